Background: an optimization exercise with open tools, aiming at small area. Do not read the settings as production practice.
At most, simulation tests tie the RTL to the original design; equivalence was not proved.
Runs are listed by start time; runs that overlapped did not see each other's results, and the first one shown may already differ from the original design.
Some runs may be left out. An edit can pass the tests and still lose a function that they never use.
Function not checked in run 2: the RTL went through the layout flow alone.
No driver is modelled on the clock port, so clocking that relies on it looks cheaper here than on a real chip.
Power figures rest on the tool's default switching activity, not on a simulated workload.

$ cat design/flow/config.mk
export PLATFORM = sky130hd
export DESIGN_NAME = decode_stage_reg
export DESIGN_NICKNAME = decode_stage_reg
export VERILOG_FILES = /design/flow/design.v
export SDC_FILE = /design/flow/constraint.sdc
export NUM_CORES = 4
export LEC_CHECK = 0
export CAP_MARGIN = 20
export CORE_MARGIN = 2
export CORE_UTILIZATION = 40
export SLEW_MARGIN = 20
$ cat design/flow/constraint.sdc
create_clock -name core_clock -period 12.0 [get_ports {clk}]
set_input_delay 2.4000 -clock core_clock [delete_from_list [all_inputs] [get_ports {clk}]]
set_output_delay 2.4000 -clock core_clock [all_outputs]
set_load 0.01 [all_outputs]
$ cat design/flow/design.v
module decode_stage_reg #(
  parameter int DATA_W = 32,
  parameter int CNT_W  = 16
) (
  input  logic              clk,
  input  logic              reset,
  input  logic [31:0]       instr_d,
  input  logic [DATA_W-1:0] pc_plus_4_d,
  input  logic              valid_d,
  input  logic              stall_d,
  input  logic              flush_e,
  input  logic              branch_ne_d,
  input  logic              reg_we_w,
  input  logic [4:0]        reg_write_addr_w,
  input  logic [DATA_W-1:0] reg_write_data_w,
  input  logic [DATA_W-1:0] alu_result_m,
  input  logic [1:0]        forward_a_d,
  input  logic [1:0]        forward_b_d,
  output logic              branch_cond_d,
  output logic [DATA_W-1:0] pc_branch_d,
  output logic [DATA_W-1:0] reg_data_1_e,
  output logic [DATA_W-1:0] reg_data_2_e,
  output logic [4:0]        rs_e,
  output logic [4:0]        rt_e,
  output logic [4:0]        rd_e,
  output logic [DATA_W-1:0] imm_e,
  output logic [DATA_W-1:0] shamt_e,
  output logic [DATA_W-1:0] pc_plus_4_e,
  output logic              valid_e,
  output logic [CNT_W-1:0]  bubble_count
);
  function automatic logic [DATA_W-1:0] rf_read(
    input logic [4:0]        addr,
    input logic              we,
    input logic [4:0]        waddr,
    input logic [DATA_W-1:0] wdata,
    input logic [DATA_W-1:0] stored
  );
    logic [DATA_W-1:0] val;
    val = {DATA_W{1'b0}};
    if (addr == 5'd0) begin
      val = {DATA_W{1'b0}};
    end else if (we && (waddr == addr)) begin
      val = wdata;
    end else begin
      val = stored;
    end
    rf_read = val;
  endfunction
  function automatic logic [DATA_W-1:0] fwd_sel(
    input logic [1:0]        sel,
    input logic [DATA_W-1:0] rf_val,
    input logic [DATA_W-1:0] mem_val,
    input logic [DATA_W-1:0] wb_val
  );
    logic [DATA_W-1:0] val;
    val = rf_val;
    case (sel)
      2'd0:    val = rf_val;
      2'd1:    val = mem_val;
      2'd2:    val = wb_val;
      default: val = rf_val;
    endcase
    fwd_sel = val;
  endfunction
  logic [DATA_W-1:0] r_regs [0:31];
  logic [DATA_W-1:0] r_reg_data_1;
  logic [DATA_W-1:0] r_reg_data_2;
  logic [4:0]        r_rs;
  logic [4:0]        r_rt;
  logic [4:0]        r_rd;
  logic [DATA_W-1:0] r_imm;
  logic [DATA_W-1:0] r_shamt;
  logic [DATA_W-1:0] r_pc_plus_4;
  logic              r_valid;
  logic [CNT_W-1:0]  r_bubble_count;
  logic [4:0]        w_rs;
  logic [4:0]        w_rt;
  logic [4:0]        w_rd;
  logic [DATA_W-1:0] w_imm;
  logic [DATA_W-1:0] w_shamt;
  logic [DATA_W-1:0] w_rd1;
  logic [DATA_W-1:0] w_rd2;
  logic [DATA_W-1:0] w_op_a;
  logic [DATA_W-1:0] w_op_b;
  logic              w_bubble;
  logic              w_unused_opcode;
  assign w_rs    = instr_d[25:21];
  assign w_rt    = instr_d[20:16];
  assign w_rd    = instr_d[15:11];
  assign w_imm   = {{(DATA_W-16){instr_d[15]}}, instr_d[15:0]};
  assign w_shamt = {{(DATA_W-5){1'b0}}, instr_d[10:6]};
  assign w_unused_opcode = ^instr_d[31:26];
  assign w_bubble = flush_e | stall_d;
  always_comb begin
    w_rd1  = rf_read(w_rs, reg_we_w, reg_write_addr_w, reg_write_data_w, r_regs[w_rs]);
    w_rd2  = rf_read(w_rt, reg_we_w, reg_write_addr_w, reg_write_data_w, r_regs[w_rt]);
    w_op_a = fwd_sel(forward_a_d, w_rd1, alu_result_m, reg_write_data_w);
    w_op_b = fwd_sel(forward_b_d, w_rd2, alu_result_m, reg_write_data_w);
  end
  always_comb begin
    branch_cond_d = (w_op_a == w_op_b) ^ branch_ne_d;
    pc_branch_d   = pc_plus_4_d + {w_imm[DATA_W-3:0], 2'b00};
  end
  always_ff @(posedge clk or posedge reset) begin
    if (reset) begin
      for (int i = 0; i < 32; i++) begin
        r_regs[i] <= {DATA_W{1'b0}};
      end
    end else if (reg_we_w && (reg_write_addr_w != 5'd0)) begin
      r_regs[reg_write_addr_w] <= reg_write_data_w;
    end
  end
  always_ff @(posedge clk or posedge reset) begin
    if (reset) begin
      r_reg_data_1 <= {DATA_W{1'b0}};
      r_reg_data_2 <= {DATA_W{1'b0}};
      r_rs         <= 5'd0;
      r_rt         <= 5'd0;
      r_rd         <= 5'd0;
      r_imm        <= {DATA_W{1'b0}};
      r_shamt      <= {DATA_W{1'b0}};
      r_pc_plus_4  <= {DATA_W{1'b0}};
      r_valid      <= 1'b0;
    end else if (w_bubble) begin
      r_reg_data_1 <= {DATA_W{1'b0}};
      r_reg_data_2 <= {DATA_W{1'b0}};
      r_rs         <= 5'd0;
      r_rt         <= 5'd0;
      r_rd         <= 5'd0;
      r_imm        <= {DATA_W{1'b0}};
      r_shamt      <= {DATA_W{1'b0}};
      r_pc_plus_4  <= {DATA_W{1'b0}};
      r_valid      <= 1'b0;
    end else begin
      r_reg_data_1 <= w_rd1;
      r_reg_data_2 <= w_rd2;
      r_rs         <= w_rs;
      r_rt         <= w_rt;
      r_rd         <= w_rd;
      r_imm        <= w_imm;
      r_shamt      <= w_shamt;
      r_pc_plus_4  <= pc_plus_4_d;
      r_valid      <= valid_d;
    end
  end
  always_ff @(posedge clk or posedge reset) begin
    if (reset) begin
      r_bubble_count <= {CNT_W{1'b0}};
    end else if (w_bubble && (r_bubble_count != {CNT_W{1'b1}})) begin
      r_bubble_count <= r_bubble_count + {{(CNT_W-1){1'b0}}, 1'b1};
    end else begin
      r_bubble_count <= r_bubble_count;
    end
  end
  assign reg_data_1_e = r_reg_data_1;
  assign reg_data_2_e = r_reg_data_2;
  assign rs_e         = r_rs;
  assign rt_e         = r_rt;
  assign rd_e         = r_rd;
  assign imm_e        = r_imm;
  assign shamt_e      = r_shamt;
  assign pc_plus_4_e  = r_pc_plus_4;
  assign valid_e      = r_valid;
  assign bubble_count = r_bubble_count;
endmodule
$ cat design/flow/run.sh
#!/bin/bash
# synth_recipe.tcl (not shown) runs the flow's synth.tcl, then flattens the netlist and writes it again
# the make line also repeats each setting of config.mk as NAME=value (left out here)
make -C /OpenROAD-flow-scripts/flow DESIGN_CONFIG=/design/flow/config.mk WORK_HOME=/design/flow/orfs CLKGATE_MAP_FILE= SYNTH_SCRIPT=/design/flow/synth_recipe.tcl finish
==> results.sh, run 1 <==
export IMPL_avgSynthCellArea_um2=10.95
export IMPL_wl_um=330300
export IMPL_period_minus_slack_ns=11.64
export IMPL_ctsResizeCount=0
export IMPL_cts_made_buffers=132
export IMPL_async_reset_ff_share_pct=100.0
export IMPL_combPwrFrac_pct=17.9
export IMPL_track_usage_pct=42.01
export IMPL_critPathKind="in -> out"
export IMPL_hold_viol=0
export IMPL_drc=0
export IMPL_worst_slew_pin_slew_ns=1.371
export IMPL_tritoncts="done"
export IMPL_gp_congestion=1.029
export IMPL_fin_crit_sh_pct=97.00
export IMPL_core_area_um2=148000
export IMPL_p_per_area_nw_per_um2=161.5
export IMPL_clk_path_buf_depth=3
export IMPL_dieArea_um2=152600
export IMPL_htree_levels=4
export IMPL_fp_dieW_um=390.6
export IMPL_skew_ns=0.03936
export IMPL_fill_cells=13540
export IMPL_yosysWarnings=2
export IMPL_area_delta_synth_final_pct=18.00
export IMPL_start_util_pct=40.39
export IMPL_hold_path_class="reg -> reg"
export IMPL_cts_setup_buffers=0
export IMPL_synthCells=5462
export IMPL_holdWs_ns=0.4961
export IMPL_antenna_found_initial=41
export IMPL_vias=58120
export IMPL_instances_no_fill=7721
export IMPL_vias_per_cell=7.528
export IMPL_drive_above_1_share_pct=28.13
export IMPL_hpwl_um=200100
export IMPL_max_freq_mhz=85.91
export IMPL_numPortBuffers=335
export IMPL_post_place_cells=7439
export IMPL_final_antenna_net_count=0
export IMPL_slew_limit_headroom_pct=8.619
export IMPL_fp_dieH_um=390.6
export IMPL_cp_end_kind="primary output"
export IMPL_crit_fanout=21
export IMPL_rows=141
export IMPL_ctsRootBufferMaster="clkbuf_16"
export IMPL_dr_pass1_iters=17
export IMPL_synth_seq_area_share_pct=47.34
export IMPL_cts_sinks=1131
export IMPL_synth_seq_cells=1131
export IMPL_leakage_nw=31.43
export IMPL_pwr_share_seq_pct=45.3
export IMPL_ctsHoldBuffers=0
export IMPL_grt_remaining_overflow=0
export IMPL_cap_viol_max_count=0
export IMPL_status="no timing/DRC/antenna violations"
export IMPL_finalMaxSlewViolations=0
export IMPL_insertion_delay_ns=0.81
export IMPL_setup_viol=0
export IMPL_synth_cell_types=82
export IMPL_grt_pass1_vias=53620
export IMPL_critical_path_startpoint_type="input port"
export IMPL_fin_nets=5822
export IMPL_clkSlewWorstSetupHoldPaths_ns=0.05
export IMPL_grt_max_degree=178
export IMPL_ir_worst_vdd_mv=0.1678
export IMPL_grt_first_pass_wirelength_um=445300
export IMPL_syn_area_um2=59780
export IMPL_drt_initial_drc_count=12450
export IMPL_sw_frac_of_total_pct=31.06
export IMPL_switchingPower_mw=3.539
export IMPL_p_total_mw=11.39
export IMPL_io_pins=369
export IMPL_required_ns=9.60
export IMPL_cp_arrival_ns=9.24
export IMPL_post_drt_wl_per_cell_um=42.78
export IMPL_intPower_mw=7.854
export IMPL_rsz0062_at_grt="no"
export IMPL_synthFlopType="dfrtp_1"
export IMPL_synth_edf_count=0
export IMPL_p_clk_share_pct=36.8
cells in the final DEF (no fill, tap or decap), types with 34 or more instances in the layout:
| cell type | count |
|---|---|
| o21ai_0 | 63 |
| nand4_1 | 166 |
| clkbuf_16 | 137 |
| clkdlybuf4s50_1 | 329 |
| xnor2_1 | 35 |
| a22oi_1 | 465 |
| and3_1 | 335 |
| nand2_1 | 122 |
| and2_1 | 64 |
| a21oi_1 | 96 |
| diode_2 | 49 |
| nor2_4 | 44 |
| buf_4 | 266 |
| a31oi_1 | 44 |
| and4_1 | 39 |
| a222oi_1 | 44 |
| nor4_1 | 55 |
| a2111oi_0 | 87 |
| mux2i_1 | 34 |
| nor2_1 | 131 |
| dfrtp_1 | 1131 |
| mux2_2 | 974 |
| nand3_1 | 398 |
layer usage:
| metal | wire length, um | vias up | track usage (%) |
|---|---|---|---|
| li1 | - | 21150 | - |
| met1 | 115400 | 28710 | 50.80 |
| met5 | 436 | - | 1.563 |
| met2 | 126000 | 6262 | 55.22 |
| met4 | 32960 | 28 | 32.45 |
| met3 | 55510 | 1972 | 22.20 |
power groups by stage:
stage                     sequential [mW]  combinational, mW  clock, mW
after global routing                 5.20               2.09       4.35
after detailed placement             5.17               1.94          0
after floorplan                      4.96               1.19          0
final                                5.16               2.04       4.20
after global placement               5.15               1.90          0
after CTS                            5.11               1.94       4.19
cell usage after synthesis, types with 7 or more instances:
cell type / number / area share, %
a221o_1: 23 / 0.39
nand4b_1: 9 / 0.13
a22o_1: 33 / 0.48
a2bb2oi_1: 9 / 0.13
a211oi_1: 18 / 0.23
and2_1: 68 / 0.71
a222oi_1: 44 / 0.74
and4_1: 39 / 0.57
a22oi_1: 465 / 5.8
o32a_1: 7 / 0.12
ha_1: 34 / 0.71
buf_4: 56 / 0.70
buf_2: 64 / 0.54
nand2b_1: 29 / 0.30
xnor2_1: 35 / 0.51
a21o_1: 16 / 0.20
nor4_1: 58 / 0.61
a21oi_1: 96 / 0.80
nor2_1: 191 / 1.2
buf_6: 12 / 0.23
o21ai_0: 63 / 0.53
buf_1: 47 / 0.30
o211ai_1: 12 / 0.15
mux2_2: 974 / 18
or3_1: 15 / 0.16
a32oi_1: 7 / 0.10
a221oi_1: 33 / 0.48
nand4_1: 166 / 1.7
o311ai_0: 9 / 0.13
nand2_1: 136 / 0.85
a2111oi_0: 87 / 1.3
xor2_1: 26 / 0.38
and3_1: 338 / 3.5
inv_1: 28 / 0.18
mux2i_1: 34 / 0.57
nor2b_1: 16 / 0.17
or4_1: 14 / 0.18
dfrtp_1: 1131 / 47
a31oi_1: 44 / 0.46
nand3b_1: 14 / 0.18
nand3_1: 403 / 3.4
clkbuf_1: 420 / 2.6
nor3_1: 36 / 0.30
a2111o_1: 7 / 0.13
final timing paths:
| kind | startpoint | endpoint | slack [ns] | cells after the start |
|---|---|---|---|---|
| min in group asynchronous | reset | r_regs[21][25] | 2.03 | 2 |
| max in group asynchronous | reset | r_regs[15][12] | 7.68 | 4 |
| min | r_bubble_count[11] | r_bubble_count[11] | 0.50 | 1 |
| max reg2reg | r_regs[7][14] | r_reg_data_2[14] | 8.68 | 6 |
| max | instr_d[18] | branch_cond_d | 0.36 | 16 |
| min reg2reg | r_bubble_count[11] | r_bubble_count[11] | 0.50 | 1 |
cells by family after synthesis:
group / Yosys count / synth area share [%]
mux: 1008 / 18.92
xor+xnor: 61 / 0.8937
other cells: 1 / 0.006273
flops: 1131 / 47.34
compound gates: 1026 / 12.93
fa+ha+maj: 35 / 0.7451
buf+inv: 627 / 4.573
simple gates: 1573 / 14.59
flip-flops by register name, summed over array words and instances, names as in the netlist:
signal / count
r_imm: 12
r_bubble_count: 16
r_rs: 5
r_regs: 992
r_valid: 1
r_rt: 5
r_reg_data_1: 32
r_shamt: 4
r_reg_data_2: 32
r_pc_plus_4: 32
critical path, stage by stage:
cell and delay, ns:
buf_2 0.53, nand3b_1 0.89, nor2_2 1.29, a22oi_1 0.17, nand4_1 0.18, nor4_2 0.11
o311ai_0 0.80, a31oi_1 0.19, nor4_1 0.92, buf_4 0.28, nand4b_1 0.12, nor4_1 0.28
o221ai_1 0.15, buf_4 0.19, xnor2_1 0.13, clkdlybuf4s50_1 0.55
final cells by class:
| class | instances | area [um^2] | share of cell area, % |
|---|---|---|---|
| Timing Repair Buffer | 620 | 5700 | 8.081 |
| Tap cell | 1930 | 2415 | 3.423 |
| Multi-Input combinational cell | 3730 | 29480 | 41.80 |
| Sequential cell | 1131 | 28300 | 40.12 |
| Clock inverter | 48 | 560.5 | 0.7946 |
| Inverter | 28 | 108.9 | 0.1543 |
| Antenna cell | 49 | 122.6 | 0.1738 |
| Clock buffer | 185 | 3849 | 5.456 |
stage by stage:
stage / util (%) / setup TNS (ns) / worst slack [ns] / instance area (um^2)
floorplan: - / -6797.99 / -6.011 / 59880
global placement: 44.59 / 0 / 0.7299 / 66000
detailed placement: 44.59 / 0 / 0.7286 / 66000
CTS: 47.57 / 0 / 0.7110 / 70410
global route: 47.58 / 0 / 0.4754 / 70430
finish: 47.66 / 0 / 0.3596 / 70540
==> run 2, diff against run 1 <==
==> design/flow/design.v (replaced) <==
module decode_stage_reg #(
  parameter int DATA_W = 32,
  parameter int CNT_W  = 16
) (
  input  logic              clk,
  input  logic              reset,
  input  logic [31:0]       instr_d,
  input  logic [DATA_W-1:0] pc_plus_4_d,
  input  logic              valid_d,
  input  logic              stall_d,
  input  logic              flush_e,
  input  logic              branch_ne_d,
  input  logic              reg_we_w,
  input  logic [4:0]        reg_write_addr_w,
  input  logic [DATA_W-1:0] reg_write_data_w,
  input  logic [DATA_W-1:0] alu_result_m,
  input  logic [1:0]        forward_a_d,
  input  logic [1:0]        forward_b_d,
  output logic              branch_cond_d,
  output logic [DATA_W-1:0] pc_branch_d,
  output logic [DATA_W-1:0] reg_data_1_e,
  output logic [DATA_W-1:0] reg_data_2_e,
  output logic [4:0]        rs_e,
  output logic [4:0]        rt_e,
  output logic [4:0]        rd_e,
  output logic [DATA_W-1:0] imm_e,
  output logic [DATA_W-1:0] shamt_e,
  output logic [DATA_W-1:0] pc_plus_4_e,
  output logic              valid_e,
  output logic [CNT_W-1:0]  bubble_count
);
  logic [4:0] w_rs, w_rt;
  assign w_rs = instr_d[25:21];
  assign w_rt = instr_d[20:16];
  logic [31:1]       r_wr;             
  logic [31:1][DATA_W-1:0] r_mem;     
  logic [31:1]       w_wdec;           
  logic [31:1]       w_live;           
  logic [31:1]       w_dec1, w_dec2;   
  always_comb begin
    for (int i = 1; i < 32; i++) begin
      w_wdec[i] = reg_we_w & (reg_write_addr_w == i[4:0]);
      w_live[i] = r_wr[i] & ~w_wdec[i];
      w_dec1[i] = (w_rs == i[4:0]);
      w_dec2[i] = (w_rt == i[4:0]);
    end
  end
  always_ff @(posedge clk or posedge reset) begin
    if (reset) r_wr <= '0;
    else       r_wr <= r_wr | w_wdec;
  end
  always_ff @(posedge clk) begin
    for (int i = 1; i < 32; i++) begin
      r_mem[i] <= (r_mem[i] & {DATA_W{~w_wdec[i]}}) |
                  (reg_write_data_w & {DATA_W{w_wdec[i]}});
    end
  end
  logic [DATA_W-1:0] w_rd1, w_rd2;
  logic              w_byp1, w_byp2;
  always_comb begin
    w_byp1 = 1'b0;
    w_byp2 = 1'b0;
    for (int i = 1; i < 32; i++) begin
      w_byp1 = w_byp1 | (w_dec1[i] & w_wdec[i]);
      w_byp2 = w_byp2 | (w_dec2[i] & w_wdec[i]);
    end
    w_rd1 = reg_write_data_w & {DATA_W{w_byp1}};
    w_rd2 = reg_write_data_w & {DATA_W{w_byp2}};
    for (int i = 1; i < 32; i++) begin
      w_rd1 = w_rd1 | (r_mem[i] & {DATA_W{w_dec1[i] & w_live[i]}});
      w_rd2 = w_rd2 | (r_mem[i] & {DATA_W{w_dec2[i] & w_live[i]}});
    end
  end
  logic [DATA_W-1:0] w_op_a, w_op_b;
  always_comb begin
    w_op_a = (forward_a_d == 2'd1) ? alu_result_m :
             (forward_a_d == 2'd2) ? reg_write_data_w : w_rd1;
    w_op_b = (forward_b_d == 2'd1) ? alu_result_m :
             (forward_b_d == 2'd2) ? reg_write_data_w : w_rd2;
    branch_cond_d = (w_op_a == w_op_b) ^ branch_ne_d;
  end
  logic [15:0] w_aa, w_ab;
  logic [16:0] w_c;
  logic [13:0] w_hi, w_run;
  logic        w_gh, w_ph, w_flip;
  always_comb begin
    w_aa = pc_plus_4_d[17:2];
    w_ab = instr_d[15:0];
    pc_branch_d[1:0] = pc_plus_4_d[1:0];
    w_c[0] = 1'b0;
    for (int k = 0; k < 16; k++) begin
      pc_branch_d[k+2] = w_aa[k] ^ w_ab[k] ^ w_c[k];
      w_c[k+1]         = (w_aa[k] & w_ab[k]) | (w_c[k] & (w_aa[k] ^ w_ab[k]));
    end
    w_gh = 1'b0;
    w_ph = 1'b1;
    for (int k = 8; k < 16; k++) begin
      w_gh = (w_aa[k] & w_ab[k]) | ((w_aa[k] | w_ab[k]) & w_gh);
      w_ph = w_ph & (w_aa[k] | w_ab[k]);
    end
    w_flip = (w_gh | (w_ph & w_c[8])) ^ instr_d[15];
    w_hi   = pc_plus_4_d[31:18];
    w_run[0] = 1'b1;
    for (int k = 1; k < 14; k++) begin
      w_run[k] = w_run[k-1] & (w_hi[k-1] ^ instr_d[15]);
    end
    pc_branch_d[31:18] = w_hi ^ ({14{w_flip}} & w_run);
  end
  logic              w_bubble;
  logic              r_full;
  logic [DATA_W-1:0] r_reg_data_1;
  logic [DATA_W-1:0] r_reg_data_2;
  logic [4:0]        r_rs;
  logic [4:0]        r_rt;
  logic [15:0]       r_imm;            
  logic [DATA_W-1:0] r_pc_plus_4;
  logic              r_valid;
  assign w_bubble = flush_e | stall_d;
  always_ff @(posedge clk or posedge reset) begin
    if (reset) r_full <= 1'b0;
    else       r_full <= ~w_bubble;
  end
  always_ff @(posedge clk) begin
    r_reg_data_1 <= w_rd1;
    r_reg_data_2 <= w_rd2;
    r_rs         <= w_rs;
    r_rt         <= w_rt;
    r_imm        <= instr_d[15:0];
    r_pc_plus_4  <= pc_plus_4_d;
    r_valid      <= valid_d;
  end
  logic [15:0] w_imm_e;
  assign w_imm_e      = r_imm & {16{r_full}};
  assign reg_data_1_e = r_reg_data_1 & {DATA_W{r_full}};
  assign reg_data_2_e = r_reg_data_2 & {DATA_W{r_full}};
  assign rs_e         = r_rs & {5{r_full}};
  assign rt_e         = r_rt & {5{r_full}};
  assign rd_e         = w_imm_e[15:11];
  assign imm_e        = {{(DATA_W-16){w_imm_e[15]}}, w_imm_e};
  assign shamt_e      = {{(DATA_W-5){1'b0}}, w_imm_e[10:6]};
  assign pc_plus_4_e  = r_pc_plus_4 & {DATA_W{r_full}};
  assign valid_e      = r_valid & r_full;
  logic [CNT_W-1:0] r_bubble_count;
  always_ff @(posedge clk or posedge reset) begin
    if (reset) begin
      r_bubble_count <= {CNT_W{1'b0}};
    end else if (w_bubble && (r_bubble_count != {CNT_W{1'b1}})) begin
      r_bubble_count <= r_bubble_count + {{(CNT_W-1){1'b0}}, 1'b1};
    end
  end
  assign bubble_count = r_bubble_count;
endmodule
==> design/flow/flow/run.sh (new file) <==
#!/bin/bash
# Own layout flow: the standard ORFS flow (standard.sh) with
#  - an area-oriented ABC script for the combinational mapping and full
#    adders only from extract_fa (registers are mapped by the unchanged
#    dfflibmap step, so they keep the standard synthesis's names and cells),
#  - the smallest buffer on each port,
#  - clock tree synthesis with small clock buffers and no dummy loads.
# make's full output goes to flow_make.log here; ORFS keeps each step's log
# under orfs/logs.
set -euo pipefail
W=$PWD
rm -rf "$W/scripts_local"
cp -r "$FLOW_HOME/scripts" "$W/scripts_local"
cp "$W/flow/abc_area.script" "$W/scripts_local/abc_area.script"
sed -i 's/^  extract_fa {\*}\[dont_use_extract_fa_args\]$/  extract_fa -fa/' "$W/scripts_local/synth.tcl"
grep -q '^  extract_fa -fa$' "$W/scripts_local/synth.tcl"
bash standard.sh \
  SCRIPTS_DIR="$W/scripts_local" \
  ABC_AREA=1 \
  "BUFFER_PORTS_ARGS=-buffer_cell sky130_fd_sc_hd__buf_1" \
  "CTS_ARGS=-sink_clustering_enable -repair_clock_nets -dont_use_dummy_load -buf_list {sky130_fd_sc_hd__clkbuf_4 sky130_fd_sc_hd__clkbuf_8}" \
  finish > "$W/flow_make.log" 2>&1
==> design/flow/flow/abc_area.script (new file) <==
&get -n
&st
&dch -f
&nf -a -R 1000
&put
==> design/flow/standard.sh (new file) <==
#!/bin/bash
# synth_recipe.tcl (not shown) runs the flow's synth.tcl, then flattens the netlist and writes it again
# the make line also repeats each setting of config.mk as NAME=value (left out here)
make -C /OpenROAD-flow-scripts/flow DESIGN_CONFIG=/design/flow/config.mk WORK_HOME=/design/flow/orfs CLKGATE_MAP_FILE= SYNTH_SCRIPT=/design/flow/synth_recipe.tcl "${@:-finish}"
removed: design/flow/run.sh
==> run 2 against run 1 <==
Total power decreased by 29%. Final area decreased by 20%. Maximum frequency increased by 1.5%. Still clean on timing, DRC and antenna. Setup slack improved by 0.17 ns. Largest power group unchanged. Flip-flop and latch count increased by 32. Critical path type unchanged. Synthesized area decreased by 18%. Critical endpoint unchanged. Register-to-register slack improved by 0.09 ns. Routed wire length decreased by 44%. Clock power decreased by 35%.
==> results.sh, run 2 <==
export IMPL_status="no timing/DRC/antenna violations"
export IMPL_antenna_found_initial=6
export IMPL_cp_end_kind="primary output"
export IMPL_leakage_nw=18.09
export IMPL_r2r_end="r_reg_data_2[9]"
export IMPL_fin_tns_setup_ns=0
export IMPL_synthAdderAreaFrac_pct=0.5728
export IMPL_yosys_area_top_type="edfxtp_1"
export IMPL_fp_dieH_um=353.7
export IMPL_clkSlewWorstSetupHoldPaths_ns=0.05
export IMPL_use_met3_pct=8.180
export IMPL_finalMaxSlewViolations=0
export IMPL_ctsRootBufferMaster="clkbuf_8"
export IMPL_grt_max_degree=93
export IMPL_synth_cell_types=41
export IMPL_hp_start="r_wr[2]"
export IMPL_hpwl_um=111000
export IMPL_synth_compound_area_share_pct=18.06
export IMPL_hold_viol=0
export IMPL_synth_commonest_cells="992 x edfxtp_1, 461 x a22oi_1, 220 x a221oi_1, 218 x a22o_1, 197 x nand2_1"
export IMPL_hold_path_class="reg -> reg"
export IMPL_cts_setup_buffers=0
export IMPL_async_reset_ff_share_pct=4.127
export IMPL_p_per_area_nw_per_um2=144.2
export IMPL_ctsResizeCount=0
export IMPL_drt_initial_drc_count=5699
export IMPL_grt_pass1_vias=36330
export IMPL_wl_um=186500
export IMPL_numPortBuffers=335
export IMPL_grt_remaining_overflow=0
export IMPL_start_util_pct=40.25
export IMPL_synth_top_cell_area_share_pct=60.88
export IMPL_htree_levels=4
export IMPL_critical_path_startpoint_type="input port"
export IMPL_track_usage_pct=28.77
export IMPL_holdWs_ns=0.4608
export IMPL_fin_crit_sh_pct=95.56
export IMPL_use_met1_pct=35.23
export IMPL_fp_dieW_um=353.7
export IMPL_drc=0
export IMPL_cp_arrival_ns=9.07
export IMPL_synthCells=3419
export IMPL_yosys_top_cells_area="edfxtp_1 61%, a22oi_1 7.1%, dfxtp_1 5.0%, a221oi_1 3.9%, a22o_1 3.9%"
export IMPL_vias_per_cell=6.618
export IMPL_synth_xor_area_share_pct=1.253
export IMPL_insertion_delay_ns=0.89
export IMPL_avgSynthCellArea_um2=14.31
export IMPL_setup_viol=0
export IMPL_synth_comb_area_leader="compound AO/OA/AOI/OAI gates"
export IMPL_fin_nets=4242
export IMPL_final_common_cell="edfxtp_1"
export IMPL_slowest_delay_ns=0.53
export IMPL_grt_first_pass_wirelength_um=257500
export IMPL_synth_seq_cells=1163
export IMPL_slowest_stage="or4b_1"
export IMPL_top_usage_layer="met2"
export IMPL_required_ns=9.60
export IMPL_gp_congestion=0.9456
export IMPL_reg2reg_from="r_wr[23]"
export IMPL_synth_edf_count=992
export IMPL_reg2reg_depth=9
export IMPL_slew_limit_headroom_pct=20.44
export IMPL_reg2reg_setup_slack_ns=8.77
export IMPL_clk_path_buf_depth=3
export IMPL_rsz0062_at_grt="no"
export IMPL_cts_sinks=1163
export IMPL_yosysMostFrequentCell="edfxtp_1"
export IMPL_cts_made_buffers=183
export IMPL_synth_simple_area_share_pct=9.541
export IMPL_tritoncts="done"
export IMPL_skew_ns=0.06974
export IMPL_synth_area_mux_share_pct=0.9615
export IMPL_final_cell_mix="992 x edfxtp_1, 461 x a22oi_1, 329 x buf_1"
export IMPL_core_area_um2=121600
export IMPL_ctsHoldBuffers=0
export IMPL_dr_pass1_iters=12
export IMPL_period_minus_slack_ns=11.47
export IMPL_io_pins=369
export IMPL_rows=128
export IMPL_synthFlopType="edfxtp_1"
export IMPL_drive_above_1_share_pct=10.85
export IMPL_worst_hold_path_endpoint="r_wr[2]"
export IMPL_dieArea_um2=125100
export IMPL_vias=37780
export IMPL_worst_slew_pin_slew_ns=1.187
export IMPL_max_freq_mhz=87.21
export IMPL_yosysWarnings=1
export IMPL_synth_seq_area_share_pct=68.37
export IMPL_cap_viol_max_count=0
export IMPL_critPathKind="in -> out"
export IMPL_ir_worst_vdd_mv=0.1223
export IMPL_final_antenna_net_count=0
export IMPL_area_delta_synth_final_pct=14.98
export IMPL_p_total_mw=8.113
export IMPL_post_drt_wl_per_cell_um=32.67
export IMPL_crit_fanout=32
export IMPL_min_path_cells=1
export IMPL_syn_area_um2=48930
export IMPL_crit_start="reg_write_addr_w[0]"
export IMPL_use_met2_pct=46.52
[run 2: changes by cell type in the layout (fill, tap and decap cells not counted), sizes merged, moves of 90 or more]
cell	previous run	this run
dfrtp	1131	48
edfxtp	0	992
mux2	974	0
and3	339	9
clkdlybuf4s50	329	0
nand3	403	138
buf	291	503
a221oi	33	220
a22o	33	218
nor2	193	58
dfxtp	0	123
a2111oi	90	0
[run 2: layout make-up]
class / count / area [um^2]
multi-input combinational: 2176 / 15470
fill: 10830 / 65300
antenna: 1 / 2.502
sequential: 1163 / 33460
tap: 1625 / 2033
clock buffer: 183 / 2519
inverter: 51 / 193.9
timing repair buffer: 509 / 2584
[run 2: metal layers]
| metal | up-vias | routed length (um) |
|---|---|---|
| li1 | 15640 | - |
| met1 | 18720 | 66500 |
| met2 | 2852 | 86800 |
| met3 | 555 | 23600 |
| met4 | 8 | 9515 |
| met5 | - | 61 |
[run 2: through the flow]
step / worst slack [ns] / instances / utilization [%] / instance area, um^2
2_1_floorplan: 1.717 / 3445 / - / 49030
3_3_place_gp: 0.4659 / 5524 / 44.19 / 53710
5_1_grt: 0.03768 / 5708 / 46.28 / 56260
4_1_cts: 0.5160 / 5707 / 46.26 / 56240
3_5_place_dp: 0.5641 / 5524 / 44.19 / 53720
6_report: 0.5333 / 5708 / 46.28 / 56260
[run 2: how the worst max path moves through the flow]
stage | endpoint | cells past startpoint
6_report | branch_cond_d | 36
5_1_grt | branch_cond_d | 36
4_1_cts | branch_cond_d | 35
3_5_place_dp | branch_cond_d | 35
3_3_place_gp | branch_cond_d | 35
2_1_floorplan | pc_branch_d[17] | 17
[run 2: cells by family after synthesis]
family          count (synthesis)
simple gates                  886
fa+ha+maj                      14
other cells                     1
buf+inv                       106
compound gates               1132
mux                            47
flops                        1163
xor+xnor                       70
[run 2: critical path: cells and delay by family]
kind,cells,cell delay (ns)
xor+xnor,2,0.55
buf+inv,5,0.97
mux,1,0.13
compound gates,12,1.70
simple gates,16,3.27
[run 2: where the power goes]
part / internal (mW) / leakage (nW) / switching (mW) / total (mW)
Clock: 1.34 / 1.32 / 1.40 / 2.74
Combinational: 0.230 / 6.24 / 0.561 / 0.791
Sequential: 4.52 / 10.5 / 0.0650 / 4.58
==> run 3, diff against run 2 <==
--- a/design/flow/design.v
+++ b/design/flow/design.v
@@ -1,3 +1,23 @@
+module decode_stage_reg_rfbit (
+  input  logic [31:0] d,
+  input  logic [31:0] s1,
+  input  logic [31:0] s2,
+  input  logic        alu,
+  input  logic [2:0]  src_a,
+  input  logic [2:0]  src_b,
+  output logic        nrd1,
+  output logic        nrd2,
+  output logic        neq
+);
+  logic rd1, rd2, op_a, op_b;
+  assign rd1  = |(d & s1);
+  assign rd2  = |(d & s2);
+  assign nrd1 = ~rd1;
+  assign nrd2 = ~rd2;
+  assign op_a = (rd1 & src_a[0]) | (alu & src_a[1]) | (d[0] & src_a[2]);
+  assign op_b = (rd2 & src_b[0]) | (alu & src_b[1]) | (d[0] & src_b[2]);
+  assign neq  = op_a ^ op_b;
+endmodule
 module decode_stage_reg #(
   parameter int DATA_W = 32,
   parameter int CNT_W  = 16
@@ -49,36 +69,47 @@
     if (reset) r_wr <= '0;
     else       r_wr <= r_wr | w_wdec;
   end
-  always_ff @(posedge clk) begin
+  for (genvar i = 1; i < 32; i++) begin : g_reg
+    logic [DATA_W-1:0] r_q;
+    always_ff @(posedge clk) begin
+      if (w_wdec[i]) r_q <= reg_write_data_w;
+    end
+    assign r_mem[i] = r_q;
+  end
+  logic [31:0] w_sel1, w_sel2;
+  always_comb begin
+    w_sel1[0] = reg_we_w & (reg_write_addr_w == w_rs) & (w_rs != 5'd0);
+    w_sel2[0] = reg_we_w & (reg_write_addr_w == w_rt) & (w_rt != 5'd0);
     for (int i = 1; i < 32; i++) begin
-      r_mem[i] <= (r_mem[i] & {DATA_W{~w_wdec[i]}}) |
-                  (reg_write_data_w & {DATA_W{w_wdec[i]}});
+      w_sel1[i] = w_dec1[i] & w_live[i];
+      w_sel2[i] = w_dec2[i] & w_live[i];
     end
   end
-  logic [DATA_W-1:0] w_rd1, w_rd2;
-  logic              w_byp1, w_byp2;
-  always_comb begin
-    w_byp1 = 1'b0;
-    w_byp2 = 1'b0;
-    for (int i = 1; i < 32; i++) begin
-      w_byp1 = w_byp1 | (w_dec1[i] & w_wdec[i]);
-      w_byp2 = w_byp2 | (w_dec2[i] & w_wdec[i]);
+  logic [2:0] w_src_a, w_src_b;
+  assign w_src_a = {forward_a_d == 2'd2, forward_a_d == 2'd1,
+                    forward_a_d == 2'd0 || forward_a_d == 2'd3};
+  assign w_src_b = {forward_b_d == 2'd2, forward_b_d == 2'd1,
+                    forward_b_d == 2'd0 || forward_b_d == 2'd3};
+  logic [DATA_W-1:0] w_nrd1, w_nrd2, w_neq;
+  for (genvar j = 0; j < DATA_W; j++) begin : g_bit
+    logic [31:0] w_col;
+    assign w_col[0] = reg_write_data_w[j];
+    for (genvar i = 1; i < 32; i++) begin : g_col
+      assign w_col[i] = r_mem[i][j];
     end
-    w_rd1 = reg_write_data_w & {DATA_W{w_byp1}};
-    w_rd2 = reg_write_data_w & {DATA_W{w_byp2}};
-    for (int i = 1; i < 32; i++) begin
-      w_rd1 = w_rd1 | (r_mem[i] & {DATA_W{w_dec1[i] & w_live[i]}});
-      w_rd2 = w_rd2 | (r_mem[i] & {DATA_W{w_dec2[i] & w_live[i]}});
-    end
+    decode_stage_reg_rfbit u_bit (
+      .d    (w_col),
+      .s1   (w_sel1),
+      .s2   (w_sel2),
+      .alu  (alu_result_m[j]),
+      .src_a(w_src_a),
+      .src_b(w_src_b),
+      .nrd1 (w_nrd1[j]),
+      .nrd2 (w_nrd2[j]),
+      .neq  (w_neq[j])
+    );
   end
-  logic [DATA_W-1:0] w_op_a, w_op_b;
-  always_comb begin
-    w_op_a = (forward_a_d == 2'd1) ? alu_result_m :
-             (forward_a_d == 2'd2) ? reg_write_data_w : w_rd1;
-    w_op_b = (forward_b_d == 2'd1) ? alu_result_m :
-             (forward_b_d == 2'd2) ? reg_write_data_w : w_rd2;
-    branch_cond_d = (w_op_a == w_op_b) ^ branch_ne_d;
-  end
+  assign branch_cond_d = ~(|w_neq) ^ branch_ne_d;
   logic [15:0] w_aa, w_ab;
   logic [16:0] w_c;
   logic [13:0] w_hi, w_run;
@@ -108,7 +139,7 @@
   end
   logic              w_bubble;
   logic              r_full;
-  logic [DATA_W-1:0] r_reg_data_1;
+  logic [DATA_W-1:0] r_reg_data_1;     
   logic [DATA_W-1:0] r_reg_data_2;
   logic [4:0]        r_rs;
   logic [4:0]        r_rt;
@@ -120,9 +151,14 @@
     if (reset) r_full <= 1'b0;
     else       r_full <= ~w_bubble;
   end
+  logic r_empty;
+  always_ff @(posedge clk or posedge reset) begin
+    if (reset) r_empty <= 1'b1;
+    else       r_empty <= w_bubble;
+  end
   always_ff @(posedge clk) begin
-    r_reg_data_1 <= w_rd1;
-    r_reg_data_2 <= w_rd2;
+    r_reg_data_1 <= w_nrd1;
+    r_reg_data_2 <= w_nrd2;
     r_rs         <= w_rs;
     r_rt         <= w_rt;
     r_imm        <= instr_d[15:0];
@@ -131,8 +167,8 @@
   end
   logic [15:0] w_imm_e;
   assign w_imm_e      = r_imm & {16{r_full}};
-  assign reg_data_1_e = r_reg_data_1 & {DATA_W{r_full}};
-  assign reg_data_2_e = r_reg_data_2 & {DATA_W{r_full}};
+  assign reg_data_1_e = ~(r_reg_data_1 | {DATA_W{r_empty}});
+  assign reg_data_2_e = ~(r_reg_data_2 | {DATA_W{r_empty}});
   assign rs_e         = r_rs & {5{r_full}};
   assign rt_e         = r_rt & {5{r_full}};
   assign rd_e         = w_imm_e[15:11];
==> design/flow/flow/run.sh (replaced) <==
#!/bin/bash
# Own layout flow: the standard ORFS flow (standard.sh) with
#  - the register-file read slice (decode_stage_reg_rfbit) mapped by hand
#    to cells (flow/rfbit_cells.v, swapped in by flow/rfbit.tcl),
#  - an area-oriented ABC script for the rest of the combinational logic and
#    full adders only from extract_fa (registers are mapped by the unchanged
#    dfflibmap step, so they keep the standard synthesis's names and cells),
#  - the smallest buffer on each port,
#  - clock tree synthesis with sink clusters of up to 16 flip-flops, clkbuf_8
#    buffers and
#    no dummy loads.
# make's full output goes to flow_make.log here; ORFS keeps each step's log
# under orfs/logs.
set -euo pipefail
W=$PWD
rm -rf "$W/scripts_local"
cp -r "$FLOW_HOME/scripts" "$W/scripts_local"
cp "$W/flow/abc_area.script" "$W/scripts_local/abc_area.script"
sed -i 's/^  extract_fa {\*}\[dont_use_extract_fa_args\]$/  extract_fa -fa/' "$W/scripts_local/synth.tcl"
grep -q '^  extract_fa -fa$' "$W/scripts_local/synth.tcl"
bash standard.sh \
  SCRIPTS_DIR="$W/scripts_local" \
  SYNTH_CANONICALIZE_TCL="$W/flow/rfbit.tcl" \
  ABC_AREA=1 \
  "BUFFER_PORTS_ARGS=-buffer_cell sky130_fd_sc_hd__buf_1" \
  "CTS_ARGS=-sink_clustering_enable -repair_clock_nets -dont_use_dummy_load -sink_clustering_size 16 -sink_clustering_max_diameter 60 -buf_list {sky130_fd_sc_hd__clkbuf_8}" \
  finish > "$W/flow_make.log" 2>&1
==> design/flow/flow/rfbit.tcl (new file) <==
# Sourced by ORFS's synthesis front end (SYNTH_CANONICALIZE_TCL): replaces
# the behavioural decode_stage_reg_rfbit with its cell-level mapping
# (rfbit_cells.v, generated by gen/rfbit_cells.py), which is flattened into
# the top like the behavioural module would be.
read_verilog -overwrite [file join [file dirname [info script]] rfbit_cells.v]
hierarchy -check -top $::env(DESIGN_NAME)
==> design/flow/flow/rfbit_cells.v (new file) <==
// Generated by gen/rfbit_cells.py: decode_stage_reg_rfbit mapped to cells.
module decode_stage_reg_rfbit (d, s1, s2, alu, src_a, src_b, nrd1, nrd2, neq);
  input [31:0] d;
  input [31:0] s1;
  input [31:0] s2;
  input alu;
  input [2:0] src_a;
  input [2:0] src_b;
  output nrd1;
  output nrd2;
  output neq;
  wire g1_0;
  wire g1_1;
  wire g1_2;
  wire g1_3;
  wire g1_4;
  wire g1_5;
  wire g1_6;
  wire g1_7;
  wire g1_8;
  wire g1_9;
  wire g1_10;
  wire g2_0;
  wire g2_1;
  wire g2_2;
  wire g2_3;
  wire g2_4;
  wire g2_5;
  wire g2_6;
  wire g2_7;
  wire g2_8;
  wire g2_9;
  wire g2_10;
  wire h1_0;
  wire h1_1;
  wire h1_2;
  wire h2_0;
  wire h2_1;
  wire h2_2;
  wire rd1;
  wire rd2;
  wire nop1;
  wire nop2;
  sky130_fd_sc_hd__a222oi_1 c1 (.A1(d[0]), .A2(s1[0]), .B1(d[1]), .B2(s1[1]), .C1(d[2]), .C2(s1[2]), .Y(g1_0));
  sky130_fd_sc_hd__a222oi_1 c2 (.A1(d[3]), .A2(s1[3]), .B1(d[4]), .B2(s1[4]), .C1(d[5]), .C2(s1[5]), .Y(g1_1));
  sky130_fd_sc_hd__a222oi_1 c3 (.A1(d[6]), .A2(s1[6]), .B1(d[7]), .B2(s1[7]), .C1(d[8]), .C2(s1[8]), .Y(g1_2));
  sky130_fd_sc_hd__a222oi_1 c4 (.A1(d[9]), .A2(s1[9]), .B1(d[10]), .B2(s1[10]), .C1(d[11]), .C2(s1[11]), .Y(g1_3));
  sky130_fd_sc_hd__a222oi_1 c5 (.A1(d[12]), .A2(s1[12]), .B1(d[13]), .B2(s1[13]), .C1(d[14]), .C2(s1[14]), .Y(g1_4));
  sky130_fd_sc_hd__a222oi_1 c6 (.A1(d[15]), .A2(s1[15]), .B1(d[16]), .B2(s1[16]), .C1(d[17]), .C2(s1[17]), .Y(g1_5));
  sky130_fd_sc_hd__a222oi_1 c7 (.A1(d[18]), .A2(s1[18]), .B1(d[19]), .B2(s1[19]), .C1(d[20]), .C2(s1[20]), .Y(g1_6));
  sky130_fd_sc_hd__a222oi_1 c8 (.A1(d[21]), .A2(s1[21]), .B1(d[22]), .B2(s1[22]), .C1(d[23]), .C2(s1[23]), .Y(g1_7));
  sky130_fd_sc_hd__a222oi_1 c9 (.A1(d[24]), .A2(s1[24]), .B1(d[25]), .B2(s1[25]), .C1(d[26]), .C2(s1[26]), .Y(g1_8));
  sky130_fd_sc_hd__a222oi_1 c10 (.A1(d[27]), .A2(s1[27]), .B1(d[28]), .B2(s1[28]), .C1(d[29]), .C2(s1[29]), .Y(g1_9));
  sky130_fd_sc_hd__a22oi_1 c11 (.A1(d[30]), .A2(s1[30]), .B1(d[31]), .B2(s1[31]), .Y(g1_10));
  sky130_fd_sc_hd__nand4_1 c12 (.A(g1_0), .B(g1_1), .C(g1_2), .D(g1_3), .Y(h1_0));
  sky130_fd_sc_hd__nand4_1 c13 (.A(g1_4), .B(g1_5), .C(g1_6), .D(g1_7), .Y(h1_1));
  sky130_fd_sc_hd__nand3_1 c14 (.A(g1_8), .B(g1_9), .C(g1_10), .Y(h1_2));
  sky130_fd_sc_hd__nor3_1 c15 (.A(h1_0), .B(h1_1), .C(h1_2), .Y(nrd1));
  sky130_fd_sc_hd__inv_1 c16 (.A(nrd1), .Y(rd1));
  sky130_fd_sc_hd__a222oi_1 c17 (.A1(rd1), .A2(src_a[0]), .B1(alu), .B2(src_a[1]), .C1(d[0]), .C2(src_a[2]), .Y(nop1));
  sky130_fd_sc_hd__a222oi_1 c18 (.A1(d[0]), .A2(s2[0]), .B1(d[1]), .B2(s2[1]), .C1(d[2]), .C2(s2[2]), .Y(g2_0));
  sky130_fd_sc_hd__a222oi_1 c19 (.A1(d[3]), .A2(s2[3]), .B1(d[4]), .B2(s2[4]), .C1(d[5]), .C2(s2[5]), .Y(g2_1));
  sky130_fd_sc_hd__a222oi_1 c20 (.A1(d[6]), .A2(s2[6]), .B1(d[7]), .B2(s2[7]), .C1(d[8]), .C2(s2[8]), .Y(g2_2));
  sky130_fd_sc_hd__a222oi_1 c21 (.A1(d[9]), .A2(s2[9]), .B1(d[10]), .B2(s2[10]), .C1(d[11]), .C2(s2[11]), .Y(g2_3));
  sky130_fd_sc_hd__a222oi_1 c22 (.A1(d[12]), .A2(s2[12]), .B1(d[13]), .B2(s2[13]), .C1(d[14]), .C2(s2[14]), .Y(g2_4));
  sky130_fd_sc_hd__a222oi_1 c23 (.A1(d[15]), .A2(s2[15]), .B1(d[16]), .B2(s2[16]), .C1(d[17]), .C2(s2[17]), .Y(g2_5));
  sky130_fd_sc_hd__a222oi_1 c24 (.A1(d[18]), .A2(s2[18]), .B1(d[19]), .B2(s2[19]), .C1(d[20]), .C2(s2[20]), .Y(g2_6));
  sky130_fd_sc_hd__a222oi_1 c25 (.A1(d[21]), .A2(s2[21]), .B1(d[22]), .B2(s2[22]), .C1(d[23]), .C2(s2[23]), .Y(g2_7));
  sky130_fd_sc_hd__a222oi_1 c26 (.A1(d[24]), .A2(s2[24]), .B1(d[25]), .B2(s2[25]), .C1(d[26]), .C2(s2[26]), .Y(g2_8));
  sky130_fd_sc_hd__a222oi_1 c27 (.A1(d[27]), .A2(s2[27]), .B1(d[28]), .B2(s2[28]), .C1(d[29]), .C2(s2[29]), .Y(g2_9));
  sky130_fd_sc_hd__a22oi_1 c28 (.A1(d[30]), .A2(s2[30]), .B1(d[31]), .B2(s2[31]), .Y(g2_10));
  sky130_fd_sc_hd__nand4_1 c29 (.A(g2_0), .B(g2_1), .C(g2_2), .D(g2_3), .Y(h2_0));
  sky130_fd_sc_hd__nand4_1 c30 (.A(g2_4), .B(g2_5), .C(g2_6), .D(g2_7), .Y(h2_1));
  sky130_fd_sc_hd__nand3_1 c31 (.A(g2_8), .B(g2_9), .C(g2_10), .Y(h2_2));
  sky130_fd_sc_hd__nor3_1 c32 (.A(h2_0), .B(h2_1), .C(h2_2), .Y(nrd2));
  sky130_fd_sc_hd__inv_1 c33 (.A(nrd2), .Y(rd2));
  sky130_fd_sc_hd__a222oi_1 c34 (.A1(rd2), .A2(src_b[0]), .B1(alu), .B2(src_b[1]), .C1(d[0]), .C2(src_b[2]), .Y(nop2));
  sky130_fd_sc_hd__xor2_1 c35 (.A(nop1), .B(nop2), .X(neq));
endmodule
--- a/design/flow/config.mk
+++ b/design/flow/config.mk
@@ -7,5 +7,5 @@
 export LEC_CHECK = 0
 export CAP_MARGIN = 20
 export CORE_MARGIN = 2
-export CORE_UTILIZATION = 40
+export CORE_UTILIZATION = 65
 export SLEW_MARGIN = 20
==> run 3 against run 2 <==
First-iteration DRC count is 69% higher. Register-to-register slack better by 0.42 ns. Sequential power hardly changed. Combinational power is 9.4% lower. Non-clock buffer count is 39 lower. Die area is 41% lower. Synthesized area is 4.9% lower. Maximum frequency is 2.4% higher. Critical path depth is 15 lower. Flip-flop and latch count is 1 higher. Via count is 4.5% lower. Worst hold slack better by 0.0067 ns. Largest cell class unchanged. Largest power group unchanged. Highest routed layer is now met4.
==> results.sh, run 3 <==
export IMPL_hold_path_class="reg -> reg"
export IMPL_cp_depth=21
export IMPL_clkSlewWorstSetupHoldPaths_ns=0.07
export IMPL_cp_top_family="adder cells"
export IMPL_design_area_um2=51320
export IMPL_clk_path_buf_depth=3
export IMPL_core_area_um2=71240
export IMPL_synth_commonest_cells="992 x edfxtp_1, 704 x a222oi_1, 135 x nand4_1, 123 x dfxtp_1, 108 x nor2_1"
export IMPL_vias=36080
export IMPL_grt_pass1_vias=35770
export IMPL_cts_made_buffers=85
export IMPL_slew_limit_headroom_pct=5.827
export IMPL_yosys_top_cells_area="edfxtp_1 64%, a222oi_1 15%, dfxtp_1 5.3%, dfrtp_1 2.6%, nand4_1 1.8%"
export IMPL_synthFlopType="edfxtp_1"
export IMPL_critPathKind="in -> out"
export IMPL_post_drt_wl_per_cell_um=38.70
export IMPL_min_path_cells=1
export IMPL_cts_sinks=1164
export IMPL_worst_slew_pin_slew_ns=1.400
export IMPL_slowest_delay_ns=0.66
export IMPL_insertion_delay_ns=0.73
export IMPL_final_antenna_net_count=0
export IMPL_p_per_area_nw_per_um2=138.9
export IMPL_grt_max_degree=65
export IMPL_finalMaxSlewViolations=0
export IMPL_rsz0062_at_grt="no"
export IMPL_synth_cell_types=39
export IMPL_rows=98
export IMPL_crit_fanout=5
export IMPL_track_usage_pct=44.83
export IMPL_start_util_pct=65.33
export IMPL_period_minus_slack_ns=11.20
export IMPL_antenna_found_initial=2
export IMPL_yosys_area_top_type="edfxtp_1"
export IMPL_synth_seq_cells=1164
export IMPL_wl_um=168900
export IMPL_status="no timing/DRC/antenna violations"
export IMPL_yosysMostFrequentCell="edfxtp_1"
export IMPL_tritoncts="done"
export IMPL_reg2reg_depth=6
export IMPL_ctsRootBufferMaster="clkbuf_8"
export IMPL_area_delta_synth_final_pct=10.26
export IMPL_cts_setup_buffers=0
export IMPL_grt_first_pass_wirelength_um=236000
export IMPL_fin_nets=3574
export IMPL_numPortBuffers=335
export IMPL_cap_viol_max_count=0
export IMPL_top_usage_layer="met2"
export IMPL_synth_edf_count=992
export IMPL_max_freq_mhz=89.28
export IMPL_ctsHoldBuffers=0
export IMPL_slowest_stage="or4b_1"
export IMPL_crit_top_cell="fa_1"
export IMPL_fin_crit_sh_pct=93.34
export IMPL_yosysWarnings=1
export IMPL_synth_top_cell_area_share_pct=64.01
export IMPL_use_met1_pct=56.97
export IMPL_ir_worst_vdd_mv=0.1411
export IMPL_pre_cts_slack_ns=0.7831
export IMPL_critical_path_startpoint_type="input port"
export IMPL_hpwl_um=91870
export IMPL_ctsResizeCount=0
export IMPL_htree_levels=3
export IMPL_cp_cell_sequence="buf_1 > and2_0 > fa_1 > fa_1 > fa_1 > fa_1 > fa_1 > fa_1 > fa_1 > o221ai_1 > nor3_1 > a221o_1 > o22ai_1 > o21ai_0 > or4b_1 > nor3_1 > nand3_1 > nand2b_1 > nor3_1 > xor2_1 > buf_1"
export IMPL_async_reset_ff_share_pct=4.210
export IMPL_use_met3_pct=14.88
export IMPL_reg2reg_from="r_wr[13]"
export IMPL_fill_cells=4674
export IMPL_gp_congestion=0.9394
export IMPL_worst_path_buf_inv=2
export IMPL_fin_tns_setup_ns=0
export IMPL_io_pins=369
export IMPL_holdWs_ns=0.4675
export IMPL_setup_slack_ns=0.7990
export IMPL_crit_start="pc_plus_4_d[2]"
export IMPL_drive_above_1_share_pct=8.905
export IMPL_largest_register="g.r_q"
export IMPL_synthCells=2888
export IMPL_dieArea_um2=73760
export IMPL_setup_viol=0
export IMPL_avgSynthCellArea_um2=16.11
export IMPL_final_common_cell="edfxtp_1"
export IMPL_largest_reg_flops=992
export IMPL_final_cell_mix="992 x edfxtp_1, 704 x a222oi_1, 333 x buf_1"
export IMPL_fp_dieW_um=271.6
export IMPL_use_met2_pct=65.36
export IMPL_fp_dieH_um=271.6
export IMPL_drt_initial_drc_count=9652
export IMPL_hold_viol=0
export IMPL_hp_start="r_wr[28]"
export IMPL_multiInputGateArea_um2=12840
export IMPL_seq_area_um2=33480
export IMPL_grt_remaining_overflow=0
export IMPL_dr_pass1_iters=14
export IMPL_synth_seq_area_share_pct=71.94
export IMPL_cp_end_kind="primary output"
export IMPL_syn_area_um2=46540
export IMPL_leakage_nw=16.33
export IMPL_drc=0
export IMPL_vias_per_cell=8.266
export IMPL_dpl_cell_area_um2=50140
export IMPL_skew_ns=0.05816
export IMPL_p_total_mw=7.128
export IMPL_cp_arrival_ns=8.80
export IMPL_required_ns=9.60
-- run 3: cell count changes after synthesis, moves of 40 or more --
cell      previous run  this run
and2_0             128        72
inv_1                0        64
nor2_1              58       108
a21oi_1             49         9
nand2_1            197        71
a22o_1             218         0
o21ai_0             99         6
a22oi_1            461        66
a222oi_1            64       704
a221oi_1           220         0
mux2i_1             47         1
nand3_1            138        74
-- run 3: final cells by class --
class                           instances  share of cell area [%]
Multi-Input combinational cell       1598                   25.02
Clock buffer                           85                   2.280
Inverter                               97                  0.7120
Tap cell                              950                   2.316
Timing Repair Buffer                  470                   4.430
Sequential cell                      1164                   65.24
Antenna cell                            1                0.004876
-- run 3: report_power, final --
part	leakage (nW)	internal, mW	switching, mW
Sequential	10.6	4.51	0.0682
Clock	0.611	0.636	1.20
Combinational	5.17	0.205	0.512
Total	16.3	5.35	1.78
-- run 3: logic make-up after synthesis --
group / after synthesis / synth area share [%]
compound gates: 799 / 16.60
xor+xnor: 77 / 1.449
fa+ha+maj: 14 / 0.6022
buf+inv: 152 / 1.670
flops: 1164 / 71.94
mux: 1 / 0.02151
other cells: 1 / 0.008058
simple gates: 680 / 7.719
-- run 3: per-stage QoR --
step | util (%) | cells
2_1_floorplan | - | 2914
3_3_place_gp | 70.39 | 4279
3_5_place_dp | 70.39 | 4279
4_1_cts | 72.03 | 4364
5_1_grt | 72.03 | 4365
6_report | 72.03 | 4365
-- run 3: worst paths after layout --
kind,end,slack [ns]
setup / recovery,pc_branch_d[31],0.80
setup reg to reg,r_reg_data_2[2],9.19
hold reg to reg,r_wr[28],0.47
min in group asynchronous,r_bubble_count[0],1.82
max in group asynchronous,r_wr[5],9.58
hold / removal,r_wr[28],0.47
-- run 3: metal layers --
metal,up-vias,wire length [um]
li1,14090,-
met1,17160,51480
met2,4021,71950
met3,805,30960
met4,0,14530
met5,-,0
==> run 4, diff against run 3 <==
--- a/design/flow/design.v
+++ b/design/flow/design.v
@@ -55,14 +55,9 @@
   logic [31:1]       r_wr;             
   logic [31:1][DATA_W-1:0] r_mem;     
   logic [31:1]       w_wdec;           
-  logic [31:1]       w_live;           
-  logic [31:1]       w_dec1, w_dec2;   
   always_comb begin
     for (int i = 1; i < 32; i++) begin
       w_wdec[i] = reg_we_w & (reg_write_addr_w == i[4:0]);
-      w_live[i] = r_wr[i] & ~w_wdec[i];
-      w_dec1[i] = (w_rs == i[4:0]);
-      w_dec2[i] = (w_rt == i[4:0]);
     end
   end
   always_ff @(posedge clk or posedge reset) begin
@@ -77,12 +72,22 @@
     assign r_mem[i] = r_q;
   end
   logic [31:0] w_sel1, w_sel2;
+  logic [3:0]  w_hi1, w_hi2;    
+  logic [7:0]  w_lo1, w_lo2;    
   always_comb begin
     w_sel1[0] = reg_we_w & (reg_write_addr_w == w_rs) & (w_rs != 5'd0);
     w_sel2[0] = reg_we_w & (reg_write_addr_w == w_rt) & (w_rt != 5'd0);
+    for (int k = 0; k < 4; k++) begin
+      w_hi1[k] = (w_rs[4:3] == k[1:0]) & ~w_sel1[0];
+      w_hi2[k] = (w_rt[4:3] == k[1:0]) & ~w_sel2[0];
+    end
+    for (int m = 0; m < 8; m++) begin
+      w_lo1[m] = (w_rs[2:0] == m[2:0]);
+      w_lo2[m] = (w_rt[2:0] == m[2:0]);
+    end
     for (int i = 1; i < 32; i++) begin
-      w_sel1[i] = w_dec1[i] & w_live[i];
-      w_sel2[i] = w_dec2[i] & w_live[i];
+      w_sel1[i] = w_hi1[i/8] & w_lo1[i%8] & r_wr[i];
+      w_sel2[i] = w_hi2[i/8] & w_lo2[i%8] & r_wr[i];
     end
   end
   logic [2:0] w_src_a, w_src_b;
==> run 4 against run 3 <==
Sequential power about the same. Utilization increased by 0.42 points. Via count decreased by 0.32%. Total power increased by 0.20%. Worst hold slack improved by 0.029 ns. Combinational power about the same. Largest power group unchanged.
==> results.sh, run 4 <==
export IMPL_status="no timing/DRC/antenna violations"
export IMPL_hpwl_um=101500
export IMPL_p_total_mw=7.142
export IMPL_dr_pass1_iters=15
export IMPL_vias_per_cell=8.400
export IMPL_ctsRootBufferMaster="clkbuf_8"
export IMPL_tritoncts="done"
export IMPL_final_common_cell="edfxtp_1"
export IMPL_cp_end_kind="primary output"
export IMPL_slew_limit_headroom_pct=19.80
export IMPL_p_per_area_nw_per_um2=140.3
export IMPL_yosys_top_cells_area="edfxtp_1 64%, a222oi_1 15%, dfxtp_1 5.3%, dfrtp_1 2.6%, nand4_1 1.8%"
export IMPL_grt_pass1_vias=34290
export IMPL_skew_ns=0.09580
export IMPL_max_freq_mhz=88.38
export IMPL_htree_levels=3
export IMPL_vias=35970
export IMPL_drc=0
export IMPL_async_reset_ff_share_pct=4.210
export IMPL_rows=97
export IMPL_worst_path_buf_inv=5
export IMPL_antenna_found_initial=9
export IMPL_fill_cells=4428
export IMPL_hold_viol=0
export IMPL_synth_cell_types=37
export IMPL_slowest_stage="nor3_1"
export IMPL_yosys_area_top_type="edfxtp_1"
export IMPL_cts_sinks=1164
export IMPL_required_ns=9.60
export IMPL_fin_crit_sh_pct=94.29
export IMPL_multiInputGateArea_um2=12460
export IMPL_clkSlewWorstSetupHoldPaths_ns=0.07
export IMPL_synthCells=2805
export IMPL_track_usage_pct=45.47
export IMPL_synth_seq_cells=1164
export IMPL_worst_slew_pin_slew_ns=1.203
export IMPL_core_area_um2=70270
export IMPL_synth_top_cell_area_share_pct=64.41
export IMPL_dieArea_um2=73300
export IMPL_seq_area_um2=33480
export IMPL_fp_dieH_um=270.7
export IMPL_crit_fanout=33
export IMPL_start_util_pct=65.81
export IMPL_largest_register="g.r_q"
export IMPL_grt_max_degree=65
export IMPL_ir_worst_vdd_mv=0.1488
export IMPL_avgSynthCellArea_um2=16.49
export IMPL_fin_tns_setup_ns=0
export IMPL_io_pins=369
export IMPL_synth_edf_count=992
export IMPL_critPathKind="in -> out"
export IMPL_leakage_nw=16.45
export IMPL_post_drt_wl_per_cell_um=39.97
export IMPL_grt_remaining_overflow=0
export IMPL_synthFlopType="edfxtp_1"
export IMPL_clk_path_buf_depth=3
export IMPL_synth_seq_area_share_pct=72.39
export IMPL_rsz0062_at_grt="no"
export IMPL_period_minus_slack_ns=11.31
export IMPL_cts_setup_buffers=0
export IMPL_cp_cell_sequence="buf_1 > xor2_1 > nor4_1 > nand3_1 > a21oi_4 > buf_4 > nor3_1 > and3_1 > buf_4 > a222oi_1 > nand4_1 > nor3_1 > inv_1 > a222oi_1 > xor2_1 > nor4_1 > nand4_1 > nor2_1 > xor2_1 > buf_1"
export IMPL_cts_made_buffers=85
export IMPL_wl_um=171100
export IMPL_hold_path_class="reg -> reg"
export IMPL_drt_initial_drc_count=10200
export IMPL_numPortBuffers=335
export IMPL_dpl_cell_area_um2=49720
export IMPL_cap_viol_max_count=0
export IMPL_cp_top_family="simple AND/OR/NAND/NOR gates"
export IMPL_fp_dieW_um=270.7
export IMPL_fin_nets=3500
export IMPL_holdWs_ns=0.4965
export IMPL_gp_congestion=0.9766
export IMPL_drive_above_1_share_pct=8.353
export IMPL_largest_reg_flops=992
export IMPL_crit_top_cell="xor2_1"
export IMPL_grt_first_pass_wirelength_um=237000
export IMPL_cp_arrival_ns=8.91
export IMPL_final_cell_mix="992 x edfxtp_1, 704 x a222oi_1, 335 x buf_1"
export IMPL_yosysMostFrequentCell="edfxtp_1"
export IMPL_ctsResizeCount=0
export IMPL_synth_commonest_cells="992 x edfxtp_1, 704 x a222oi_1, 136 x nand4_1, 123 x dfxtp_1, 113 x nor2_1"
export IMPL_insertion_delay_ns=0.76
export IMPL_syn_area_um2=46250
export IMPL_setup_viol=0
export IMPL_finalMaxSlewViolations=0
export IMPL_slowest_delay_ns=0.74
export IMPL_design_area_um2=50910
export IMPL_yosysWarnings=1
export IMPL_ctsHoldBuffers=0
export IMPL_area_delta_synth_final_pct=10.08
export IMPL_critical_path_startpoint_type="input port"
export IMPL_final_antenna_net_count=0
## run 4: cell count changes after synthesis, sizes merged, moves of 20 or more
cell	previous run	this run
or2	12	32
nor3	104	71
nand2	71	19
nor4	31	11
clkinv	33	12
and3	3	70
nand2b	38	3
## run 4: area by class of cell
cell class	instances	share of cell area, %
sequential	1164	65.76
clock buffer	85	2.298
multi-input combinational	1536	24.47
antenna	2	0.009830
inverter	76	0.5628
tap	940	2.310
timing repair buffer	479	4.593
## run 4: final timing paths
check	startpoint	depth (start not counted)	endpoint	slack, ns
min in group asynchronous	reset	2	r_wr[16]	1.83
min reg2reg	r_wr[27]	1	r_wr[27]	0.50
max reg2reg	r_wr[6]	5	r_reg_data_2[31]	8.84
max	reg_write_addr_w[3]	20	branch_cond_d	0.69
max in group asynchronous	reset	2	r_wr[24]	9.58
min	r_wr[27]	1	r_wr[27]	0.50
## run 4: per-layer routing
layer / global-route usage, % / vias to the layer above / wire length [um]
met3: 16.62 / 796 / 31940
met5: 0.2632 / - / 58
met2: 65.94 / 4020 / 72980
li1: - / 13890 / -
met4: 28.99 / 10 / 13430
met1: 58.37 / 17250 / 52730
## run 4: logic make-up (layout without fill, tap and decap cells)
| kind of cell | after synthesis | after routing | synth area share (%) |
|---|---|---|---|
| buffers and inverters | 131 | 640 | 1.510 |
| DFF | 1164 | 1164 | 72.39 |
| xor gates and xnor gates | 78 | 78 | 1.477 |
| adders and majority gates | 14 | 14 | 0.6060 |
| other | 1 | 29 | 0.008108 |
| AOI/OAI and AO/OA | 794 | 794 | 16.64 |
| and+or+nand+nor | 623 | 623 | 7.367 |
## run 4: per-stage QoR
stage,worst slack [ns],instances,util (%)
6_report,0.6857,4282,72.45
5_1_grt,0.4556,4281,72.45
4_1_cts,1.018,4280,72.42
3_5_place_dp,1.072,4195,70.76
3_3_place_gp,1.123,4195,70.75
2_1_floorplan,1.573,2831,-
## run 4: where the power goes
group	internal (mW)	switching, mW
Combinational	0.200	0.519
Clock	0.636	1.20
Sequential	4.51	0.0745
Total	5.35	1.79
==> run 5, diff against run 4 <==
--- a/design/flow/flow/run.sh
+++ b/design/flow/flow/run.sh
@@ -5,10 +5,10 @@
 #  - an area-oriented ABC script for the rest of the combinational logic and
 #    full adders only from extract_fa (registers are mapped by the unchanged
 #    dfflibmap step, so they keep the standard synthesis's names and cells),
-#  - the smallest buffer on each port,
+#  - the smallest buffer on each port, and one tie cell for all the constant
+#    outputs (shamt_e[31:5]) instead of one each,
 #  - clock tree synthesis with sink clusters of up to 16 flip-flops, clkbuf_8
-#    buffers and
-#    no dummy loads.
+#    buffers and no dummy loads.
 # make's full output goes to flow_make.log here; ORFS keeps each step's log
 # under orfs/logs.
 set -euo pipefail
@@ -22,6 +22,7 @@
   SCRIPTS_DIR="$W/scripts_local" \
   SYNTH_CANONICALIZE_TCL="$W/flow/rfbit.tcl" \
   ABC_AREA=1 \
+  SKIP_REPAIR_TIE_FANOUT=1 \
   "BUFFER_PORTS_ARGS=-buffer_cell sky130_fd_sc_hd__buf_1" \
   "CTS_ARGS=-sink_clustering_enable -repair_clock_nets -dont_use_dummy_load -sink_clustering_size 16 -sink_clustering_max_diameter 60 -buf_list {sky130_fd_sc_hd__clkbuf_8}" \
   finish > "$W/flow_make.log" 2>&1
--- a/design/flow/config.mk
+++ b/design/flow/config.mk
@@ -7,5 +7,5 @@
 export LEC_CHECK = 0
 export CAP_MARGIN = 20
 export CORE_MARGIN = 2
-export CORE_UTILIZATION = 65
+export CORE_UTILIZATION = 75
 export SLEW_MARGIN = 20
==> run 5 against run 4 <==
Critical path depth is the same. Largest power group unchanged. Critical endpoint unchanged. Via count rose by 1.3%. Maximum frequency up 0.43%. Still clean on timing, DRC and antenna. Combinational power hardly changed. Clock skew is 0.020 ns lower. Total power down 0.26%. Routed wire length is 2.8% lower.
==> results.sh, run 5 <==
export IMPL_holdWs_ns=0.4931
export IMPL_final_antenna_net_count=0
export IMPL_synth_seq_cells=1164
export IMPL_reg2reg_from="r_wr[13]"
export IMPL_largest_reg_flops=992
export IMPL_crit_fanout=33
export IMPL_hpwl_um=96140
export IMPL_ir_worst_vdd_mv=0.1151
export IMPL_p_per_area_nw_per_um2=140.9
export IMPL_core_area_um2=61370
export IMPL_slowest_delay_ns=0.64
export IMPL_yosys_top_cells_area="edfxtp_1 64%, a222oi_1 15%, dfxtp_1 5.3%, dfrtp_1 2.6%, nand4_1 1.8%"
export IMPL_vias_per_cell=8.878
export IMPL_fill_cells=3140
export IMPL_grt_max_degree=65
export IMPL_dieArea_um2=63670
export IMPL_cp_cell_sequence="buf_1 > xor2_1 > nor4_1 > nand3_1 > a21oi_4 > buf_4 > nor3_1 > and3_1 > buf_4 > a222oi_1 > nand4_1 > nor3_1 > inv_1 > a222oi_1 > xor2_1 > nor4_1 > nand4_1 > nor2_1 > xor2_1 > buf_1"
export IMPL_yosysWarnings=1
export IMPL_synth_commonest_cells="992 x edfxtp_1, 704 x a222oi_1, 136 x nand4_1, 123 x dfxtp_1, 113 x nor2_1"
export IMPL_status="no timing/DRC/antenna violations"
export IMPL_synth_seq_area_share_pct=72.39
export IMPL_avgSynthCellArea_um2=16.49
export IMPL_dr_pass1_iters=17
export IMPL_numPortBuffers=335
export IMPL_worst_slew_pin_slew_ns=1.217
export IMPL_period_minus_slack_ns=11.27
export IMPL_critical_path_startpoint_type="input port"
export IMPL_synth_cell_types=37
export IMPL_rows=91
export IMPL_top_usage_layer="met2"
export IMPL_fin_tns_setup_ns=0
export IMPL_required_ns=9.60
export IMPL_gp_congestion=0.9677
export IMPL_reg2reg_depth=5
export IMPL_clkSlewWorstSetupHoldPaths_ns=0.10
export IMPL_cts_setup_buffers=0
export IMPL_cap_viol_max_count=0
export IMPL_use_met2_pct=72.22
export IMPL_track_usage_pct=51.57
export IMPL_ctsResizeCount=0
export IMPL_finalMaxSlewViolations=0
export IMPL_clk_path_buf_depth=3
export IMPL_area_delta_synth_final_pct=9.312
export IMPL_synthFlopType="edfxtp_1"
export IMPL_max_freq_mhz=88.76
export IMPL_synthCells=2805
export IMPL_fin_nets=3466
export IMPL_cp_arrival_ns=8.87
export IMPL_grt_first_pass_wirelength_um=231200
export IMPL_pre_cts_slack_ns=1.044
export IMPL_wl_um=166400
export IMPL_hp_start="r_wr[28]"
export IMPL_ctsRootBufferMaster="clkbuf_8"
export IMPL_drt_initial_drc_count=11260
export IMPL_start_util_pct=75.36
export IMPL_fin_crit_sh_pct=93.88
export IMPL_io_pins=369
export IMPL_yosys_area_top_type="edfxtp_1"
export IMPL_syn_area_um2=46250
export IMPL_antenna_found_initial=11
export IMPL_drive_above_1_share_pct=8.016
export IMPL_crit_start="reg_write_addr_w[3]"
export IMPL_vias=36440
export IMPL_cp_depth=20
export IMPL_setup_viol=0
export IMPL_post_drt_wl_per_cell_um=40.54
export IMPL_cts_sinks=1164
export IMPL_cp_top_family="simple AND/OR/NAND/NOR gates"
export IMPL_slowest_stage="and3_1"
export IMPL_slew_limit_headroom_pct=18.84
export IMPL_final_cell_mix="992 x edfxtp_1, 704 x a222oi_1, 335 x buf_1"
export IMPL_final_common_cell="edfxtp_1"
export IMPL_cts_made_buffers=83
export IMPL_skew_ns=0.07594
export IMPL_rsz0062_at_grt="no"
export IMPL_ctsHoldBuffers=0
export IMPL_hold_viol=0
export IMPL_synth_edf_count=992
export IMPL_setup_slack_ns=0.7339
export IMPL_critPathKind="in -> out"
export IMPL_worst_path_buf_inv=5
export IMPL_drc=0
export IMPL_crit_top_cell="xor2_1"
export IMPL_grt_remaining_overflow=0
export IMPL_dpl_cell_area_um2=49380
export IMPL_htree_levels=3
export IMPL_design_area_um2=50550
export IMPL_hold_path_class="reg -> reg"
export IMPL_cp_end_kind="primary output"
export IMPL_grt_pass1_vias=34950
export IMPL_use_met1_pct=64.02
export IMPL_largest_register="g.r_q"
export IMPL_leakage_nw=16.32
export IMPL_use_met3_pct=23.03
export IMPL_min_path_cells=1
export IMPL_tritoncts="done"
export IMPL_async_reset_ff_share_pct=4.210
export IMPL_synth_top_cell_area_share_pct=64.41
export IMPL_yosysMostFrequentCell="edfxtp_1"
export IMPL_insertion_delay_ns=0.75
export IMPL_fp_dieH_um=252.3
export IMPL_fp_dieW_um=252.3
[run 5: cell types whose count changed in the layout (fill, tap and decap cells not counted)]
cell	previous run	this run
nor3b_1	10	12
clkbuf_8	85	83
and3_1	64	67
nand2_2	1	0
conb_1	27	1
nor3b_2	2	0
nand2_1	18	19
and3_2	6	3
diode_2	2	9
buf_4	144	138
[run 5: kinds of logic after synthesis]
kind of cell / share of synthesized area, %
XOR/XNOR: 1.477
flip-flops: 72.39
other: 0.008108
buffers and inverters: 1.510
AO/OA/AOI/OAI: 16.64
AND/OR/NAND/NOR: 7.367
adder cells (fa/ha/maj): 0.6060
[run 5: final cells by class]
| cell class | count | area (um^2) | share of cell area, % |
|---|---|---|---|
| Antenna cell | 9 | 22.52 | 0.04455 |
| Timing Repair Buffer | 473 | 2293 | 4.537 |
| Sequential cell | 1164 | 33480 | 66.22 |
| Tap cell | 790 | 988.4 | 1.955 |
| Multi-Input combinational cell | 1510 | 12340 | 24.42 |
| Inverter | 76 | 286.5 | 0.5668 |
| Clock buffer | 83 | 1142 | 2.260 |
[run 5: per-layer routing]
metal	part of all wire (%)	wire, um
met5	0.053	88
met4	9.3	15410
met2	41	68800
met3	21	35430
met1	28	46700
[run 5: power by group]
group / total, mW / internal (mW) / switching (mW)
sequential: 4.59 / 4.51 / 0.0782
clock: 1.81 / 0.622 / 1.19
combinational: 0.721 / 0.199 / 0.522
total: 7.12 / 5.33 / 1.79
[run 5: per-stage QoR]
step	util, %	std cells	power [mW]
after global routing	82.35	4099	7.227
after floorplan	-	2805	4.982
final	82.38	4105	7.123
after CTS	82.33	4096	7.021
after detailed placement	80.47	4013	5.340
after global placement	80.47	4013	5.307
[run 5: path summary, 6_finish.rpt]
kind / end / slack, ns
max: branch_cond_d / 0.73
min reg2reg: r_wr[28] / 0.49
max reg2reg: r_reg_data_2[14] / 9.10
min: r_wr[28] / 0.49
max in group asynchronous: r_bubble_count[2] / 9.56
min in group asynchronous: r_wr[14] / 1.85
==> run 6, diff against run 5 <==
--- a/design/flow/flow/run.sh
+++ b/design/flow/flow/run.sh
@@ -8,7 +8,9 @@
 #  - the smallest buffer on each port, and one tie cell for all the constant
 #    outputs (shamt_e[31:5]) instead of one each,
 #  - clock tree synthesis with sink clusters of up to 16 flip-flops, clkbuf_8
-#    buffers and no dummy loads.
+#    buffers and no dummy loads,
+#  - after clock tree synthesis, gates enlarged by the repair steps that now
+#    drive a single buffer set back to size 1 (flow/downsize.tcl).
 # make's full output goes to flow_make.log here; ORFS keeps each step's log
 # under orfs/logs.
 set -euo pipefail
@@ -23,6 +25,7 @@
   SYNTH_CANONICALIZE_TCL="$W/flow/rfbit.tcl" \
   ABC_AREA=1 \
   SKIP_REPAIR_TIE_FANOUT=1 \
+  POST_CTS_TCL="$W/flow/downsize.tcl" \
   "BUFFER_PORTS_ARGS=-buffer_cell sky130_fd_sc_hd__buf_1" \
   "CTS_ARGS=-sink_clustering_enable -repair_clock_nets -dont_use_dummy_load -sink_clustering_size 16 -sink_clustering_max_diameter 60 -buf_list {sky130_fd_sc_hd__clkbuf_8}" \
   finish > "$W/flow_make.log" 2>&1
==> design/flow/flow/downsize.tcl (new file) <==
# Sourced after clock tree synthesis (POST_CTS_TCL): gates that the repair
# steps enlarged but that now drive a single buffer are set back to their
# smallest size; the buffer carries the load. Flip-flops, buffers,
# inverters of the clock tree and tie cells are left alone.
set downsized 0
set saved 0.0
foreach inst [get_cells *] {
  set ref [get_property $inst ref_name]
  if {![regexp {^(sky130_fd_sc_hd__[a-z0-9]+)_([0-9]+)$} $ref -> base size]} { continue }
  if {$size <= 1} { continue }
  if {[regexp {__(buf|clkbuf|clkinv|clkdly|dly|df|edf|sdf|dl|conb|tap|fill|decap|diode)} $base]} { continue }
  set small [get_lib_cells -quiet */${base}_1]
  if {[llength $small] == 0} { continue }
  set outs [get_pins -of_objects $inst -filter "direction==output"]
  if {[llength $outs] != 1} { continue }
  set net [get_nets -of_objects $outs]
  if {[llength [get_ports -quiet -of_objects $net]] != 0} { continue }
  set loads [get_pins -of_objects $net -filter "direction==input"]
  if {[llength $loads] != 1} { continue }
  set lref [get_property [get_cells -of_objects $loads] ref_name]
  if {![regexp {__(buf|clkbuf)_[0-9]+$} $lref]} { continue }
  set before [get_property [get_lib_cells */$ref] area]
  replace_cell $inst [lindex $small 0]
  set saved [expr {$saved + $before - [get_property [lindex $small 0] area]}]
  incr downsized
}
puts "downsize.tcl: $downsized gates set back to size 1, [format %.1f $saved] um2"
==> run 6 against run 5 <==
Global-route usage barely moved. Clock-buffer cell count did not move. Clock power barely moved. Critical path depth did not move. Total power fell by 0.18%. Flip-flop and latch count did not move. Non-clock buffer count did not move. Final cell count barely moved. Clock skew fell by 0.0022 ns. Highest routed layer unchanged.
==> results.sh, run 6 <==
export IMPL_design_area_um2=50310
export IMPL_critPathKind="in -> out"
export IMPL_max_freq_mhz=89.49
export IMPL_insertion_delay_ns=0.74
export IMPL_worst_slew_pin_slew_ns=1.228
export IMPL_yosysWarnings=1
export IMPL_vias=36390
export IMPL_status="no timing/DRC/antenna violations"
export IMPL_fp_dieW_um=252.3
export IMPL_cp_arrival_ns=8.77
export IMPL_dpl_cell_area_um2=49380
export IMPL_leakage_nw=16.31
export IMPL_seq_area_um2=33480
export IMPL_final_cell_mix="992 x edfxtp_1, 704 x a222oi_1, 335 x buf_1"
export IMPL_setup_slack_ns=0.8259
export IMPL_hold_path_class="reg -> reg"
export IMPL_wl_um=166300
export IMPL_cp_cell_sequence="buf_1 > xor2_1 > nor4_1 > nand3_1 > a21oi_4 > buf_4 > nor3_1 > and3_1 > buf_4 > a222oi_1 > nand4_1 > nor3_1 > inv_1 > a222oi_1 > xor2_1 > nor4_1 > nand4_1 > nor2_1 > xor2_1 > buf_1"
export IMPL_grt_pass1_vias=35020
export IMPL_cp_end_kind="primary output"
export IMPL_syn_area_um2=46250
export IMPL_synthFlopType="edfxtp_1"
export IMPL_pre_cts_slack_ns=1.044
export IMPL_p_per_area_nw_per_um2=141.3
export IMPL_instances_no_fill=4104
export IMPL_synth_seq_area_share_pct=72.39
export IMPL_skew_ns=0.07373
export IMPL_largest_register="g.r_q"
export IMPL_finalMaxSlewViolations=0
export IMPL_drt_initial_drc_count=11530
export IMPL_async_reset_ff_share_pct=4.210
export IMPL_slew_limit_headroom_pct=18.16
export IMPL_hold_viol=0
export IMPL_synth_edf_count=992
export IMPL_final_common_cell="edfxtp_1"
export IMPL_synth_top_cell_area_share_pct=64.41
export IMPL_worst_path_buf_inv=5
export IMPL_crit_fanout=33
export IMPL_largest_reg_flops=992
export IMPL_fin_nets=3466
export IMPL_grt_first_pass_wirelength_um=231000
export IMPL_rows=91
export IMPL_track_usage_pct=51.53
export IMPL_period_minus_slack_ns=11.17
export IMPL_grt_max_degree=65
export IMPL_grt_remaining_overflow=0
export IMPL_multiInputGateArea_um2=12100
export IMPL_required_ns=9.60
export IMPL_holdWs_ns=0.4913
export IMPL_final_antenna_net_count=0
export IMPL_yosysMostFrequentCell="edfxtp_1"
export IMPL_gp_congestion=0.9677
export IMPL_synthCells=2805
export IMPL_drive_above_1_share_pct=6.957
export IMPL_vias_per_cell=8.868
export IMPL_fin_crit_sh_pct=93.12
export IMPL_critical_path_startpoint_type="input port"
export IMPL_ir_worst_vdd_mv=0.1143
export IMPL_hpwl_um=96140
export IMPL_cp_top_family="simple AND/OR/NAND/NOR gates"
export IMPL_tritoncts="done"
export IMPL_setup_viol=0
export IMPL_slowest_delay_ns=0.64
export IMPL_dr_pass1_iters=17
export IMPL_fin_tns_setup_ns=0
export IMPL_clkSlewWorstSetupHoldPaths_ns=0.09
export IMPL_rsz0062_at_grt="no"
export IMPL_io_pins=369
export IMPL_yosys_area_top_type="edfxtp_1"
export IMPL_core_area_um2=61370
export IMPL_start_util_pct=75.36
export IMPL_slowest_stage="and3_1"
export IMPL_antenna_found_initial=11
export IMPL_avgSynthCellArea_um2=16.49
export IMPL_post_drt_wl_per_cell_um=40.51
export IMPL_synth_cell_types=37
export IMPL_cap_viol_max_count=0
export IMPL_cts_sinks=1164
export IMPL_drc=0
export IMPL_synth_seq_cells=1164
export IMPL_area_delta_synth_final_pct=8.787
export IMPL_numPortBuffers=335
export IMPL_fp_dieH_um=252.3
export IMPL_crit_top_cell="xor2_1"
export IMPL_yosys_top_cells_area="edfxtp_1 64%, a222oi_1 15%, dfxtp_1 5.3%, dfrtp_1 2.6%, nand4_1 1.8%"
export IMPL_post_place_cells=4013
export IMPL_fill_cells=3190
export IMPL_synth_commonest_cells="992 x edfxtp_1, 704 x a222oi_1, 136 x nand4_1, 123 x dfxtp_1, 113 x nor2_1"
export IMPL_dieArea_um2=63670
==> run 6: cell types whose count changed in the layout (fill, tap and decap cells not counted) <==
cell     before  now
nor2_1       81  111
nor2_4       30    0
nor2b_1       6   10
nor2b_2       4    0
diode_2       9    8
nor3_1       70   71
nor3_2        1    0
==> run 6: power breakdown <==
part / total (mW) / internal (mW) / switching, mW
Combinational: 0.714 / 0.198 / 0.516
Sequential: 4.59 / 4.51 / 0.0787
Clock: 1.80 / 0.622 / 1.18
Total: 7.11 / 5.33 / 1.78
==> run 6: final cells by class <==
cell class                 count  share of cell area (%)
timing repair buffer         473                   4.558
sequential                  1164                   66.54
tap                          790                   1.965
clock buffer                  83                   2.271
multi-input combinational   1510                   24.06
antenna                        8                 0.03979
inverter                      76                  0.5695
==> run 6: cell families after synthesis <==
group,share of synthesized area (%)
AOI/OAI and AO/OA,16.64
DFF,72.39
xor gates and xnor gates,1.477
other,0.008108
buffers and inverters,1.510
adders and majority gates,0.6060
and+or+nand+nor,7.367
==> run 6: metal layers <==
| layer | up-vias | part of all wire, % | global-route usage [%] |
|---|---|---|---|
| li1 | 13840 | - | - |
| met1 | 16900 | 28 | 63.93 |
| met2 | 4636 | 41 | 72.16 |
| met3 | 1006 | 21 | 22.94 |
| met4 | 4 | 9.4 | 37.65 |
| met5 | - | 0.041 | 0.6950 |
==> run 6: worst paths after layout <==
check,startpoint,endpoint,slack [ns],depth (start not counted)
max in group asynchronous,reset,r_bubble_count[2],9.56,2
hold reg to reg,r_wr[28],r_wr[28],0.49,1
min in group asynchronous,reset,r_wr[14],1.86,2
setup / recovery,reg_write_addr_w[3],branch_cond_d,0.83,20
setup reg to reg,r_wr[13],r_reg_data_2[14],9.04,5
hold / removal,r_wr[28],r_wr[28],0.49,1
==> run 6: metrics by stage <==
stage / total power [mW] / util, %
2_1_floorplan: 4.982 / -
3_3_place_gp: 5.307 / 80.47
3_5_place_dp: 5.340 / 80.47
5_1_grt: 7.220 / 81.96
6_report: 7.110 / 81.98
==> run 7, diff against run 6 <==
--- a/design/flow/flow/run.sh
+++ b/design/flow/flow/run.sh
@@ -10,7 +10,9 @@
 #  - clock tree synthesis with sink clusters of up to 16 flip-flops, clkbuf_8
 #    buffers and no dummy loads,
 #  - after clock tree synthesis, gates enlarged by the repair steps that now
-#    drive a single buffer set back to size 1 (flow/downsize.tcl).
+#    drive a single buffer set back to size 1 (flow/downsize.tcl), and an
+#    input port buffer that feeds a single further buffer takes that
+#    buffer's size in its place (flow/portbuf.tcl).
 # make's full output goes to flow_make.log here; ORFS keeps each step's log
 # under orfs/logs.
 set -euo pipefail
@@ -25,7 +27,7 @@
   SYNTH_CANONICALIZE_TCL="$W/flow/rfbit.tcl" \
   ABC_AREA=1 \
   SKIP_REPAIR_TIE_FANOUT=1 \
-  POST_CTS_TCL="$W/flow/downsize.tcl" \
+  POST_CTS_TCL="$W/flow/post_cts.tcl" \
   "BUFFER_PORTS_ARGS=-buffer_cell sky130_fd_sc_hd__buf_1" \
   "CTS_ARGS=-sink_clustering_enable -repair_clock_nets -dont_use_dummy_load -sink_clustering_size 16 -sink_clustering_max_diameter 60 -buf_list {sky130_fd_sc_hd__clkbuf_8}" \
   finish > "$W/flow_make.log" 2>&1
==> design/flow/flow/portbuf.tcl (new file) <==
# Input ports whose buffer feeds only a second buffer: the second buffer is
# removed and the port's buffer takes its size, so each port keeps one buffer.
set merged 0
set saved 0.0
proc pb_loads {net} {
  set r {}
  foreach it [$net getITerms] { if {[$it isInputSignal]} { lappend r $it } }
  return $r
}
foreach bt [[ord::get_db_block] getBTerms] {
  if {[$bt getIoType] ne "INPUT"} { continue }
  set pnet [$bt getNet]
  if {$pnet eq "NULL"} { continue }
  set l1 [pb_loads $pnet]
  if {[llength $l1] != 1} { continue }
  set pb [[lindex $l1 0] getInst]
  if {![regexp {__buf_1$} [[$pb getMaster] getName]]} { continue }
  set n1 ""
  foreach it [$pb getITerms] { if {[$it isOutputSignal]} { set n1 [$it getNet] } }
  if {$n1 eq "" || $n1 eq "NULL"} { continue }
  if {[llength [$n1 getBTerms]] != 0} { continue }
  set l2 [pb_loads $n1]
  if {[llength $l2] != 1} { continue }
  set b2 [[lindex $l2 0] getInst]
  set ref2 [[$b2 getMaster] getName]
  if {![regexp {__buf_[0-9]+$} $ref2]} { continue }
  set big [lindex [get_lib_cells */$ref2] 0]
  set a0 [expr {[get_property [get_lib_cells */[[$pb getMaster] getName]] area] + [get_property $big area]}]
  remove_buffers [get_cells [$b2 getName]]
  replace_cell [get_cells [$pb getName]] $big
  set saved [expr {$saved + $a0 - [get_property $big area]}]
  incr merged
}
puts "portbuf.tcl: $merged input buffer pairs merged, [format %.1f $saved] um2"
==> design/flow/flow/post_cts.tcl (new file) <==
# POST_CTS_TCL hook: area clean-ups after clock tree synthesis, then the
# placement is legalised again.
source [file join [file dirname [info script]] downsize.tcl]
source [file join [file dirname [info script]] portbuf.tcl]
detailed_placement
check_placement -verbose
==> run 7 against run 6 <==
Synthesized area is the same. Utilization down 0.16 points. Clock-buffer cell count did not move. Setup slack got worse by 0.19 ns.
==> results.sh, run 7 <==
export IMPL_numPortBuffers=335
export IMPL_critical_path_startpoint_type="input port"
export IMPL_clkSlewWorstSetupHoldPaths_ns=0.09
export IMPL_crit_top_cell="xor2_1"
export IMPL_synthCells=2805
export IMPL_sw_frac_of_total_pct=25.02
export IMPL_drive_above_1_share_pct=7.012
export IMPL_max_freq_mhz=87.98
export IMPL_leakage_nw=16.28
export IMPL_insertion_delay_ns=0.75
export IMPL_final_common_cell="edfxtp_1"
export IMPL_async_reset_ff_share_pct=4.210
export IMPL_fill_cells=3202
export IMPL_rsz0062_at_grt="no"
export IMPL_rows=91
export IMPL_synth_cell_types=37
export IMPL_skew_ns=0.07720
export IMPL_worst_path_buf_inv=5
export IMPL_required_ns=9.60
export IMPL_vias_per_cell=8.905
export IMPL_pre_cts_slack_ns=1.044
export IMPL_largest_reg_flops=992
export IMPL_yosys_area_top_type="edfxtp_1"
export IMPL_slew_limit_headroom_pct=20.74
export IMPL_synthFlopType="edfxtp_1"
export IMPL_ir_worst_vdd_mv=0.1143
export IMPL_switchingPower_mw=1.779
export IMPL_gp_congestion=0.9677
export IMPL_cp_cell_sequence="buf_1 > xor2_1 > nor4_1 > nand3_1 > a21oi_4 > buf_4 > nor3_1 > and3_1 > buf_4 > a222oi_1 > nand4_1 > nor3_1 > inv_1 > a222oi_1 > xor2_1 > nor4_1 > nand4_1 > nor2_1 > xor2_1 > buf_1"
export IMPL_final_antenna_net_count=0
export IMPL_grt_pass1_vias=34850
export IMPL_yosysMostFrequentCell="edfxtp_1"
export IMPL_avgSynthCellArea_um2=16.49
export IMPL_synth_seq_cells=1164
export IMPL_post_drt_wl_per_cell_um=40.85
export IMPL_grt_first_pass_wirelength_um=231200
export IMPL_setup_viol=0
export IMPL_area_delta_synth_final_pct=8.576
export IMPL_cap_viol_max_count=0
export IMPL_p_per_area_nw_per_um2=141.6
export IMPL_multiInputGateArea_um2=12100
export IMPL_slowest_stage="and3_1"
export IMPL_yosysWarnings=1
export IMPL_final_cell_mix="992 x edfxtp_1, 704 x a222oi_1, 309 x buf_1"
export IMPL_p_clk_share_pct=25.4
export IMPL_synth_top_cell_area_share_pct=64.41
export IMPL_finalMaxSlewViolations=0
export IMPL_synth_edf_count=992
export IMPL_hpwl_um=96140
export IMPL_dr_pass1_iters=17
export IMPL_holdWs_ns=0.4906
export IMPL_crit_fanout=33
export IMPL_fin_tns_setup_ns=0
export IMPL_grt_max_degree=65
export IMPL_pwr_share_seq_pct=64.6
export IMPL_wl_um=166600
export IMPL_yosys_top_cells_area="edfxtp_1 64%, a222oi_1 15%, dfxtp_1 5.3%, dfrtp_1 2.6%, nand4_1 1.8%"
export IMPL_design_area_um2=50210
export IMPL_dpl_cell_area_um2=49380
export IMPL_hold_path_class="reg -> reg"
export IMPL_vias=36320
export IMPL_antenna_found_initial=13
export IMPL_intPower_mw=5.330
export IMPL_cp_top_family="simple AND/OR/NAND/NOR gates"
export IMPL_core_area_um2=61370
export IMPL_drt_initial_drc_count=10760
export IMPL_synth_commonest_cells="992 x edfxtp_1, 704 x a222oi_1, 136 x nand4_1, 123 x dfxtp_1, 113 x nor2_1"
export IMPL_combPwrFrac_pct=10.0
export IMPL_critPathKind="in -> out"
export IMPL_status="no timing/DRC/antenna violations"
export IMPL_io_pins=369
export IMPL_synth_seq_area_share_pct=72.39
export IMPL_start_util_pct=75.36
export IMPL_fp_dieW_um=252.3
export IMPL_period_minus_slack_ns=11.37
export IMPL_fin_nets=3440
export IMPL_fin_crit_sh_pct=94.72
export IMPL_p_total_mw=7.109
export IMPL_cp_end_kind="primary output"
export IMPL_hold_viol=0
export IMPL_seq_area_um2=33480
export IMPL_syn_area_um2=46250
export IMPL_grt_remaining_overflow=0
export IMPL_track_usage_pct=51.59
export IMPL_cts_sinks=1164
export IMPL_drc=0
export IMPL_setup_slack_ns=0.6336
export IMPL_slowest_delay_ns=0.64
export IMPL_dieArea_um2=63670
export IMPL_tritoncts="done"
export IMPL_cp_arrival_ns=8.97
export IMPL_largest_register="g.r_q"
export IMPL_fp_dieH_um=252.3
export IMPL_worst_slew_pin_slew_ns=1.189
-- run 7: changes by cell type in the layout (fill, tap and decap cells not counted), sizes merged --
cell	change
buf	-26
-- run 7: worst register-to-register path, delay by kind of cell (launching register included) --
family / cells / cell delay (ns)
DFF: 1 / 0.39
AOI/OAI and AO/OA: 1 / 0.42
and+or+nand+nor: 3 / 1.59
buffers and inverters: 1 / 0.42
-- run 7: final timing paths --
check / startpoint / depth (start not counted) / to / slack (ns)
hold / removal: r_wr[28] / 1 / r_wr[28] / 0.49
setup / recovery: reg_write_addr_w[3] / 20 / branch_cond_d / 0.63
hold reg to reg: r_wr[28] / 1 / r_wr[28] / 0.49
max in group asynchronous: reset / 2 / r_bubble_count[2] / 9.56
setup reg to reg: r_wr[13] / 5 / r_reg_data_2[14] / 9.09
min in group asynchronous: reset / 2 / r_wr[14] / 1.85
-- run 7: power by group through the flow --
| stage | combinational, mW | clock (mW) | sequential [mW] |
|---|---|---|---|
| 5_1_grt | 0.719 | 1.90 | 4.60 |
| 2_1_floorplan | 0.320 | 0 | 4.66 |
| 3_5_place_dp | 0.664 | 0 | 4.68 |
| 3_3_place_gp | 0.642 | 0 | 4.66 |
| 6_report | 0.712 | 1.81 | 4.59 |
-- run 7: metal layers --
metal	global-route usage [%]	vias up	share of wire, %
li1	-	13810	-
met1	63.89	16760	28
met2	72.31	4674	41
met3	23.09	1062	21
met4	37.50	12	9.5
met5	1.081	-	0.077
-- run 7: logic make-up (layout without fill, tap and decap cells) --
| family | Yosys count | count (layout) | synth area share, % |
|---|---|---|---|
| buffers and inverters | 131 | 606 | 1.510 |
| other | 1 | 9 | 0.008108 |
| AO/OA/AOI/OAI | 794 | 794 | 16.64 |
| AND/OR/NAND/NOR | 623 | 623 | 7.367 |
| XOR/XNOR | 78 | 78 | 1.477 |
| flip-flops | 1164 | 1164 | 72.39 |
| adder cells (fa/ha/maj) | 14 | 14 | 0.6060 |
-- run 7: metrics by stage --
step	instances	utilization, %
detailed placement	4013	80.47
finish	4078	81.82
global route	4073	81.80
global placement	4013	80.47
floorplan	2805	-
-- run 7: cell type report --
cell class	instances	share of cell area, %
antenna	8	0.03987
clock buffer	83	2.275
inverter	76	0.5706
multi-input combinational	1510	24.10
sequential	1164	66.67
tap	790	1.968
timing repair buffer	447	4.373
==> run 8, diff against run 7 <==
--- a/design/flow/flow/run.sh
+++ b/design/flow/flow/run.sh
@@ -10,9 +10,10 @@
 #  - clock tree synthesis with sink clusters of up to 16 flip-flops, clkbuf_8
 #    buffers and no dummy loads,
 #  - after clock tree synthesis, gates enlarged by the repair steps that now
-#    drive a single buffer set back to size 1 (flow/downsize.tcl), and an
-#    input port buffer that feeds a single further buffer takes that
-#    buffer's size in its place (flow/portbuf.tcl).
+#    drive a single buffer set back to size 1 (flow/downsize.tcl); then a
+#    gate or input port buffer whose only load is a buffer takes that
+#    buffer's drive strength in its place when that is smaller
+#    (flow/merge.tcl).
 # make's full output goes to flow_make.log here; ORFS keeps each step's log
 # under orfs/logs.
 set -euo pipefail
==> design/flow/flow/merge.tcl (new file) <==
# A gate or input port buffer whose only load is a buffer (inserted by the
# repair steps) takes over that buffer's drive: the buffer is removed and the
# driver becomes the variant with the buffer's drive strength, when that is
# smaller than the two cells together. Each input port keeps one buffer.
set merged 0
set saved 0.0
proc mg_loads {net} {
  set r {}
  foreach it [$net getITerms] { if {[$it isInputSignal]} { lappend r $it } }
  return $r
}
proc mg_area {name} { return [get_property [lindex [get_lib_cells */$name] 0] area] }
foreach g [[ord::get_db_block] getInsts] {
  set gref [[$g getMaster] getName]
  if {![regexp {^(sky130_fd_sc_hd__[a-z0-9]+)_([0-9]+)$} $gref -> base size]} { continue }
  if {[regexp {__(clkbuf|clkinv|clkdly|dly|df|edf|sdf|dl|conb|tap|fill|decap|diode)} $base]} { continue }
  set outs {}
  foreach it [$g getITerms] { if {[$it isOutputSignal]} { lappend outs $it } }
  if {[llength $outs] != 1} { continue }
  set n1 [[lindex $outs 0] getNet]
  if {$n1 eq "NULL" || [llength [$n1 getBTerms]] != 0} { continue }
  set l [mg_loads $n1]
  if {[llength $l] != 1} { continue }
  set b [[lindex $l 0] getInst]
  set bref [[$b getMaster] getName]
  if {![regexp {__buf_([0-9]+)$} $bref -> bsize]} { continue }
  if {$bsize <= $size} { continue }
  set big ${base}_${bsize}
  if {[llength [get_lib_cells -quiet */$big]] == 0} { continue }
  set before [expr {[mg_area $gref] + [mg_area $bref]}]
  set after [mg_area $big]
  if {$after >= $before} { continue }
  remove_buffers [get_cells [$b getName]]
  replace_cell [get_cells [$g getName]] [lindex [get_lib_cells */$big] 0]
  set saved [expr {$saved + $before - $after}]
  incr merged
}
puts "merge.tcl: $merged driver and buffer pairs merged, [format %.1f $saved] um2"
==> design/flow/flow/post_cts.tcl (replaced) <==
# POST_CTS_TCL hook: area clean-ups after clock tree synthesis, then the
# placement is legalised again.
source [file join [file dirname [info script]] downsize.tcl]
source [file join [file dirname [info script]] merge.tcl]
detailed_placement
check_placement -verbose
removed: design/flow/flow/portbuf.tcl
==> run 8 against run 7 <==
Clock skew is 0.011 ns higher. Utilization is 0.45 points lower. First-iteration DRC count up 15%. Critical path depth did not move. Clock power hardly changed. Sequential share of layout area increased by 0.37 points. Critical path type unchanged.
==> results.sh, run 8 <==
export IMPL_grt_remaining_overflow=0
export IMPL_design_area_um2=49940
export IMPL_critical_path_startpoint_type="input port"
export IMPL_fin_crit_sh_pct=91.84
export IMPL_grt_max_degree=65
export IMPL_synth_top_cell_area_share_pct=64.41
export IMPL_track_usage_pct=51.47
export IMPL_cts_sinks=1164
export IMPL_fp_dieH_um=252.3
export IMPL_slowest_delay_ns=0.56
export IMPL_yosys_area_top_type="edfxtp_1"
export IMPL_ir_worst_vdd_mv=0.1150
export IMPL_vias_per_cell=9.078
export IMPL_drive_above_1_share_pct=7.365
export IMPL_synth_edf_count=992
export IMPL_numPortBuffers=335
export IMPL_hold_path_class="reg -> reg"
export IMPL_clkSlewWorstSetupHoldPaths_ns=0.09
export IMPL_hpwl_um=96140
export IMPL_io_pins=369
export IMPL_synth_seq_cells=1164
export IMPL_dieArea_um2=63670
export IMPL_area_delta_synth_final_pct=7.978
export IMPL_period_minus_slack_ns=11.02
export IMPL_dpl_cell_area_um2=49380
export IMPL_yosysMostFrequentCell="edfxtp_1"
export IMPL_setup_viol=0
export IMPL_yosysWarnings=1
export IMPL_post_place_cells=4013
export IMPL_post_drt_wl_per_cell_um=41.96
export IMPL_syn_area_um2=46250
export IMPL_final_common_cell="edfxtp_1"
export IMPL_p_total_mw=7.108
export IMPL_synth_seq_area_share_pct=72.39
export IMPL_synth_commonest_cells="992 x edfxtp_1, 704 x a222oi_1, 136 x nand4_1, 123 x dfxtp_1, 113 x nor2_1"
export IMPL_avgSynthCellArea_um2=16.49
export IMPL_vias=36090
export IMPL_required_ns=9.60
export IMPL_core_area_um2=61370
export IMPL_max_freq_mhz=90.74
export IMPL_cap_viol_max_count=0
export IMPL_yosys_top_cells_area="edfxtp_1 64%, a222oi_1 15%, dfxtp_1 5.3%, dfrtp_1 2.6%, nand4_1 1.8%"
export IMPL_crit_fanout=33
export IMPL_dr_pass1_iters=15
export IMPL_instances_no_fill=3976
export IMPL_synthFlopType="edfxtp_1"
export IMPL_largest_reg_flops=992
export IMPL_cp_arrival_ns=8.62
export IMPL_start_util_pct=75.36
export IMPL_worst_path_buf_inv=5
export IMPL_tritoncts="done"
export IMPL_largest_register="g.r_q"
export IMPL_cp_top_family="simple AND/OR/NAND/NOR gates"
export IMPL_rows=91
export IMPL_insertion_delay_ns=0.74
export IMPL_rsz0062_at_grt="no"
export IMPL_synth_cell_types=37
export IMPL_status="no timing/DRC/antenna violations"
export IMPL_hold_viol=0
export IMPL_grt_pass1_vias=34070
export IMPL_crit_top_cell="xor2_1"
export IMPL_final_antenna_net_count=0
export IMPL_drc=0
export IMPL_async_reset_ff_share_pct=4.210
export IMPL_fill_cells=3224
export IMPL_worst_slew_pin_slew_ns=1.183
export IMPL_antenna_found_initial=11
export IMPL_drt_initial_drc_count=12420
export IMPL_critPathKind="in -> out"
export IMPL_fp_dieW_um=252.3
export IMPL_fin_tns_setup_ns=0
export IMPL_slew_limit_headroom_pct=20.99
export IMPL_grt_first_pass_wirelength_um=230500
export IMPL_finalMaxSlewViolations=0
export IMPL_fin_nets=3337
export IMPL_cp_end_kind="primary output"
export IMPL_slowest_stage="nor4_1"
export IMPL_leakage_nw=15.91
export IMPL_p_per_area_nw_per_um2=142.3
export IMPL_synthCells=2805
export IMPL_skew_ns=0.08788
export IMPL_final_cell_mix="992 x edfxtp_1, 704 x a222oi_1, 260 x buf_1"
export IMPL_cp_cell_sequence="buf_1 > xor2_1 > nor4_1 > nand3_1 > a21oi_4 > buf_4 > nor3_1 > and3_2 > buf_4 > a222oi_1 > nand4_1 > nor3_1 > inv_1 > a222oi_1 > xor2_1 > nor4_1 > nand4_1 > nor2_1 > xor2_1 > buf_1"
export IMPL_gp_congestion=0.9677
export IMPL_wl_um=166800
-- run 8: cell counts after synthesis --
No cell type changed its count.
-- run 8: path summary, 6_finish.rpt --
| check | from | to | slack (ns) | cells after the start |
|---|---|---|---|---|
| hold / removal | r_wr[13] | r_wr[13] | 0.50 | 1 |
| min in group asynchronous | reset | r_wr[14] | 1.87 | 2 |
| setup reg to reg | r_wr[13] | r_reg_data_2[2] | 9.24 | 5 |
| setup / recovery | reg_write_addr_w[3] | branch_cond_d | 0.98 | 20 |
| hold reg to reg | r_wr[13] | r_wr[13] | 0.50 | 1 |
| max in group asynchronous | reset | r_bubble_count[2] | 9.54 | 2 |
-- run 8: kinds of logic (layout without fill, tap and decap cells) --
family	Yosys count	count (layout)	synth area share (%)
DFF	1164	1164	72.39
AOI/OAI and AO/OA	794	794	16.64
and+or+nand+nor	623	623	7.367
buffers and inverters	131	503	1.510
xor gates and xnor gates	78	78	1.477
adders and majority gates	14	14	0.6060
other	1	10	0.008108
-- run 8: metal layers --
| layer | part of all wire, % | global-route usage (%) | wire length (um) | up-vias |
|---|---|---|---|---|
| met5 | 0.083 | 0.3089 | 138 | - |
| met4 | 9.0 | 35.50 | 15070 | 8 |
| met3 | 21 | 22.89 | 35520 | 966 |
| met2 | 41 | 72.43 | 68980 | 4710 |
| met1 | 28 | 64.52 | 47110 | 16820 |
| li1 | - | - | - | 13590 |
-- run 8: worst register-to-register path, delay by kind of cell (launching register included) --
family | cells | cell delay (ns)
flip-flops | 1 | 0.39
buffers and inverters | 1 | 0.40
AO/OA/AOI/OAI | 1 | 0.34
AND/OR/NAND/NOR | 3 | 1.53
-- run 8: power breakdown --
| part | leakage (nW) | switching, mW | total [mW] | internal, mW |
|---|---|---|---|---|
| clock network | 0.597 | 1.18 | 1.80 | 0.622 |
| registers | 10.6 | 0.0829 | 4.60 | 4.51 |
| logic | 4.76 | 0.518 | 0.712 | 0.194 |
-- run 8: final cells by class --
class	instances	area (um^2)	share of cell area [%]
multi-input cells	1510	12410	24.84
clock buffers	83	1142	2.288
repair buffers	344	1614	3.232
inverters	76	286.5	0.5738
flip-flops and latches	1164	33480	67.04
diodes	9	22.52	0.04510
well taps	790	988.4	1.979
-- run 8: through the flow --
step / worst slack [ns] / utilization [%] / hold WS [ns]
detailed placement: 1.044 / 80.47 / 0.4727
global placement: 1.097 / 80.47 / 0.4637
finish: 0.9792 / 81.37 / 0.5024
global route: 0.7523 / 81.35 / 0.5258
floorplan: 1.573 / - / 0.4493
==> run 9, diff against run 8 <==
--- a/design/flow/flow/run.sh
+++ b/design/flow/flow/run.sh
@@ -13,7 +13,8 @@
 #    drive a single buffer set back to size 1 (flow/downsize.tcl); then a
 #    gate or input port buffer whose only load is a buffer takes that
 #    buffer's drive strength in its place when that is smaller
-#    (flow/merge.tcl).
+#    (flow/merge.tcl); then gates are made as small as their output slew
+#    allows (flow/trim.tcl).
 # make's full output goes to flow_make.log here; ORFS keeps each step's log
 # under orfs/logs.
 set -euo pipefail
==> design/flow/flow/post_cts.tcl (replaced) <==
# POST_CTS_TCL hook: area clean-ups after clock tree synthesis, then the
# placement is legalised again.
source [file join [file dirname [info script]] downsize.tcl]
source [file join [file dirname [info script]] merge.tcl]
source [file join [file dirname [info script]] trim.tcl]
detailed_placement
check_placement -verbose
==> design/flow/flow/trim.tcl (new file) <==
# Gates above size 1 (outside the clock tree and the flip-flops) are tried at
# each smaller size, smallest first; a size is kept when every pin of the
# gate's output net stays within 80% of the library's slew limit; the
# later repair steps check the load (placement parasitics).
estimate_parasitics -placement
set trimmed 0
set saved 0.0
proc tr_ok {inst} {
  foreach op [get_pins -of_objects $inst -filter "direction==output"] {
    set net [get_nets -of_objects $op]
    foreach p [get_pins -of_objects $net] {
      if {[get_property $p slew_max] > 1.2} { return 0 }
    }
  }
  return 1
}
foreach inst [get_cells *] {
  set ref [get_property $inst ref_name]
  if {![regexp {^(sky130_fd_sc_hd__[a-z0-9]+)_([0-9]+)$} $ref -> base size]} { continue }
  if {$size <= 1} { continue }
  if {[regexp {__(buf|clkbuf|clkinv|clkdly|dly|df|edf|sdf|dl|conb|tap|fill|decap|diode)} $base]} { continue }
  set a0 [get_property [lindex [get_lib_cells */$ref] 0] area]
  foreach s {1 2 4} {
    if {$s >= $size} { break }
    set c [get_lib_cells -quiet */${base}_$s]
    if {[llength $c] == 0} { continue }
    replace_cell $inst [lindex $c 0]
    if {[tr_ok $inst]} {
      set saved [expr {$saved + $a0 - [get_property [lindex $c 0] area]}]
      incr trimmed
      break
    }
    replace_cell $inst [lindex [get_lib_cells */$ref] 0]
  }
}
puts "trim.tcl: $trimmed gates made smaller, [format %.1f $saved] um2"
==> run 9 against run 8 <==
Routed wire length fell by 0.27%. Clock skew fell by 0.012 ns. Final area fell by 0.48%. Critical path depth fell by 1. Die area did not move. Still clean.
==> results.sh, run 9 <==
export IMPL_status="no timing/DRC/antenna violations"
export IMPL_pwr_share_seq_pct=64.7
export IMPL_area_delta_synth_final_pct=7.459
export IMPL_yosys_area_top_type="edfxtp_1"
export IMPL_cp_cell_sequence="buf_1 > xor2_1 > nor4_1 > nand3_1 > a21oi_1 > buf_4 > nor3_1 > and3_2 > a222oi_1 > nand4_1 > nor3_1 > inv_1 > a222oi_1 > xor2_1 > nor4_1 > nand4_1 > nor2_1 > xor2_1 > buf_1"
export IMPL_sw_frac_of_total_pct=24.99
export IMPL_insertion_delay_ns=0.73
export IMPL_fin_crit_sh_pct=92.11
export IMPL_worst_slew_pin_slew_ns=1.193
export IMPL_hold_viol=0
export IMPL_reg2reg_from="r_wr[13]"
export IMPL_fp_dieH_um=252.3
export IMPL_grt_pass1_vias=34190
export IMPL_cap_viol_max_count=0
export IMPL_skew_ns=0.07572
export IMPL_intPower_mw=5.326
export IMPL_p_per_area_nw_per_um2=142.9
export IMPL_track_usage_pct=51.45
export IMPL_p_total_mw=7.100
export IMPL_numPortBuffers=335
export IMPL_synth_seq_area_share_pct=72.39
export IMPL_rows=91
export IMPL_final_antenna_net_count=0
export IMPL_fp_dieW_um=252.3
export IMPL_ir_worst_vdd_mv=0.1145
export IMPL_leakage_nw=15.97
export IMPL_hp_start="r_wr[8]"
export IMPL_gp_congestion=0.9677
export IMPL_start_util_pct=75.36
export IMPL_clkSlewWorstSetupHoldPaths_ns=0.08
export IMPL_r2r_end="r_reg_data_2[14]"
export IMPL_drive_above_1_share_pct=7.145
export IMPL_dieArea_um2=63670
export IMPL_setup_viol=0
export IMPL_synth_top_cell_area_share_pct=64.41
export IMPL_max_freq_mhz=90.47
export IMPL_slowest_stage="a222oi_1"
export IMPL_syn_area_um2=46250
export IMPL_p_clk_share_pct=25.4
export IMPL_critPathKind="in -> out"
export IMPL_drc=0
export IMPL_required_ns=9.60
export IMPL_vias=36090
export IMPL_grt_max_degree=65
export IMPL_post_drt_wl_per_cell_um=41.86
export IMPL_synth_commonest_cells="992 x edfxtp_1, 704 x a222oi_1, 136 x nand4_1, 123 x dfxtp_1, 113 x nor2_1"
export IMPL_synthFlopType="edfxtp_1"
export IMPL_io_pins=369
export IMPL_hpwl_um=96140
export IMPL_crit_top_cell="xor2_1"
export IMPL_synthCells=2805
export IMPL_cp_arrival_ns=8.65
export IMPL_rsz0062_at_grt="no"
export IMPL_hold_path_class="reg -> reg"
export IMPL_worst_hold_path_endpoint="r_wr[8]"
export IMPL_multiInputGateArea_um2=12170
export IMPL_period_minus_slack_ns=11.05
export IMPL_synth_edf_count=992
export IMPL_slew_limit_headroom_pct=20.32
export IMPL_largest_reg_flops=992
export IMPL_cts_sinks=1164
export IMPL_core_area_um2=61370
export IMPL_yosys_top_cells_area="edfxtp_1 64%, a222oi_1 15%, dfxtp_1 5.3%, dfrtp_1 2.6%, nand4_1 1.8%"
export IMPL_crit_fanout=33
export IMPL_grt_first_pass_wirelength_um=230400
export IMPL_postLayoutCoreUtil_pct=80.98
export IMPL_combPwrFrac_pct=10.0
export IMPL_final_common_cell="edfxtp_1"
export IMPL_reg2reg_setup_slack_ns=9.12
export IMPL_wl_um=166400
export IMPL_synth_cell_types=37
export IMPL_fill_cells=3264
export IMPL_antenna_found_initial=12
export IMPL_yosysWarnings=1
export IMPL_avgSynthCellArea_um2=16.49
export IMPL_switchingPower_mw=1.774
export IMPL_holdWs_ns=0.4927
export IMPL_finalMaxSlewViolations=0
export IMPL_async_reset_ff_share_pct=4.210
export IMPL_vias_per_cell=9.083
export IMPL_crit_start="reg_write_addr_w[3]"
export IMPL_yosysMostFrequentCell="edfxtp_1"
export IMPL_fin_tns_setup_ns=0
export IMPL_tritoncts="done"
export IMPL_final_cell_mix="992 x edfxtp_1, 704 x a222oi_1, 260 x buf_1"
export IMPL_critical_path_startpoint_type="input port"
export IMPL_largest_register="g.r_q"
export IMPL_min_path_cells=1
export IMPL_cp_end_kind="primary output"
export IMPL_slowest_delay_ns=0.65
export IMPL_drt_initial_drc_count=12140
export IMPL_dr_pass1_iters=15
export IMPL_seq_area_um2=33480
export IMPL_fin_nets=3337
export IMPL_grt_remaining_overflow=0
export IMPL_reg2reg_depth=5
export IMPL_synth_seq_cells=1164
-- run 9: changes by cell type in the layout (fill, tap and decap cells not counted), moves of 2 or more --
cell / previous run / this run
nor3b_1: 9 / 12
a21oi_4: 2 / 0
nor3b_2: 3 / 0
diode_2: 9 / 7
and3_4: 50 / 0
a21oi_1: 6 / 8
and3_2: 3 / 53
-- run 9: cells by family after synthesis --
| group | share of synthesized area (%) |
|---|---|
| DFF | 72.39 |
| AOI/OAI and AO/OA | 16.64 |
| and+or+nand+nor | 7.367 |
| buffers and inverters | 1.510 |
| xor gates and xnor gates | 1.477 |
| adders and majority gates | 0.6060 |
| other | 0.008108 |
-- run 9: worst max-delay path: cells and delay by family --
kind	cells	cell delay, ns
simple gates	9	3.11
compound gates	3	1.29
buf+inv	4	1.28
xor+xnor	3	0.53
-- run 9: worst max-delay path by stage --
stage | to | depth (start not counted) | slack, ns
global route | pc_branch_d[17] | 20 | 0.75
detailed placement | pc_branch_d[17] | 20 | 1.04
global placement | pc_branch_d[17] | 20 | 1.10
finish | branch_cond_d | 19 | 0.95
floorplan | pc_branch_d[17] | 18 | 1.57
-- run 9: routing by layer --
metal | track usage (%) | vias to the layer above | share of wire, %
met5 | 0.3089 | - | 0.053
met4 | 35.32 | 14 | 9.3
met3 | 22.72 | 1011 | 21
met2 | 72.35 | 4657 | 41
met1 | 64.74 | 16830 | 28
li1 | - | 13590 | -
-- run 9: area by class of cell --
| cell class | count | share of cell area (%) |
|---|---|---|
| flip-flops and latches | 1164 | 67.36 |
| multi-input cells | 1510 | 24.49 |
| repair buffers | 344 | 3.248 |
| clock buffers | 83 | 2.299 |
| well taps | 790 | 1.989 |
| inverters | 76 | 0.5765 |
| diodes | 7 | 0.03525 |
-- run 9: per-stage QoR --
| step | setup slack (ns) | cells | cell area (um^2) |
|---|---|---|---|
| after detailed placement | 1.044 | 4013 | 49380 |
| final | 0.9466 | 3974 | 49700 |
| after global placement | 1.097 | 4013 | 49380 |
| after floorplan | 1.573 | 2805 | 46250 |
| after global routing | 0.7523 | 3970 | 49690 |
-- run 9: power by group through the flow --
stage | registers, mW | clock network [mW] | logic [mW]
after detailed placement | 4.68 | 0 | 0.664
after global routing | 4.60 | 1.90 | 0.711
after global placement | 4.66 | 0 | 0.642
after floorplan | 4.66 | 0 | 0.320
final | 4.59 | 1.80 | 0.707

## separate check: timing with driven ports
The flow's constraints put no driver on any port. The routed layouts listed below were extracted and timed again, unchanged, in two steps.
Step 1, drivers: a clkbuf_16 drives clk and a buf_2 each remaining input, both assumed.
Step 2 times the ports against the registers' clock, not the clock port: input delays grow and output delays shrink by t, the midpoint of the rising clock arrivals with the driver on.
Slacks: ideal / step 1 / step 2; pairs: ideal / step 1.
run	shift t [ns]	slack for setup (ns)	clock arrival spread, ns	worst data-port slew with drivers (ns)	cell pins on the clock port's net
run 1	0.877	0.360 / 0.232 / 0.232	0.051 / 0.051	0.14	1
run 2	0.925	0.533 / 0.511 / 0.511	0.073 / 0.073	0.09	1
run 3	0.768	0.799 / 0.762 / 0.762	0.060 / 0.060	0.06	1
run 4	0.779	0.686 / 0.610 / 0.610	0.100 / 0.100	0.08	1
run 5	0.774	0.734 / 0.657 / 0.657	0.079 / 0.079	0.15	1
run 6	0.763	0.826 / 0.758 / 0.758	0.079 / 0.080	0.15	1
run 7	0.775	0.634 / 0.560 / 0.560	0.079 / 0.079	0.15	1
run 8	0.760	0.979 / 0.907 / 0.907	0.089 / 0.089	0.15	1
run 9	0.762	0.947 / 0.880 / 0.880	0.077 / 0.077	0.14	1
After both steps setup and hold are still met in every run listed. The setup slack of run 1, which loses most, moves by -0.128 ns with the drivers and by -0.128 ns with both steps.
